This design comes from an exercise in tuning for small area, a short achievable clock period and few clock cycles per item on the open sky130 flow, not from production work.
Function was checked by simulation only, so behaviour that the tests miss may differ from the original.
The runs stand in the order in which they began. Some may have run side by side, so a run need not build on the results above it, and the first need not be the original design.
The series may have gaps, and a smaller design here may also do less where the tests do not look.
Power figures rest on the tool's default switching activity, not on a simulated workload.

[design/flow/run.sh]
#!/bin/bash
# synth_recipe.tcl (not shown) runs the flow's synth.tcl, then flattens the netlist and writes it again
# the make line also repeats each setting of config.mk as NAME=value (left out here)
make -C /OpenROAD-flow-scripts/flow DESIGN_CONFIG=/design/flow/config.mk WORK_HOME=/design/flow/orfs CLKGATE_MAP_FILE= SYNTH_SCRIPT=/design/flow/synth_recipe.tcl finish
[design/flow/config.mk]
export PLATFORM = sky130hd
export DESIGN_NAME = tilt_angle_from_imu_core
export DESIGN_NICKNAME = tilt_angle_from_imu_core
export VERILOG_FILES = /design/flow/design.v
export SDC_FILE = /design/flow/constraint.sdc
export NUM_CORES = 4
export LEC_CHECK = 0
export CAP_MARGIN = 20
export CORE_MARGIN = 2
export CORE_UTILIZATION = 40
export SLEW_MARGIN = 20
[design/flow/constraint.sdc]
create_clock -name core_clock -period 11.0 [get_ports {clock}]
set_input_delay 2.2000 -clock core_clock [delete_from_list [all_inputs] [get_ports {clock}]]
set_output_delay 2.2000 -clock core_clock [all_outputs]
set_load 0.01 [all_outputs]
[design/flow/design.v]
module tafi_isqrt (
   input  logic                          clock,
   input  logic                          reset,
   input  logic                          start,
   input  logic [61:0] value,
   output logic                          done,
   output logic [30:0] root
);
   localparam int CORDIC_STEPS = 16;
   localparam int ATAN_ENTRIES = 24;
   localparam int CORDIC_ITERS = (CORDIC_STEPS > ATAN_ENTRIES) ? ATAN_ENTRIES : CORDIC_STEPS;
   localparam int SQRT_W = 62;
   localparam int ROOT_W = SQRT_W / 2;
   localparam int CX_W   = 34;
   localparam int Z_W    = 25;
   localparam int ACC_W  = 24;
   localparam int SQ_W   = 45;
   localparam int MUL_W  = 27;
   localparam int PROD_W = 2 * MUL_W;
   localparam int TILT_LIMIT     = 11520;
   localparam int TILT_HALF_TURN = 23040;
   localparam int ACC_SCALE  = 624;
   localparam int ACC_BIAS   = 5 + 10 * 4194304;
   localparam int ACC_UNBIAS = 4194304;
   localparam int RECIP10    = 53687092;
   localparam int RATE_SCALE  = 56;
   localparam int RATE_BIAS   = 25 + 50 * 65536;
   localparam int RATE_UNBIAS = 65536;
   localparam int RECIP50     = 10737419;
   localparam int RECIP_SHIFT = 29;
   localparam int REM_W = ROOT_W + 3;
   logic [SQRT_W-1:0] val_ff;
   logic [REM_W-1:0]  rem_ff, rem_in, rem_sh, trial;
   logic [ROOT_W-1:0] root_ff, root_in;
   logic [4:0]        cnt_ff;
   logic              busy_ff;
   always_comb begin
      rem_sh = {rem_ff[REM_W-3:0], val_ff[SQRT_W-1:SQRT_W-2]};
      trial  = {1'b0, root_ff, 2'b01};
      if (rem_sh >= trial) begin
         rem_in  = rem_sh - trial;
         root_in = {root_ff[ROOT_W-2:0], 1'b1};
      end else begin
         rem_in  = rem_sh;
         root_in = {root_ff[ROOT_W-2:0], 1'b0};
      end
   end
   always_ff @(posedge clock) begin
      if (reset) begin
         busy_ff <= 1'b0;
         cnt_ff  <= '0;
      end else if (start) begin
         busy_ff <= 1'b1;
         cnt_ff  <= '0;
      end else if (busy_ff) begin
         cnt_ff <= cnt_ff + 5'd1;
         if (cnt_ff == 5'(ROOT_W - 1)) busy_ff <= 1'b0;
      end
   end
   always_ff @(posedge clock) begin
      if (start) begin
         val_ff  <= value;
         rem_ff  <= '0;
         root_ff <= '0;
      end else if (busy_ff) begin
         val_ff  <= {val_ff[SQRT_W-3:0], 2'b00};
         rem_ff  <= rem_in;
         root_ff <= root_in;
      end
   end
   assign done = busy_ff && (cnt_ff == 5'(ROOT_W - 1));
   assign root = root_ff;
endmodule
module tafi_cordic (
   input  logic                          clock,
   input  logic                          reset,
   input  logic                          start,
   input  logic signed [23:0] num,
   input  logic [30:0] den,
   output logic                          done,
   output logic signed [15:0]            tilt
);
   localparam int CORDIC_STEPS = 16;
   localparam int ATAN_ENTRIES = 24;
   localparam int CORDIC_ITERS = (CORDIC_STEPS > ATAN_ENTRIES) ? ATAN_ENTRIES : CORDIC_STEPS;
   localparam int SQRT_W = 62;
   localparam int ROOT_W = SQRT_W / 2;
   localparam int CX_W   = 34;
   localparam int Z_W    = 25;
   localparam int ACC_W  = 24;
   localparam int SQ_W   = 45;
   localparam int MUL_W  = 27;
   localparam int PROD_W = 2 * MUL_W;
   localparam int TILT_LIMIT     = 11520;
   localparam int TILT_HALF_TURN = 23040;
   localparam int ACC_SCALE  = 624;
   localparam int ACC_BIAS   = 5 + 10 * 4194304;
   localparam int ACC_UNBIAS = 4194304;
   localparam int RECIP10    = 53687092;
   localparam int RATE_SCALE  = 56;
   localparam int RATE_BIAS   = 25 + 50 * 65536;
   localparam int RATE_UNBIAS = 65536;
   localparam int RECIP50     = 10737419;
   localparam int RECIP_SHIFT = 29;
   function automatic logic [22:0] atan_entry(input logic [4:0] idx);
      case (idx)
         5'd0:  atan_entry = 23'd2949120;
         5'd1:  atan_entry = 23'd1740967;
         5'd2:  atan_entry = 23'd919879;
         5'd3:  atan_entry = 23'd466945;
         5'd4:  atan_entry = 23'd234379;
         5'd5:  atan_entry = 23'd117304;
         5'd6:  atan_entry = 23'd58666;
         5'd7:  atan_entry = 23'd29335;
         5'd8:  atan_entry = 23'd14668;
         5'd9:  atan_entry = 23'd7334;
         5'd10: atan_entry = 23'd3667;
         5'd11: atan_entry = 23'd1833;
         5'd12: atan_entry = 23'd917;
         5'd13: atan_entry = 23'd458;
         5'd14: atan_entry = 23'd229;
         5'd15: atan_entry = 23'd115;
         5'd16: atan_entry = 23'd57;
         5'd17: atan_entry = 23'd29;
         5'd18: atan_entry = 23'd14;
         5'd19: atan_entry = 23'd7;
         5'd20: atan_entry = 23'd4;
         5'd21: atan_entry = 23'd2;
         5'd22: atan_entry = 23'd1;
         default: atan_entry = 23'd0;
      endcase
   endfunction
   logic signed [CX_W-1:0] x_ff, y_ff, dx, dy;
   logic signed [Z_W-1:0]  z_ff, ang, zr;
   logic [4:0]             cnt_ff;
   logic                   busy_ff, done_ff, zero_ff, lim_ff, neg_ff;
   always_comb begin
      dx  = y_ff >>> cnt_ff;
      dy  = x_ff >>> cnt_ff;
      ang = Z_W'(atan_entry(cnt_ff));
      zr  = (z_ff + Z_W'(256)) >>> 9;
      if (zero_ff) begin
         tilt = '0;
      end else if (lim_ff) begin
         tilt = neg_ff ? -(16'(TILT_LIMIT)) : 16'(TILT_LIMIT);
      end else if (zr > Z_W'(TILT_LIMIT)) begin
         tilt = 16'(TILT_LIMIT);
      end else if (zr < -(Z_W'(TILT_LIMIT))) begin
         tilt = -(16'(TILT_LIMIT));
      end else begin
         tilt = 16'(zr);
      end
   end
   always_ff @(posedge clock) begin
      if (reset) begin
         busy_ff <= 1'b0;
         done_ff <= 1'b0;
         cnt_ff  <= '0;
      end else if (start) begin
         busy_ff <= !(num == '0 || den == '0);
         done_ff <= (num == '0 || den == '0);
         cnt_ff  <= '0;
      end else if (busy_ff) begin
         cnt_ff <= cnt_ff + 5'd1;
         if (cnt_ff == 5'(CORDIC_ITERS - 1)) begin
            busy_ff <= 1'b0;
            done_ff <= 1'b1;
         end
      end else begin
         done_ff <= 1'b0;
      end
   end
   always_ff @(posedge clock) begin
      if (start) begin
         x_ff    <= CX_W'(den);
         y_ff    <= CX_W'(num) <<< 8;
         z_ff    <= '0;
         zero_ff <= (num == '0);
         lim_ff  <= (den == '0);
         neg_ff  <= num[ACC_W-1];
      end else if (busy_ff) begin
         if (!y_ff[CX_W-1]) begin
            x_ff <= x_ff + dx;
            y_ff <= y_ff - dy;
            z_ff <= z_ff + ang;
         end else begin
            x_ff <= x_ff - dx;
            y_ff <= y_ff + dy;
            z_ff <= z_ff - ang;
         end
      end
   end
   assign done = done_ff;
endmodule
module tilt_angle_from_imu_core (
   input  logic         clock,
   input  logic         reset,
   input  logic         req_tvalid,
   output logic         req_tready,
   input  logic [79:0]  req_tdata,
   output logic         rsp_tvalid,
   input  logic         rsp_tready,
   output logic [135:0] rsp_tdata,
   input  logic         csr_valid,
   output logic         csr_ready,
   input  logic [1:0]   csr_index,
   input  logic [15:0]  csr_data
);
   localparam int CORDIC_STEPS = 16;
   localparam int ATAN_ENTRIES = 24;
   localparam int CORDIC_ITERS = (CORDIC_STEPS > ATAN_ENTRIES) ? ATAN_ENTRIES : CORDIC_STEPS;
   localparam int SQRT_W = 62;
   localparam int ROOT_W = SQRT_W / 2;
   localparam int CX_W   = 34;
   localparam int Z_W    = 25;
   localparam int ACC_W  = 24;
   localparam int SQ_W   = 45;
   localparam int MUL_W  = 27;
   localparam int PROD_W = 2 * MUL_W;
   localparam int TILT_LIMIT     = 11520;
   localparam int TILT_HALF_TURN = 23040;
   localparam int ACC_SCALE  = 624;
   localparam int ACC_BIAS   = 5 + 10 * 4194304;
   localparam int ACC_UNBIAS = 4194304;
   localparam int RECIP10    = 53687092;
   localparam int RATE_SCALE  = 56;
   localparam int RATE_BIAS   = 25 + 50 * 65536;
   localparam int RATE_UNBIAS = 65536;
   localparam int RECIP50     = 10737419;
   localparam int RECIP_SHIFT = 29;
   localparam logic [1:0] CSR_OFFSET_X = 2'd0;
   localparam logic [1:0] CSR_OFFSET_Y = 2'd1;
   localparam logic [1:0] CSR_OFFSET_Z = 2'd2;
   localparam logic [1:0] CSR_PERIOD   = 2'd3;
   localparam logic [4:0] ST_IDLE = 5'd0;
   localparam logic [4:0] ST_M_AX = 5'd1;
   localparam logic [4:0] ST_M_AY = 5'd2;
   localparam logic [4:0] ST_M_AZ = 5'd3;
   localparam logic [4:0] ST_M_RX = 5'd4;
   localparam logic [4:0] ST_M_RY = 5'd5;
   localparam logic [4:0] ST_D_AX = 5'd6;
   localparam logic [4:0] ST_D_AY = 5'd7;
   localparam logic [4:0] ST_D_AZ = 5'd8;
   localparam logic [4:0] ST_D_RX = 5'd9;
   localparam logic [4:0] ST_D_RY = 5'd10;
   localparam logic [4:0] ST_SQ_X = 5'd11;
   localparam logic [4:0] ST_SQ_Y = 5'd12;
   localparam logic [4:0] ST_SQ_Z = 5'd13;
   localparam logic [4:0] ST_I_X = 5'd14;
   localparam logic [4:0] ST_I_Y = 5'd15;
   localparam logic [4:0] ST_I_END = 5'd16;
   localparam logic [4:0] ST_RY_GO = 5'd17;
   localparam logic [4:0] ST_RY_WAIT = 5'd18;
   localparam logic [4:0] ST_CY_GO = 5'd19;
   localparam logic [4:0] ST_CY_WAIT = 5'd20;
   localparam logic [4:0] ST_RX_GO = 5'd21;
   localparam logic [4:0] ST_RX_WAIT = 5'd22;
   localparam logic [4:0] ST_CX_GO = 5'd23;
   localparam logic [4:0] ST_CX_WAIT = 5'd24;
   localparam logic [4:0] ST_FOLD = 5'd25;
   logic [4:0] state_ff, state_in;
   logic signed [15:0] raw_ax_ff, raw_ay_ff, raw_az_ff, raw_gx_ff, raw_gy_ff;
   logic signed [15:0] off_x_ff, off_y_ff, off_z_ff;
   logic [15:0]        period_ff;
   logic signed [MUL_W-1:0]  mul_a, mul_b;
   logic signed [PROD_W-1:0] p_ff;
   logic signed [MUL_W-1:0] nx_ff, ny_ff, nz_ff, nrx_ff, nry_ff;
   logic signed [ACC_W-1:0] ax_ff, ay_ff, az_ff;
   logic signed [16:0]      rx_ff, ry_ff;
   logic [SQ_W-1:0]         sqx_ff, sqy_ff, sqz_ff;
   logic signed [31:0]      acc_x_ff, acc_y_ff, acc_sat;
   logic signed [15:0]      tx_ff, ty_ff;
   logic signed [ACC_W+1:0] acc_conv;
   logic signed [16:0]      rate_conv;
   logic signed [33:0]      delta;
   logic signed [34:0]      acc_sum;
   logic signed [31:0]      acc_sel;
   logic                    sqrt_start, sqrt_done, cor_start, cor_done;
   logic [SQRT_W-1:0]       sqrt_val;
   logic [ROOT_W-1:0]       root;
   logic signed [ACC_W-1:0] cor_num;
   logic signed [15:0]      cor_tilt;
   logic signed [16:0] abs_tx, abs_ty, m_x, m_y, fold_x, fold_y;
   logic signed [15:0] fin_x, fin_y;
   logic         out_valid_ff;
   logic [135:0] out_data_ff;
   logic         out_free;
   assign out_free   = !out_valid_ff || rsp_tready;
   assign req_tready = (state_ff == ST_IDLE);
   assign rsp_tvalid = out_valid_ff;
   assign rsp_tdata  = out_data_ff;
   assign csr_ready  = 1'b1;
   always_comb begin
      state_in = state_ff;
      case (state_ff)
         ST_IDLE:    if (req_tvalid) state_in = ST_M_AX;
         ST_M_AX:    state_in = ST_M_AY;
         ST_M_AY:    state_in = ST_M_AZ;
         ST_M_AZ:    state_in = ST_M_RX;
         ST_M_RX:    state_in = ST_M_RY;
         ST_M_RY:    state_in = ST_D_AX;
         ST_D_AX:    state_in = ST_D_AY;
         ST_D_AY:    state_in = ST_D_AZ;
         ST_D_AZ:    state_in = ST_D_RX;
         ST_D_RX:    state_in = ST_D_RY;
         ST_D_RY:    state_in = ST_SQ_X;
         ST_SQ_X:    state_in = ST_SQ_Y;
         ST_SQ_Y:    state_in = ST_SQ_Z;
         ST_SQ_Z:    state_in = ST_I_X;
         ST_I_X:     state_in = ST_I_Y;
         ST_I_Y:     state_in = ST_I_END;
         ST_I_END:   state_in = ST_RY_GO;
         ST_RY_GO:   state_in = ST_RY_WAIT;
         ST_RY_WAIT: if (sqrt_done) state_in = ST_CY_GO;
         ST_CY_GO:   state_in = ST_CY_WAIT;
         ST_CY_WAIT: if (cor_done) state_in = ST_RX_GO;
         ST_RX_GO:   state_in = ST_RX_WAIT;
         ST_RX_WAIT: if (sqrt_done) state_in = ST_CX_GO;
         ST_CX_GO:   state_in = ST_CX_WAIT;
         ST_CX_WAIT: if (cor_done) state_in = ST_FOLD;
         ST_FOLD:    if (out_free) state_in = ST_IDLE;
         default:    state_in = ST_IDLE;
      endcase
   end
   always_comb begin
      mul_a      = '0;
      mul_b      = '0;
      sqrt_start = 1'b0;
      cor_start  = 1'b0;
      sqrt_val   = SQRT_W'({sqz_ff + sqy_ff, 16'd0});
      cor_num    = ax_ff;
      case (state_ff)
         ST_M_AX: begin mul_a = -(MUL_W'(raw_ax_ff)); mul_b = MUL_W'(ACC_SCALE); end
         ST_M_AY: begin mul_a = MUL_W'(raw_ay_ff);  mul_b = MUL_W'(ACC_SCALE); end
         ST_M_AZ: begin mul_a = MUL_W'(raw_az_ff);  mul_b = MUL_W'(ACC_SCALE); end
         ST_M_RX: begin mul_a = MUL_W'(raw_gx_ff);  mul_b = MUL_W'(RATE_SCALE); end
         ST_M_RY: begin mul_a = MUL_W'(raw_gy_ff);  mul_b = MUL_W'(RATE_SCALE); end
         ST_D_AX: begin mul_a = nx_ff;  mul_b = MUL_W'(RECIP10); end
         ST_D_AY: begin mul_a = ny_ff;  mul_b = MUL_W'(RECIP10); end
         ST_D_AZ: begin mul_a = nz_ff;  mul_b = MUL_W'(RECIP10); end
         ST_D_RX: begin mul_a = nrx_ff; mul_b = MUL_W'(RECIP50); end
         ST_D_RY: begin mul_a = nry_ff; mul_b = MUL_W'(RECIP50); end
         ST_SQ_X: begin mul_a = MUL_W'(ax_ff); mul_b = MUL_W'(ax_ff); end
         ST_SQ_Y: begin mul_a = MUL_W'(ay_ff); mul_b = MUL_W'(ay_ff); end
         ST_SQ_Z: begin mul_a = MUL_W'(az_ff); mul_b = MUL_W'(az_ff); end
         ST_I_X:  begin mul_a = MUL_W'(rx_ff); mul_b = MUL_W'({1'b0, period_ff}); end
         ST_I_Y:  begin mul_a = MUL_W'(ry_ff); mul_b = MUL_W'({1'b0, period_ff}); end
         ST_RY_GO: sqrt_start = 1'b1;
         ST_CY_GO: cor_start = 1'b1;
         ST_RX_GO: begin
            sqrt_start = 1'b1;
            sqrt_val   = SQRT_W'({sqz_ff + sqx_ff, 16'd0});
         end
         ST_CX_GO: begin
            cor_start = 1'b1;
            cor_num   = ay_ff;
         end
         default: ;
      endcase
   end
   always_comb begin
      acc_conv  = $signed({2'b00, p_ff[RECIP_SHIFT+ACC_W-1:RECIP_SHIFT]})
                  - (ACC_W+2)'(ACC_UNBIAS);
      rate_conv = 17'($signed({1'b0, p_ff[RECIP_SHIFT+23:RECIP_SHIFT]})
                  - 25'(RATE_UNBIAS));
      delta     = ($signed(p_ff[33:0]) + 34'sd8) >>> 4;
      acc_sel   = (state_ff == ST_I_Y) ? acc_x_ff : acc_y_ff;
      acc_sum   = 35'(acc_sel) + 35'(delta);
      if (acc_sum > 35'sh7FFFFFFF) begin
         acc_sat = 32'sh7FFFFFFF;
      end else if (acc_sum < -35'sh80000000) begin
         acc_sat = 32'sh80000000;
      end else begin
         acc_sat = 32'(acc_sum);
      end
   end
   always_comb begin
      abs_tx = tx_ff[15] ? -(17'(tx_ff)) : 17'(tx_ff);
      abs_ty = ty_ff[15] ? -(17'(ty_ff)) : 17'(ty_ff);
      m_y    = 17'(TILT_HALF_TURN) - (abs_tx <<< 1);
      m_x    = 17'(TILT_HALF_TURN) - (abs_ty <<< 1);
      fold_y = ty_ff[15] ? (-(17'(ty_ff)) - m_y) : (m_y - 17'(ty_ff));
      fold_x = tx_ff[15] ? (-(17'(tx_ff)) - m_x) : (m_x - 17'(tx_ff));
      fin_x  = az_ff[ACC_W-1] ? 16'(fold_x) : tx_ff;
      fin_y  = az_ff[ACC_W-1] ? 16'(fold_y) : ty_ff;
   end
   always_ff @(posedge clock) begin
      if (reset) begin
         state_ff <= ST_IDLE;
      end else begin
         state_ff <= state_in;
      end
   end
   always_ff @(posedge clock) begin
      if (reset) begin
         off_x_ff  <= 16'sd985;
         off_y_ff  <= 16'sd221;
         off_z_ff  <= 16'sd1615;
         period_ff <= 16'd1311;
      end else if (csr_valid) begin
         case (csr_index)
            CSR_OFFSET_X: off_x_ff  <= csr_data;
            CSR_OFFSET_Y: off_y_ff  <= csr_data;
            CSR_OFFSET_Z: off_z_ff  <= csr_data;
            CSR_PERIOD:   period_ff <= csr_data;
            default: ;
         endcase
      end
   end
   always_ff @(posedge clock) begin
      if (reset) begin
         acc_x_ff <= '0;
         acc_y_ff <= '0;
      end else if (state_ff == ST_I_Y) begin
         acc_x_ff <= acc_sat;
      end else if (state_ff == ST_I_END) begin
         acc_y_ff <= acc_sat;
      end
   end
   always_ff @(posedge clock) begin
      p_ff <= mul_a * mul_b;
      case (state_ff)
         ST_IDLE: begin
            raw_ax_ff <= req_tdata[15:0];
            raw_ay_ff <= req_tdata[31:16];
            raw_az_ff <= req_tdata[47:32];
            raw_gx_ff <= req_tdata[63:48];
            raw_gy_ff <= req_tdata[79:64];
         end
         ST_M_AY: nx_ff  <= MUL_W'(p_ff) + MUL_W'(ACC_BIAS);
         ST_M_AZ: ny_ff  <= MUL_W'(p_ff) + MUL_W'(ACC_BIAS);
         ST_M_RX: nz_ff  <= MUL_W'(p_ff) + MUL_W'(ACC_BIAS);
         ST_M_RY: nrx_ff <= MUL_W'(p_ff) + MUL_W'(RATE_BIAS);
         ST_D_AX: nry_ff <= MUL_W'(p_ff) + MUL_W'(RATE_BIAS);
         ST_D_AY: ax_ff  <= ACC_W'(acc_conv + (ACC_W+2)'(off_x_ff));
         ST_D_AZ: ay_ff  <= ACC_W'(acc_conv + (ACC_W+2)'(off_y_ff));
         ST_D_RX: az_ff  <= ACC_W'(acc_conv + (ACC_W+2)'(off_z_ff));
         ST_D_RY: rx_ff  <= rate_conv;
         ST_SQ_X: ry_ff  <= rate_conv;
         ST_SQ_Y: sqx_ff <= p_ff[SQ_W-1:0];
         ST_SQ_Z: sqy_ff <= p_ff[SQ_W-1:0];
         ST_I_X:  sqz_ff <= p_ff[SQ_W-1:0];
         ST_CY_WAIT: if (cor_done) ty_ff <= cor_tilt;
         ST_CX_WAIT: if (cor_done) tx_ff <= cor_tilt;
         default: ;
      endcase
   end
   always_ff @(posedge clock) begin
      if (reset) begin
         out_valid_ff <= 1'b0;
      end else if (state_ff == ST_FOLD && out_free) begin
         out_valid_ff <= 1'b1;
      end else if (rsp_tready) begin
         out_valid_ff <= 1'b0;
      end
   end
   always_ff @(posedge clock) begin
      if (state_ff == ST_FOLD && out_free) begin
         out_data_ff <= {6'd0, acc_y_ff, acc_x_ff, ry_ff, rx_ff, fin_y, fin_x};
      end
   end
   tafi_isqrt u_isqrt (
      .clock (clock),
      .reset (reset),
      .start (sqrt_start),
      .value (sqrt_val),
      .done  (sqrt_done),
      .root  (root)
   );
   tafi_cordic u_cordic (
      .clock (clock),
      .reset (reset),
      .start (cor_start),
      .num   (cor_num),
      .den   (root),
      .done  (cor_done),
      .tilt  (cor_tilt)
   );
endmodule
==> results of run 1 <==
## power by group through the flow
stage / registers, uW / clock network [uW] / logic, uW
4_1_cts: 5220 / 3990 / 6310
3_5_place_dp: 5300 / 0 / 6260
2_1_floorplan: 5020 / 0 / 4300
6_report: 5230 / 3920 / 6340
3_3_place_gp: 5300 / 0 / 6170
5_1_grt: 5260 / 4130 / 6940
## routing by layer
metal / GRT usage / up-vias / routed length, um
met2: 0.423 / 2801 / 137000
met4: 0.113 / 4 / 14200
met5: 0 / - / 26
met3: 0.0407 / 625 / 21300
li1: - / 31400 / -
met1: 0.341 / 34400 / 122000
## worst max-delay path by stage
stage / endpoint / slack, ns / depth (start not counted)
CTS: p_ff[45] / 0.41 / 33
global route: p_ff[45] / 0.02 / 32
global placement: p_ff[48] / 0.68 / 29
finish: p_ff[48] / 0.35 / 30
floorplan: p_ff[50] / 0.69 / 31
detailed placement: p_ff[45] / 0.55 / 33
## sequential cells by signal (all words and copies together), names as in the netlist, 34 cells and up
signal / cells
sqy_ff: 45
u_cordic.y_ff: 34
u_cordic.x_ff: 34
sqz_ff: 45
out_data_ff: 130
u_isqrt.val_ff: 46
sqx_ff: 45
p_ff: 53
## layout make-up
| class | instances | share of cell area |
|---|---|---|
| multi-input combinational | 6529 | 0.556 |
| antenna | 11 | 0.000280 |
| timing repair buffer | 416 | 0.0379 |
| inverter | 1151 | 0.0439 |
| tap | 2958 | 0.0376 |
| clock inverter | 72 | 0.00736 |
| sequential | 1045 | 0.286 |
| clock buffer | 136 | 0.0310 |
## through the flow
step                      power [uW]  cells  area, um2  hold WS (ns)
after floorplan                 9310   9118      88500         0.408
after global placement         11500  12100      94600         0.420
after detailed placement       11600  12100      94600         0.431
after CTS                      15500  12300      98400         0.447
after global routing           16300  12300      98500         0.461
final                          15500  12300      98500         0.444
## layout by cell type, fill, tap and decap left out, drive strengths merged, types with 40 or more instances in the layout
| cell type | instances |
|---|---|
| a31oi | 67 |
| clkinv | 48 |
| ha | 506 |
| o22ai | 45 |
| buf | 182 |
| nor2 | 900 |
| edfxtp | 724 |
| nand2b | 76 |
| nand3b | 42 |
| dfxtp | 321 |
| nand3 | 119 |
| or3 | 57 |
| o21a | 67 |
| clkbuf | 137 |
| a21o | 145 |
| nor3 | 120 |
| nor2b | 62 |
| nand2 | 940 |
| inv | 1161 |
| o31ai | 40 |
| mux2 | 108 |
| a22oi | 86 |
| nand4 | 58 |
| clkdlybuf4s50 | 233 |
| a211oi | 74 |
| fa | 761 |
| mux4 | 94 |
| o21ai | 352 |
| a22o | 47 |
| xnor2 | 395 |
| xor2 | 203 |
| and3 | 88 |
| o21bai | 40 |
| a21oi | 454 |
| mux2i | 141 |
## kinds of logic after synthesis
kind of cell,synth area share
fa+ha+maj,0.244
other cells,0.0000849
mux,0.0548
simple gates,0.132
xor+xnor,0.0594
flops,0.318
buf+inv,0.0672
compound gates,0.124
## cell usage after synthesis (all sizes together), types with 88 or more instances
library cell  number
a21oi            454
o21ai            352
nand2            940
mux2i            141
a21o             145
dfxtp            321
nor2             900
xor2             203
nand3            119
clkbuf           309
mux2             108
and3              88
xnor2            395
ha               506
inv             1148
edfxtp           724
nor3             120
mux4              94
fa               761
## timing repair
item	CTS	global route
setup buffers	0	2
resized for setup	0	6
setup endpoints to repair	0	9
==> impl_metrics.yaml, run 1 <==
timing:
  maxSlewHeadroom: 0.213
  timing.fmax_ghz: 0.0939
  final.period_utilization: 0.968
  tightest_slew_ns: 1.18
  finClkSkew_ns: 0.0773
  fin_setup_tns_ns: 0
  finalSetupViolCount: 0
  slew_violations: 0
  timing.final.ws_setup_ns: 0.353
  final.min_clock_period_ns: 10.65
  rsz0062_at_grt: "false"
  hold_viol: 0
route:
  routed_wl_um: 295000
  drt-initial-drc-count: 6412
  via_count: 69200
  drcViolationCount: 0
  drtPass1Iterations: 6
  viasPerCell: 5.61
  ant_nets: 0
  wl_per_cell_um: 23.9
die:
  initial_core_util: 0.403
  core_um2: 220000
  io_pins: 242
  die_h_um: 474
  dieArea_um2: 225000
  std_cell_rows: 172
  die_w_um: 474
worst_setup_path:
  cp_slowest_cell: "and3_1"
  worstPathArrival_ns: 11.32
  cp_top_family: "adder cells"
  worst-setup-path-type: "reg -> reg"
  crit_top_cell: "fa_1"
  cp-startpoint: "state_ff[0]"
  timing.rr.end: "p_ff[48]"
  rrSetupSlack_ns: 0.35
  cpPeakStageDelay_ns: 0.91
  r2r_start: "state_ff[0]"
  reg2reg_depth: 30
  critPathBufInv: 6
  crit_path_max_fanout: 44
  cp_data_required_time_ns: 11.67
  crit_path_end_kind: "register"
  crit_path_start_kind: "register"
hold_path:
  holdPathEnd: "out_data_ff[100]"
  whs_path_depth: 0
  hp-start: "acc_y_ff[2]"
  min-delay-path-class: "reg -> reg"
pwr:
  p_switching_uw: 6210
  p_seq_frac: 0.338
  p_per_area_nw_per_um2: 157
  p_int_uw: 9270
  clockPowerShare: 0.253
  switching_share: 0.401
  p_leak_uw: 0.0415
  ir_drop_v: 0.000151
  p_comb_frac: 0.409
outcome:
  outcome: "timing/DRC/antenna clean"
yosys:
  ys_types: 104
  ys.flop_type: "edfxtp_1"
  ys_ff_latch: 1045
  avgSynthCellArea_um2: 9.71
  synth.area.top_cells: "edfxtp_1 (25%), fa_1 (17%), dfxtp_1 (7.3%)"
  syn-cell-area_um2: 88500
  synth.largest_area_cell: "edfxtp_1"
  synth_warnings: 3
  synth_top_cell_area_share: 0.246
  async_reset_ff_frac: 0
  ys_seq_area_frac: 0.318
  syn_inst: 9110
  synth_edf_count: 724
clock_tree:
  clkLatencyLatePin_ns: 0.78
  cts_buffer_depth: 3
  numCtsBuffers: 110
  cts_tree: "done"
  clk_pin_slew_ns: 0.07
  h-tree-depth: 3
  holdBufCountCts: 0
  cts.sinks: 1045
  ctsRootBufferMaster: "clkbuf_16"
cells_and_area:
  fill_cells: 21000
  area.sequential_um2: 28200
  drive_gt1_frac: 0.0706
  synthToLayoutAreaGrowth_pct: 11.3
  multiInputGateArea_um2: 54700
  fin_util: 0.448
  nNetsFinal: 10600
grt:
  antenna_found_initial: 18
  grt_use_total: 0.260
  overflow: 0
  grt_pass1_vias: 69700
  grt_max_degree: 97
  grt_pass1_wl_um: 441000
run:
  max_cap_viol_count: 0
placed_design:
  portBuffers: 234
  preCtsSetupSlack_ns: 0.552
  gp_congestion: 0.977
  dp.final_hpwl_um: 227000
Testbench counts, summed over its fixed seeds: cycles 60,424, items 512.
==> run 2: too many edits to list; what changed since run 1 <==
design/flow/design.v: 479 -> 7708 lines; modules unchanged: 0
  tilt_angle_from_imu_core: edited, 285 -> 7708 lines, shown in part
  removed: tafi_isqrt, tafi_cordic
==> module tilt_angle_from_imu_core as of run 2, first 57 of 7708 lines <==
module tilt_angle_from_imu_core (
   input  logic         clock,
   input  logic         reset,
   input  logic         req_tvalid,
   output logic         req_tready,
   input  logic [79:0]  req_tdata,
   output logic         rsp_tvalid,
   input  logic         rsp_tready,
   output logic [135:0] rsp_tdata,
   input  logic         csr_valid,
   output logic         csr_ready,
   input  logic [1:0]   csr_index,
   input  logic [15:0]  csr_data
);
   function automatic logic [15:0] div5_18(input logic [17:0] n);
      logic [35:0] t1, t2, t3, p;
      t1 = {18'd0, n} + {17'd0, n, 1'b0};
      t2 = t1 + {t1[31:0], 4'd0};
      t3 = t2 + {t2[27:0], 8'd0};
      p  = {t3[33:0], 2'd0} + {18'd0, n};
      div5_18 = p[33:18];
   endfunction
   logic signed [16:0] offx_ff, offy_ff, offz_ff;    
   logic        [15:0] per_ff;
   logic signed [16:0] csr_adj;
   logic               en, v_s0;
   logic signed [31:0] angx_q, angy_q;
   logic signed [15:0] tx_q, ty_q;
   logic signed [16:0] rx_q, ry_q;
   logic               ov_q;
   logic signed [15:0] rax_s0;
   logic signed [15:0] ray_s0;
   logic signed [15:0] raz_s0;
   logic signed [15:0] rgx_s0;
   logic signed [15:0] rgy_s0;
   logic [16:0] ax_u_w1;
   logic signed [21:0] ax_m_w2;
   logic [15:0] ax_q_w3;
   logic [16:0] ay_u_w4;
   logic signed [21:0] ay_m_w5;
   logic [15:0] ay_q_w6;
   logic [16:0] az_u_w7;
   logic signed [21:0] az_m_w8;
   logic [15:0] az_q_w9;
   logic [17:0] rx_n_w10;
   logic [15:0] rx_h_w11;
   logic [17:0] ry_n_w12;
   logic [15:0] ry_h_w13;
   logic signed [15:0] rgx_s1;
   logic signed [15:0] rgy_s1;
   logic signed [21:0] ax_m_s1;
   logic [15:0] ax_q_s1;
   logic signed [21:0] ay_m_s1;
   logic [15:0] ay_q_s1;
   logic signed [21:0] az_m_s1;
   logic [15:0] az_q_s1;
   logic [15:0] rx_h_s1;
--- a/design/flow/config.mk
+++ b/design/flow/config.mk
@@ -5,6 +5,7 @@
 export SDC_FILE = /design/flow/constraint.sdc
 export NUM_CORES = 4
 export LEC_CHECK = 0
+export ABC_AREA = 1
 export CAP_MARGIN = 20
 export CORE_MARGIN = 2
 export CORE_UTILIZATION = 40
==> run 2 against run 1 <==
  * Still clean
  * Register-to-register slack improved by 0.78 ns
  * Sequential share of layout area decreased by 1.2 points
  * Clock skew is 0.038 ns higher
  * Sequential cell count rose by 2145
  * Global-route usage is 3.2 points lower
  * Fmax rose by 7.9%
  * Synthesized area grew to 3.6 times the previous value
  * Cell area rose to 3.5 times the previous value
  * Via count grew to 3.7 times the previous value
  * Critical path type unchanged
  * Critical endpoint is now remy_s10[17]
==> impl_metrics.yaml, run 2 <==
die:
  initial_core_util: 0.402
  core_um2: 789000
  die_h_um: 894
  die_w_um: 894
  io_pins: 242
  dieArea_um2: 799000
  std_cell_rows: 326
clock_tree:
  cts_tree: "done"
  cts_buffer_depth: 4
  cts.sinks: 3190
  holdBufCountCts: 0
  numCtsBuffers: 372
  clk_pin_slew_ns: 0.06
  ctsRootBufferMaster: "clkbuf_16"
  h-tree-depth: 5
  clkLatencyLatePin_ns: 1.06
cells_and_area:
  stdcell_area_um2: 344000
  final_cell_mix: "nand2_1 (8158), inv_1 (5851), ha_1 (3353), a21oi_1 (3278), edfxtp_1 (3039)"
  final_common_cell: "nand2_1"
  synthToLayoutAreaGrowth_pct: 8.61
  reg_top3: "Sx_s3 x43, Sy_s3 x43"
  drive_gt1_frac: 0.0344
  nNetsFinal: 43600
  fin_cells: 49700
placed_design:
  dp.cells: 49000
  gp_congestion: 0.959
  place_area_um2: 331000
  dp.final_hpwl_um: 773000
  portBuffers: 234
  preCtsSetupSlack_ns: 0.881
worst_setup_path:
  cp_slowest_cell: "o21ai_0"
  crit_path_end_kind: "register"
  worstPathArrival_ns: 10.65
  cp_data_required_time_ns: 11.79
  crit_path_max_fanout: 29
  cpPeakStageDelay_ns: 0.41
  crit_top_cell: "nand2_1"
  crit_path_start_kind: "register"
  worst-setup-path-type: "reg -> reg"
yosys:
  syn_inst: 38600
  ys_top_cells_by_count: "nand2_1 (8160), inv_1 (5854), ha_1 (3353)"
  synth_warnings: 1
  ys_types: 87
  ys.flop_type: "edfxtp_1"
  ys_seq_area_frac: 0.298
  synth_top_cell_area_share: 0.288
  avgSynthCellArea_um2: 8.20
  synth.area.top_cells: "edfxtp_1 (29%), ha_1 (13%), nand2_1 (9.7%)"
  syn-cell-area_um2: 317000
  async_reset_ff_frac: 0
  ys_ff_latch: 3190
  synth_edf_count: 3039
  synth.largest_area_cell: "edfxtp_1"
  yosysMostFrequentCell: "nand2_1"
timing:
  rsz0062_at_grt: "false"
  timing.final.ws_setup_ns: 1.13
  slew_violations: 0
  hold_viol: 0
  final.period_utilization: 0.897
  finalSetupViolCount: 0
  fin_setup_tns_ns: 0
  tightest_slew_ns: 1.26
  maxSlewHeadroom: 0.155
  finClkSkew_ns: 0.116
  final.min_clock_period_ns: 9.87
  timing.fmax_ghz: 0.101
route:
  ant_nets: 0
  via_count: 258000
  drtPass1Iterations: 9
  drt-initial-drc-count: 19000
  drcViolationCount: 0
  wl_per_cell_um: 18.9
  routed_wl_um: 939000
  viasPerCell: 5.20
grt:
  grt_use_total: 0.228
  antenna_found_initial: 33
  grt_max_degree: 203
  overflow: 0
  grt_pass1_vias: 253000
  grt_pass1_wl_um: 1450000
outcome:
  outcome: "timing/DRC/antenna clean"
run:
  max_cap_viol_count: 0
hold_path:
  min-delay-path-class: "reg -> reg"
## run 2: changes by cell type after synthesis, sizes merged, moves of 1418 or more
cell	before	now
nor2	900	2318
ha	506	3353
inv	1148	5917
a21oi	454	3295
nand2	940	8276
o21ai	352	2255
edfxtp	724	3039
xor2	203	2932
## run 2: layout make-up
cell class                 count  area, um2
clock buffer                 427       9570
fill                       78300     445000
clock inverter               262       2940
antenna                       15       37.5
sequential                  3190      94300
inverter                    5923      22300
multi-input combinational  28900     198000
tap                        10500      13100
timing repair buffer         465       4280
## run 2: path summary, 6_finish.rpt
kind | from | slack (ns) | to | depth (start not counted)
setup / recovery | rooty_s9[0] | 1.13 | remy_s10[17] | 52
setup reg to reg | rooty_s9[0] | 1.13 | remy_s10[17] | 52
hold / removal | rx_s14[15] | 0.36 | rx_s15[15] | 0
hold reg to reg | rx_s14[15] | 0.36 | rx_s15[15] | 0
## run 2: cells by family after synthesis
family / share of synthesized area
xor+xnor: 0.113
fa+ha+maj: 0.216
flops: 0.298
compound gates: 0.121
mux: 0.000308
buf+inv: 0.0790
other cells: 0.0000237
simple gates: 0.173
## run 2: worst max-delay path, delay by kind of cell, from the launching register on
kind / cells / cell delay, ns
DFF: 1 / 0.40
adders and majority gates: 3 / 0.95
AOI/OAI and AO/OA: 21 / 4.49
and+or+nand+nor: 23 / 2.69
buffers and inverters: 5 / 1.05
## run 2: timing repair
| item | in CTS | in global routing |
|---|---|---|
| setup buffers | 0 | 0 |
| gates resized for setup | 0 | 1 |
| setup endpoints to repair | 0 | 15 |
## run 2: through the flow
| step | hold WS [ns] | util |
|---|---|---|
| global route | 0.371 | 0.436 |
| floorplan | 0.400 | - |
| CTS | 0.366 | 0.436 |
| detailed placement | 0.405 | 0.420 |
| finish | 0.363 | 0.436 |
| global placement | 0.400 | 0.420 |
## run 2: layer usage
layer  global-route usage  vias up  part of all wire
met3               0.0259     1243             0.052
li1                     -   128000                 -
met4               0.0630       10             0.031
met1                0.317   122000              0.46
met5                    0        -           0.00041
met2                0.376     6354              0.45
Testbench counts for the RTL of run 2, summed over its fixed seeds: cycles 672, items 512.
Power of run 2 is left out: the tool's default activity adds up to more than one toggle a clock period on the data nets, which glitch-free logic cannot reach.
--- run 3: outline of the changes from run 2 ---
design/flow/design.v: 7708 -> 10573 lines; modules unchanged: 0
  tilt_angle_from_imu_core: edited, 7708 -> 10573 lines, shown in part
==> module tilt_angle_from_imu_core, changes in run 3, first 64 of 15818 lines <==
@@ -20,9 +20,9 @@
       p  = {t3[33:0], 2'd0} + {18'd0, n};
       div5_18 = p[33:18];
    endfunction
-   logic signed [16:0] offx_ff, offy_ff, offz_ff;    
+   logic signed [21:0] offx_ff, offy_ff, offz_ff;    
    logic        [15:0] per_ff;
-   logic signed [16:0] csr_adj;
+   logic signed [21:0] csr_adj;
    logic               en, v_s0;
    logic signed [31:0] angx_q, angy_q;
    logic signed [15:0] tx_q, ty_q;
@@ -33,63 +33,44 @@
    logic signed [15:0] raz_s0;
    logic signed [15:0] rgx_s0;
    logic signed [15:0] rgy_s0;
-   logic [16:0] ax_u_w1;
-   logic signed [21:0] ax_m_w2;
-   logic [15:0] ax_q_w3;
-   logic [16:0] ay_u_w4;
-   logic signed [21:0] ay_m_w5;
-   logic [15:0] ay_q_w6;
-   logic [16:0] az_u_w7;
-   logic signed [21:0] az_m_w8;
-   logic [15:0] az_q_w9;
-   logic [17:0] rx_n_w10;
-   logic [15:0] rx_h_w11;
-   logic [17:0] ry_n_w12;
-   logic [15:0] ry_h_w13;
-   logic signed [15:0] rgx_s1;
-   logic signed [15:0] rgy_s1;
-   logic signed [21:0] ax_m_s1;
-   logic [15:0] ax_q_s1;
-   logic signed [21:0] ay_m_s1;
-   logic [15:0] ay_q_s1;
-   logic signed [21:0] az_m_s1;
-   logic [15:0] az_q_s1;
-   logic [15:0] rx_h_s1;
-   logic [15:0] ry_h_s1;
-   logic v_s1;
-   logic signed [21:0] ax_w14;
-   logic signed [21:0] ay_w15;
-   logic signed [21:0] az_w16;
-   logic [12:0] rx_p_w17;
-   logic [12:0] ry_p_w18;
-   logic signed [15:0] rgx_s2;
-   logic signed [15:0] rgy_s2;
-   logic signed [21:0] ax_s2;
-   logic signed [21:0] ay_s2;
-   logic signed [21:0] az_s2;
-   logic [12:0] rx_p_s2;
-   logic [12:0] ry_p_s2;
-   logic v_s2;
-   logic signed [16:0] rx_w19;
-   logic signed [16:0] ry_w20;
-   logic hs21;
-   logic hc22;
+   logic hs1;
+   logic hc2;
+   logic hs3;
+   logic hc4;
+   logic hs5;
+   logic hc6;
+   logic hs7;
--- a/design/flow/config.mk
+++ b/design/flow/config.mk
@@ -8,5 +8,6 @@
 export ABC_AREA = 1
 export CAP_MARGIN = 20
 export CORE_MARGIN = 2
-export CORE_UTILIZATION = 40
+export CORE_UTILIZATION = 50
+export SETUP_SLACK_MARGIN = 3.5
 export SLEW_MARGIN = 20
==> run 3 against run 2 <==
  * Clock-buffer cell count down 26
  * Synthesized area down 1.4%
  * Critical path type unchanged
  * Register-to-register slack gained 2.5 ns
  * Cell count decreased by 4.1%
==> impl_metrics.yaml, run 3 <==
cells_and_area:
  fin_cells: 47600
  fill_cells: 58400
  nNetsFinal: 43800
  stdcell_area_um2: 343000
  drive_gt1_frac: 0.0564
  final_common_cell: "nand2_1"
  final_cell_mix: "nand2_1 (8236), inv_1 (6243), ha_1 (3021), a21oi_1 (2869), edfxtp_1 (2840)"
  synthToLayoutAreaGrowth_pct: 9.73
  reg_top3: "Sx_s2 x43, Sy_s2 x43"
placed_design:
  dp.final_hpwl_um: 844000
  portBuffers: 234
  place_area_um2: 324000
  gp_congestion: 1.02
  dp.cells: 46600
worst_setup_path:
  cpPeakStageDelay_ns: 0.68
  crit_path_start_kind: "register"
  crit_path_max_fanout: 24
  reg2reg_depth: 22
  cp_slowest_cell: "fa_1"
  r2r_start: "az_s1[4]"
  crit_top_cell: "fa_1"
  worst-setup-path-type: "reg -> reg"
  cp-startpoint: "az_s1[4]"
  worstPathArrival_ns: 8.07
  crit_path_end_kind: "register"
  cp_data_required_time_ns: 11.72
  cp_cell_sequence: "buf_4 > nand2_1 > fa_1 > inv_1 > fa_1 > fa_1 > fa_1 > inv_1 > fa_1 > fa_1 > inv_1 > fa_1 > ha_1 > nand2_1 > o21ai_0 > nand2_1 > o211ai_1 > a31oi_1 > o21bai_1 > nand2_1 > o211ai_1 > xor2_1"
route:
  drt-initial-drc-count: 20700
  wl_per_cell_um: 21.6
  viasPerCell: 5.48
  routed_wl_um: 1030000
  via_count: 261000
  ant_nets: 0
  drcViolationCount: 0
  drtPass1Iterations: 9
die:
  std_cell_rows: 290
  initial_core_util: 0.501
  die_h_um: 794
  die_w_um: 794
  core_um2: 623000
  io_pins: 242
  dieArea_um2: 631000
hold_path:
  hp-start: "Ax_s3[17]"
  whs_path_depth: 0
  min-delay-path-class: "reg -> reg"
grt:
  met3_usage: 0.0407
  overflow: 0
  grt_pass1_vias: 256000
  grtUsageMet2: 0.534
  grt_pass1_wl_um: 1540000
  grt_max_degree: 202
  top_usage_layer: "met2"
  antenna_found_initial: 62
  grt_use_total: 0.315
  met1_usage: 0.398
yosys:
  ys_types: 86
  ys_ff_latch: 2996
  synth_warnings: 1
  syn_inst: 38500
  synth_top_cell_area_share: 0.273
  ys.flop_type: "edfxtp_1"
  synth_edf_count: 2840
  synth.largest_area_cell: "edfxtp_1"
  avgSynthCellArea_um2: 8.12
  async_reset_ff_frac: 0
  ys_seq_area_frac: 0.283
  syn-cell-area_um2: 312000
  yosysMostFrequentCell: "nand2_1"
  ys_top_cells_by_count: "nand2_1 (8289), inv_1 (6291), ha_1 (3067)"
  synth.area.top_cells: "edfxtp_1 (27%), ha_1 (12%), fa_1 (11%)"
clock_tree:
  numCtsBuffers: 345
  cts_buffer_depth: 4
  clkLatencyLatePin_ns: 1.07
  h-tree-depth: 5
  cts.sinks: 2996
  clk_pin_slew_ns: 0.06
  ctsRootBufferMaster: "clkbuf_16"
  cts_tree: "done"
timing:
  rsz0062_at_grt: "true"
  fin_setup_tns_ns: 0
  timing.fmax_ghz: 0.136
  final.min_clock_period_ns: 7.35
  maxSlewHeadroom: 0.195
  slew_violations: 0
  finClkSkew_ns: 0.0835
  final.period_utilization: 0.668
  finalSetupViolCount: 0
  tightest_slew_ns: 1.21
  hold_viol: 0
run:
  max_cap_viol_count: 0
outcome:
  outcome: "timing/DRC/antenna clean"
## run 3: routing by layer
metal  part of all wire  vias to the layer above
met3              0.059                     1942
met5           0.000013                        -
met4              0.057                        2
li1                   -                   127000
met1               0.41                   124000
met2               0.47                     7898
## run 3: worst paths after layout
kind,endpoint,slack (ns)
min reg2reg,Ax_s4[17],0.39
max,Sy_s2[36],3.65
max reg2reg,Sy_s2[36],3.65
min,Ax_s4[17],0.39
## run 3: cell families after synthesis
group | Yosys count | synth area share
buffers and inverters | 7006 | 0.0857
AND/OR/NAND/NOR | 13500 | 0.179
adder cells (fa/ha/maj) | 4775 | 0.232
other | 2 | 0.0000241
XOR/XNOR | 3542 | 0.100
multiplexers | 4 | 0.000128
flip-flops | 2996 | 0.283
AO/OA/AOI/OAI | 6631 | 0.119
## run 3: per-stage QoR
step / setup WS, ns / hold WS, ns / util
2_1_floorplan: -0.137 / 0.400 / -
3_3_place_gp: 1.92 / 0.400 / 0.520
3_5_place_dp: 1.80 / 0.405 / 0.520
4_1_cts: 3.34 / 0.383 / 0.542
5_1_grt: 3.40 / 0.392 / 0.550
6_report: 3.65 / 0.387 / 0.550
## run 3: timing repair
| item | CTS | global route |
|---|---|---|
| pin swaps | 11 | 114 |
| gates resized for setup | 240 | 723 |
| hold endpoints to repair | 0 | 0 |
| cloned | 16 | 27 |
| endpoints found under the setup margin | 593 | 603 |
| setup buffers | 85 | 201 |
| hold buffers | 0 | 0 |
## run 3: critical path, delay by kind of cell (launching register included)
kind / cells / cell delay, ns
flip-flops: 1 / 0.39
buffers and inverters: 4 / 0.58
adder cells (fa/ha/maj): 8 / 4.06
XOR/XNOR: 1 / 0.68
AND/OR/NAND/NOR: 4 / 0.46
AO/OA/AOI/OAI: 5 / 0.85
## run 3: final cells by class
cell class / instances / area [um2] / share of cell area
Tap cell: 8322 / 10400 / 0.0304
Sequential cell: 2996 / 88400 / 0.258
Clock inverter: 236 / 2930 / 0.00855
Clock buffer: 401 / 8940 / 0.0261
Timing Repair inverter: 24 / 168 / 0.000489
Timing Repair Buffer: 744 / 6870 / 0.0200
Multi-Input combinational cell: 28500 / 201000 / 0.586
Antenna cell: 37 / 92.6 / 0.000270
Inverter: 6370 / 24100 / 0.0704
Testbench counts for the RTL of run 3, summed over its fixed seeds: cycles 664, items 512.
Power of run 3 is left out for the same reason.
## Run 4: large edit since run 3, in outline
design/flow/design.v: 10573 -> 10656 lines; modules unchanged: 0
  tilt_angle_from_imu_core: edited, 10573 -> 10656 lines, shown in part
==> module tilt_angle_from_imu_core, changes in run 4, first 68 of 2635 lines <==
@@ -3348,20 +3348,6 @@
    logic [5:0] rnx_w3297;
    logic [4:0] rtx_w3298;
    logic [33:0] Sxn_w3299;
-   logic signed [16:0] rx_s3;
-   logic signed [16:0] ry_s3;
-   logic [1:0] fy_s3;
-   logic [1:0] fx_s3;
-   logic [0:0] azn_s3;
-   logic signed [21:0] Ay_s3;
-   logic signed [21:0] Ax_s3;
-   logic [5:0] remy_s3;
-   logic [4:0] rooty_s3;
-   logic [33:0] Sy_s3;
-   logic [5:0] remx_s3;
-   logic [4:0] rootx_s3;
-   logic [33:0] Sx_s3;
-   logic v_s3;
    logic [7:0] rsy_w3300;
    logic [8:0] dfy_w3301;
    logic [0:0] gey_w3302;
@@ -3374,6 +3360,20 @@
    logic [6:0] rnx_w3309;
    logic [5:0] rtx_w3310;
    logic [31:0] Sxn_w3311;
+   logic signed [16:0] rx_s3;
+   logic signed [16:0] ry_s3;
+   logic [1:0] fy_s3;
+   logic [1:0] fx_s3;
+   logic [0:0] azn_s3;
+   logic signed [21:0] Ay_s3;
+   logic signed [21:0] Ax_s3;
+   logic [6:0] remy_s3;
+   logic [5:0] rooty_s3;
+   logic [31:0] Sy_s3;
+   logic [6:0] remx_s3;
+   logic [5:0] rootx_s3;
+   logic [31:0] Sx_s3;
+   logic v_s3;
    logic [8:0] rsy_w3312;
    logic [9:0] dfy_w3313;
    logic [0:0] gey_w3314;
@@ -3644,6 +3644,18 @@
    logic [0:0] gex_w3509;
    logic [23:0] rnx_w3510;
    logic [22:0] rtx_w3511;
+   logic signed [16:0] rx_s9;
+   logic signed [16:0] ry_s9;
+   logic [1:0] fy_s9;
+   logic [1:0] fx_s9;
+   logic [0:0] azn_s9;
+   logic signed [21:0] Ay_s9;
+   logic signed [21:0] Ax_s9;
+   logic [23:0] remy_s9;
+   logic [22:0] rooty_s9;
+   logic [23:0] remx_s9;
+   logic [22:0] rootx_s9;
+   logic v_s9;
    logic [25:0] rsy_w3512;
    logic [26:0] dfy_w3513;
    logic [0:0] gey_w3514;
@@ -3654,18 +3666,6 @@
    logic [0:0] gex_w3519;
    logic [24:0] rnx_w3520;
    logic [23:0] rtx_w3521;
-   logic signed [16:0] rx_s9;
-   logic signed [16:0] ry_s9;
-   logic [1:0] fy_s9;
--- a/design/flow/config.mk
+++ b/design/flow/config.mk
@@ -8,6 +8,6 @@
 export ABC_AREA = 1
 export CAP_MARGIN = 20
 export CORE_MARGIN = 2
-export CORE_UTILIZATION = 50
-export SETUP_SLACK_MARGIN = 3.5
+export CORE_UTILIZATION = 55
+export SETUP_SLACK_MARGIN = 5
 export SLEW_MARGIN = 20
==> run 4 against run 3 <==
  * Highest routed layer unchanged
  * Worst hold slack worse by 0.020 ns
  * Critical path depth is 3 higher
  * Global-route usage is 0.32 points lower
  * Cell area is 5.9% higher
  * Synthesized cell count is 2.6% lower
  * Cell count is 2.2% lower
  * Wire length is 6.7% lower
  * Sequential share of layout area is 3.9 points higher
  * Worst setup slack better by 0.89 ns
  * Fmax is 14% higher
  * Via count is 0.72% lower
==> impl_metrics.yaml, run 4 <==
yosys:
  async_reset_ff_frac: 0
  ys_top_cells_by_count: "nand2_1 (7485), inv_1 (6388), edfxtp_1 (3483)"
  avgSynthCellArea_um2: 8.63
  ys_types: 93
  syn_inst: 37500
  yosysMostFrequentCell: "nand2_1"
  syn-cell-area_um2: 323000
  ys_seq_area_frac: 0.333
  ys_ff_latch: 3642
  synth.largest_area_cell: "edfxtp_1"
  synth_edf_count: 3483
  ys.flop_type: "edfxtp_1"
  synth_warnings: 1
  synth_top_cell_area_share: 0.324
  synth.area.top_cells: "edfxtp_1 (32%), ha_1 (11%), fa_1 (11%)"
worst_setup_path:
  crit_path_max_fanout: 6
  worstPathArrival_ns: 7.30
  worst-setup-path-type: "reg -> reg"
  crit_top_cell: "fa_1"
  crit_path_end_kind: "register"
  cp_slowest_cell: "fa_2"
  crit_path_start_kind: "register"
  cp_top_family: "adder cells"
  cpPeakStageDelay_ns: 0.54
  cp_data_required_time_ns: 11.84
  critPathBufInv: 5
  rrSetupSlack_ns: 4.55
route:
  ant_nets: 0
  drcViolationCount: 0
  wl_per_cell_um: 20.6
  drtPass1Iterations: 9
  viasPerCell: 5.57
  drt-initial-drc-count: 22100
  routed_wl_um: 957000
  via_count: 259000
cells_and_area:
  drive_gt1_frac: 0.0876
  final_common_cell: "nand2_1"
  stdcell_area_um2: 363000
  reg_top3: "Sx_s2 x43, Sy_s2 x43"
  final_cell_mix: "nand2_1 (7300), inv_1 (6229), edfxtp_1 (3483), ha_1 (2795), a21oi_1 (2640)"
  synthToLayoutAreaGrowth_pct: 12.3
  fin_cells: 46600
  nNetsFinal: 43200
clock_tree:
  numCtsBuffers: 403
  cts_buffer_depth: 4
  ctsRootBufferMaster: "clkbuf_16"
  cts.sinks: 3642
  h-tree-depth: 5
  clkLatencyLatePin_ns: 1.14
  clk_pin_slew_ns: 0.07
  cts_tree: "done"
  holdBufCountCts: 0
outcome:
  outcome: "timing/DRC/antenna clean"
timing:
  tightest_slew_ns: 1.26
  final.min_clock_period_ns: 6.45
  hold_viol: 0
  finalSetupViolCount: 0
  finClkSkew_ns: 0.137
  rsz0062_at_grt: "true"
  timing.fmax_ghz: 0.155
  maxSlewHeadroom: 0.158
  final.period_utilization: 0.587
  slew_violations: 0
die:
  io_pins: 242
  dieArea_um2: 594000
  die_w_um: 771
  die_h_um: 771
  std_cell_rows: 281
  core_um2: 585000
  initial_core_util: 0.552
hold_path:
  min-delay-path-class: "reg -> reg"
placed_design:
  dp.cells: 45000
  dp.final_hpwl_um: 750000
  place_area_um2: 334000
  portBuffers: 234
  gp_congestion: 0.981
grt:
  grt_pass1_vias: 250000
  antenna_found_initial: 44
  grt_use_total: 0.312
  grt_pass1_wl_um: 1450000
  grt_max_degree: 188
  overflow: 0
run:
  max_cap_viol_count: 0
run 4: final timing paths:
kind / from / end / cells past startpoint
setup reg to reg: az_s1[10] / Sy_s2[42] / 25
hold reg to reg: Ay_s3[0] / Ay_s4[0] / 0
hold / removal: Ay_s3[0] / Ay_s4[0] / 0
setup / recovery: az_s1[10] / Sy_s2[42] / 25
run 4: worst reg2reg max path: cells and delay by family, from the launching register on:
kind / cells / cell delay (ns)
fa+ha+maj: 8 / 3.62
buf+inv: 5 / 0.45
flops: 1 / 0.44
simple gates: 6 / 0.55
compound gates: 5 / 0.94
xor+xnor: 1 / 0.15
run 4: cell families after synthesis:
kind of cell	Yosys count	synth area share
AND/OR/NAND/NOR	12000	0.154
flip-flops	3642	0.333
AO/OA/AOI/OAI	6443	0.112
other	2	0.0000232
buffers and inverters	7064	0.0833
multiplexers	5	0.000155
adder cells (fa/ha/maj)	4663	0.220
XOR/XNOR	3599	0.0977
run 4: repair_timing:
item | CTS | global route
setup buffers | 286 | 415
gates cloned | 31 | 30
setup endpoints to repair | 657 | 1012
pin swaps | 195 | 524
resized for setup | 732 | 1547
run 4: layer usage:
layer	track usage	vias to the layer above	routed length, um
met5	0	-	131
met4	0.108	22	39600
met3	0.0446	1858	65600
met2	0.505	8644	435000
met1	0.429	124000	416000
li1	-	125000	-
run 4: area by class of cell:
class                      count  area [um2]
fill                       50600      222000
multi-input combinational  26800      196000
sequential                  3642      108000
inverter                    6447       24500
timing repair buffer        1133       10900
clock buffer                 478       10400
tap                         7782        9740
clock inverter               267        3160
timing repair inverter        20         149
antenna                       15        37.5
run 4: per-stage QoR:
stage | setup WS, ns | utilization | hold WS (ns) | setup TNS, ns
floorplan | -1.53 | - | 0.400 | -305.02
global placement | 3.25 | 0.571 | 0.400 | 0
detailed placement | 3.17 | 0.571 | 0.405 | 0
CTS | 4.60 | 0.603 | 0.361 | 0
global route | 4.44 | 0.620 | 0.369 | 0
finish | 4.55 | 0.620 | 0.367 | 0
Testbench counts for the RTL of run 4, summed over its fixed seeds: cycles 688, items 512.
Power of run 4 is left out for the same reason.
## Run 5: large edit since run 4, in outline
design/flow/design.v: 10656 -> 10668 lines; modules unchanged: 0
  tilt_angle_from_imu_core: edited, 10656 -> 10668 lines, shown in part
==> module tilt_angle_from_imu_core as of run 5, first 76 of 10668 lines <==
module tilt_angle_from_imu_core (
   input  logic         clock,
   input  logic         reset,
   input  logic         req_tvalid,
   output logic         req_tready,
   input  logic [79:0]  req_tdata,
   output logic         rsp_tvalid,
   input  logic         rsp_tready,
   output logic [135:0] rsp_tdata,
   input  logic         csr_valid,
   output logic         csr_ready,
   input  logic [1:0]   csr_index,
   input  logic [15:0]  csr_data
);
   function automatic logic [15:0] div5_18(input logic [17:0] n);
      logic [35:0] t1, t2, t3, p;
      t1 = {18'd0, n} + {17'd0, n, 1'b0};
      t2 = t1 + {t1[31:0], 4'd0};
      t3 = t2 + {t2[27:0], 8'd0};
      p  = {t3[33:0], 2'd0} + {18'd0, n};
      div5_18 = p[33:18];
   endfunction
   logic signed [21:0] offx_ff, offy_ff, offz_ff;    
   logic        [15:0] per_ff;
   logic signed [21:0] csr_adj;
   logic               en, v_s0;
   logic signed [31:0] angx_q, angy_q;
   logic signed [15:0] tx_q, ty_q;
   logic signed [16:0] rx_q, ry_q;
   logic               ov_q;
   logic signed [15:0] rax_s0;
   logic signed [15:0] ray_s0;
   logic signed [15:0] raz_s0;
   logic signed [15:0] rgx_s0;
   logic signed [15:0] rgy_s0;
   logic hs1;
   logic hc2;
   logic hs3;
   logic hc4;
   logic hs5;
   logic hc6;
   logic hs7;
   logic hc8;
   logic hs9;
   logic hc10;
   logic hs11;
   logic hc12;
   logic hs13;
   logic hc14;
   logic fs15;
   logic fc16;
   logic hs17;
   logic hc18;
   logic fs19;
   logic fc20;
   logic fs21;
   logic fc22;
   logic fs23;
   logic fc24;
   logic fs25;
   logic fc26;
   logic hs27;
   logic hc28;
   logic fs29;
   logic fc30;
   logic fs31;
   logic fc32;
   logic hs33;
   logic hc34;
   logic fs35;
   logic fc36;
   logic fs37;
   logic fc38;
   logic fs39;
   logic fc40;
   logic fs41;
==> run 5 against run 4 <==
  * Non-clock buffer count fell by 260
  * Wire length rose by 0.35%
  * Sequential share of layout area rose by 0.63 points
  * Critical endpoint is now req_tready
  * Still clean on timing, DRC and antenna
  * Sequential cell count rose by 77
  * Cell count rose by 1.2%
  * Register-to-register slack improved by 0.60 ns
  * Critical path depth fell by 21
==> impl_metrics.yaml, run 5 <==
worst_setup_path:
  r2r_start: "yx_s19[18]"
  crit_path_max_fanout: 26
  crit_path_start_kind: "input pin"
  cp_slowest_cell: "clkdlybuf4s50_1"
  rrSetupSlack_ns: 5.15
  reg2reg_depth: 33
  worstPathArrival_ns: 3.74
  cp_cell_sequence: "clkdlybuf4s50_1 > nor2_4 > inv_8 > buf_4"
  cpPeakStageDelay_ns: 0.49
  timing.rr.end: "tx_s20[14]"
  crit_path_end_kind: "output port"
  worst-setup-path-type: "in -> out"
  cp_data_required_time_ns: 8.80
placed_design:
  place_area_um2: 339000
  dp.final_hpwl_um: 760000
  portBuffers: 234
  preCtsSetupSlack_ns: 3.72
  gp_congestion: 1.00
grt:
  grt_pass1_wl_um: 1460000
  grt_use_total: 0.308
  overflow: 0
  grt_pass1_vias: 253000
  antenna_found_initial: 42
  grt_max_degree: 194
cells_and_area:
  largest_reg_flops: 42
  synthToLayoutAreaGrowth_pct: 10.5
  multiInputGateArea_um2: 196000
  final_cell_mix: "nand2_1 (7726), inv_1 (6384), edfxtp_1 (3560), ha_1 (2806), a21oi_1 (2762)"
  stdcell_area_um2: 363000
  drive_gt1_frac: 0.0696
  nNetsFinal: 43700
  final_common_cell: "nand2_1"
  reg_top3: "Sx_0_s2 x42, Sy_0_s2 x41"
  area.sequential_um2: 110000
  regMostFlops: "Sx_0_s2"
  fill_cells: 52000
timing:
  maxSlewHeadroom: 0.251
  hold_viol: 0
  timing.fmax_ghz: 0.168
  tightest_slew_ns: 1.12
  final.period_utilization: 0.540
  timing.final.ws_setup_ns: 5.06
  finClkSkew_ns: 0.146
  slew_violations: 0
  rsz0062_at_grt: "true"
  finalSetupViolCount: 0
  final.min_clock_period_ns: 5.94
die:
  initial_core_util: 0.553
  io_pins: 242
  dieArea_um2: 604000
  die_h_um: 777
  std_cell_rows: 283
  core_um2: 595000
  die_w_um: 777
clock_tree:
  cts.sinks: 3719
  numCtsBuffers: 408
  cts_tree: "done"
  h-tree-depth: 5
  clkLatencyLatePin_ns: 1.11
  clk_pin_slew_ns: 0.06
  cts_buffer_depth: 4
  ctsRootBufferMaster: "clkbuf_16"
  holdBufCountCts: 0
yosys:
  synth_warnings: 1
  avgSynthCellArea_um2: 8.60
  synth_top_cell_area_share: 0.325
  syn-cell-area_um2: 329000
  ys_top_cells_by_count: "nand2_1 (7837), inv_1 (6466), edfxtp_1 (3560)"
  yosysMostFrequentCell: "nand2_1"
  ys_types: 95
  syn_inst: 38200
  synth.largest_area_cell: "edfxtp_1"
  ys.flop_type: "edfxtp_1"
  ys_ff_latch: 3719
  synth_edf_count: 3560
  ys_seq_area_frac: 0.335
  synth.area.top_cells: "edfxtp_1 (33%), ha_1 (11%), fa_1 (10%)"
  async_reset_ff_frac: 0
outcome:
  outcome: "timing/DRC/antenna clean"
hold_path:
  hp-start: "Ax_s2[13]"
  whs_path_depth: 0
  min-delay-path-class: "reg -> reg"
  holdPathEnd: "Ax_s3[13]"
route:
  drtPass1Iterations: 10
  wl_per_cell_um: 20.4
  drcViolationCount: 0
  viasPerCell: 5.59
  ant_nets: 0
  routed_wl_um: 960000
  via_count: 263000
  drt-initial-drc-count: 23300
run:
  max_cap_viol_count: 0
[run 5: cell types whose count changed in the layout (fill, tap and decap cells not counted), moves of 79 or more]
cell / delta
buf_6: -80
nor2_1: +79
buf_4: -136
inv_1: +155
nand2_1: +426
a21oi_1: +122
nand3_1: +105
[run 5: cell families (layout without fill, tap and decap cells)]
logic type      after synthesis  in the layout  synth area share
flops                      3719           3719             0.335
fa+ha+maj                  4663           4663             0.217
buf+inv                    7171           8192            0.0834
mux                           5              5          0.000152
simple gates              12700          12700             0.160
compound gates             6441           6441             0.110
other cells                   2             24         0.0000229
xor+xnor                   3574           3574            0.0955
[run 5: cell type report]
type | count | share of cell area
repair inverters | 25 | 0.000507
multi-input cells | 27400 | 0.541
flip-flops and latches | 3719 | 0.303
clock buffers | 478 | 0.0292
well taps | 7837 | 0.0270
inverters | 6536 | 0.0684
diodes | 17 | 0.000117
clock inverters | 280 | 0.00895
repair buffers | 873 | 0.0219
[run 5: what timing repair did]
| action | 4_1_cts | 5_1_grt |
|---|---|---|
| setup endpoints to repair | 603 | 615 |
| gates resized for setup | 358 | 1131 |
| hold endpoints to repair | 0 | 0 |
| pin swaps | 39 | 314 |
| setup buffers | 143 | 306 |
| cloned | 23 | 36 |
[run 5: how the worst max path moves through the flow]
stage                 start           to  slack [ns]
2_1_floorplan    rsp_tready   req_tready       -1.70
3_3_place_gp   rooty_s11[0]  remy_s12[3]        3.80
3_5_place_dp   rootx_s7[13]  remx_s8[19]        3.72
4_1_cts         rooty_s6[0]  remy_s7[14]        4.98
5_1_grt          yx_s19[18]    tx_s20[4]        4.83
6_report         rsp_tready   req_tready        5.06
[run 5: worst max-delay path, delay by kind of cell]
family                 cells  cell delay (ns)
buffers and inverters      3             1.03
AND/OR/NAND/NOR            1             0.38
[run 5: routing by layer]
metal,vias to the layer above,wire length [um],global-route usage
met1,126000,439000,0.451
met5,-,98,0
met2,8959,417000,0.475
met4,14,30900,0.0861
met3,1377,73600,0.0483
li1,127000,-,-
[run 5: metrics by stage]
step           hold WS (ns)  setup TNS [ns]  std cells   util
2_1_floorplan         0.400         -964.01      38200      -
3_3_place_gp          0.400               0      45900  0.571
3_5_place_dp          0.405               0      45900  0.571
4_1_cts               0.363               0      46800  0.598
5_1_grt               0.365               0      47100  0.611
6_report              0.362               0      47100  0.611
Testbench counts for the RTL of run 5, summed over its fixed seeds: cycles 688, items 512.
Power of run 5 is left out for the same reason.
==> run 6: changes to the inputs <==
--- a/design/flow/config.mk
+++ b/design/flow/config.mk
@@ -9,5 +9,6 @@
 export CAP_MARGIN = 20
 export CORE_MARGIN = 2
 export CORE_UTILIZATION = 55
+export CTS_BUF_LIST = sky130_fd_sc_hd__clkbuf_8
 export SETUP_SLACK_MARGIN = 5
 export SLEW_MARGIN = 20
==> run 6 against run 5 <==
  * Cell area decreased by 0.25%
  * First-iteration DRC count decreased by 0.18%
  * Wire length rose by 0.32%
  * Global-route usage rose by 0.054 points
  * Utilization shrank 0.15 points
  * Clock-buffer cell count rose by 188
  * Synthesized area unchanged
  * Highest routed layer unchanged
  * Still clean
  * Cell count rose by 0.86%
  * Via count rose by 0.57%
  * Sequential share of layout area up 0.076 points
  * Clock skew fell by 0.037 ns
  * Sequential cell count did not move
==> impl_metrics.yaml, run 6 <==
timing:
  tightest_slew_ns: 1.09
  maxSlewHeadroom: 0.265
  rsz0062_at_grt: "true"
  finalSetupViolCount: 0
  timing.fmax_ghz: 0.168
  final.period_utilization: 0.542
  timing.final.ws_setup_ns: 5.04
  slew_violations: 0
  final.min_clock_period_ns: 5.96
  finClkSkew_ns: 0.109
  hold_viol: 0
placed_design:
  dp.final_hpwl_um: 760000
  place_area_um2: 339000
  gp_congestion: 1.00
  preCtsSetupSlack_ns: 3.72
  portBuffers: 234
  dp.cells: 45900
worst_setup_path:
  cp.depth: 4
  cp_top_family: "buffers and inverters"
  crit_path_max_fanout: 26
  crit_path_start_kind: "input pin"
  worst-setup-path-type: "in -> out"
  cp-endpoint: "req_tready"
  cp_data_required_time_ns: 8.80
  critPathBufInv: 3
  crit_path_end_kind: "output port"
  cp_cell_sequence: "clkdlybuf4s50_1 > nor2_4 > inv_8 > buf_4"
  worstPathArrival_ns: 3.76
  cpPeakStageDelay_ns: 0.50
  reg2reg_depth: 33
  cp-startpoint: "rsp_tready"
  rrSetupSlack_ns: 5.06
  r2r_start: "yx_s19[18]"
  timing.rr.end: "tx_s20[13]"
  cp_slowest_cell: "clkdlybuf4s50_1"
route:
  drcViolationCount: 0
  routed_wl_um: 963000
  ant_nets: 0
  viasPerCell: 5.57
  drtPass1Iterations: 9
  drt-initial-drc-count: 23200
  via_count: 265000
  wl_per_cell_um: 20.3
yosys:
  synth_edf_count: 3560
  yosysMostFrequentCell: "nand2_1"
  synth.largest_area_cell: "edfxtp_1"
  synth_warnings: 1
  synth_top_cell_area_share: 0.325
  ys.flop_type: "edfxtp_1"
  avgSynthCellArea_um2: 8.60
  ys_top_cells_by_count: "nand2_1 (7837), inv_1 (6466), edfxtp_1 (3560)"
  synth.area.top_cells: "edfxtp_1 (33%), ha_1 (11%), fa_1 (10%)"
  syn_inst: 38200
  ys_ff_latch: 3719
  ys_types: 95
  syn-cell-area_um2: 329000
  ys_seq_area_frac: 0.335
  async_reset_ff_frac: 0
cells_and_area:
  stdcell_area_um2: 362000
  largest_reg_flops: 42
  final_common_cell: "nand2_1"
  fin_util: 0.609
  synthToLayoutAreaGrowth_pct: 10.2
  fin_cells: 47500
  drive_gt1_frac: 0.0737
  fill_cells: 52400
  nNetsFinal: 43900
  final_cell_mix: "nand2_1 (7724), inv_1 (6536), edfxtp_1 (3560), ha_1 (2810), a21oi_1 (2771)"
  regMostFlops: "Sx_0_s2"
  reg_top3: "Sx_0_s2 x42, Sy_0_s2 x41"
die:
  die_h_um: 777
  dieArea_um2: 604000
  die_w_um: 777
  io_pins: 242
  initial_core_util: 0.553
  core_um2: 595000
  std_cell_rows: 283
clock_tree:
  numCtsBuffers: 652
  cts.sinks: 3719
  clk_pin_slew_ns: 0.06
  ctsRootBufferMaster: "clkbuf_8"
  cts_tree: "done"
  clkLatencyLatePin_ns: 1.34
  h-tree-depth: 6
  cts_buffer_depth: 4
  holdBufCountCts: 0
grt:
  antenna_found_initial: 42
  grt_pass1_wl_um: 1470000
  grt_max_degree: 194
  grt_pass1_vias: 255000
  grt_use_total: 0.309
  overflow: 0
hold_path:
  min-delay-path-class: "reg -> reg"
  hp-start: "Ax_s4[13]"
outcome:
  outcome: "timing/DRC/antenna clean"
run:
  max_cap_viol_count: 0
run 6: worst min-delay path by stage:
stage | end | slack, ns | cells past startpoint
3_3_place_gp | rx_s10[4] | 0.40 | 0
3_5_place_dp | Ax_s10[17] | 0.40 | 0
6_report | Ax_s5[13] | 0.38 | 0
4_1_cts | Ax_s6[7] | 0.37 | 0
5_1_grt | Ax_s6[7] | 0.37 | 0
2_1_floorplan | Ax_s10[0] | 0.40 | 0
run 6: cell families after synthesis:
kind of cell / after synthesis / share of synthesized area
AOI/OAI and AO/OA: 6441 / 0.110
buffers and inverters: 7171 / 0.0834
adders and majority gates: 4663 / 0.217
other: 2 / 0.0000229
muxes: 5 / 0.000152
and+or+nand+nor: 12700 / 0.160
DFF: 3719 / 0.335
xor gates and xnor gates: 3574 / 0.0955
run 6: area by class of cell:
class	count	area (um2)	area share
Timing Repair Buffer	870	7940	0.0219
Sequential cell	3719	110000	0.304
Clock buffer	666	9170	0.0253
Inverter	6536	24800	0.0685
Timing Repair inverter	21	146	0.000404
Clock inverter	506	4040	0.0112
Multi-Input combinational cell	27400	196000	0.541
Antenna cell	17	42.5	0.000117
Tap cell	7837	9810	0.0271
run 6: per-layer routing:
layer	wire (um)	up-vias	global-route usage
li1	-	128000	-
met4	31000	18	0.0885
met2	418000	9254	0.475
met3	76300	1512	0.0518
met5	120	-	0
met1	438000	126000	0.449
run 6: metrics by stage:
stage | hold slack [ns] | setup TNS (ns)
global route | 0.369 | 0
global placement | 0.400 | 0
finish | 0.376 | 0
detailed placement | 0.405 | 0
CTS | 0.369 | 0
floorplan | 0.400 | -964.01
run 6: repair_timing:
action,in CTS,in global routing
resized for setup,341,1096
setup buffers,142,304
pin swaps,39,302
endpoints found under the setup margin,599,607
cloned,24,31
Power of run 6 is left out for the same reason.
==> run 7: changes to the inputs <==
--- a/design/flow/config.mk
+++ b/design/flow/config.mk
@@ -8,7 +8,7 @@
 export ABC_AREA = 1
 export CAP_MARGIN = 20
 export CORE_MARGIN = 2
-export CORE_UTILIZATION = 55
-export CTS_BUF_LIST = sky130_fd_sc_hd__clkbuf_8
+export CORE_UTILIZATION = 60
+export PLACE_DENSITY = 0.68
 export SETUP_SLACK_MARGIN = 5
 export SLEW_MARGIN = 20
==> run 7 against run 6 <==
  * Via count hardly changed
  * Clock skew is 0.0079 ns lower
  * Synthesized cell count stayed put
  * Cell area hardly changed
  * Wire length is 2.2% lower
  * Worst setup slack worse by 0.12 ns
  * Still clean
==> impl_metrics.yaml, run 7 <==
timing:
  slew_violations: 0
  finClkSkew_ns: 0.101
  hold_viol: 0
  timing.fmax_ghz: 0.165
  rsz0062_at_grt: "true"
  finalSetupViolCount: 0
  final.min_clock_period_ns: 6.08
  tightest_slew_ns: 1.20
  maxSlewHeadroom: 0.198
  final.period_utilization: 0.552
cells_and_area:
  fill_cells: 45000
  largest_reg_flops: 42
  synthToLayoutAreaGrowth_pct: 10.2
  regMostFlops: "Sx_0_s2"
  reg_top3: "Sx_0_s2 x42, Sy_0_s2 x41"
  final_cell_mix: "nand2_1 (7737), inv_1 (6388), edfxtp_1 (3560), ha_1 (2807), a21oi_1 (2765)"
  final_common_cell: "nand2_1"
  stdcell_area_um2: 362000
  nNetsFinal: 43700
  drive_gt1_frac: 0.0685
worst_setup_path:
  crit_path_end_kind: "register"
  crit_path_max_fanout: 5
  crit_top_cell: "nand2_1"
  cp_data_required_time_ns: 11.77
  worstPathArrival_ns: 6.84
  reg2reg_depth: 31
  crit_path_start_kind: "register"
  rrSetupSlack_ns: 4.92
  cp_slowest_cell: "fa_2"
  timing.rr.end: "tx_s20[12]"
  cpPeakStageDelay_ns: 0.60
  worst-setup-path-type: "reg -> reg"
  r2r_start: "yx_s19[18]"
grt:
  grt_pass1_wl_um: 1440000
  overflow: 0
  grt_max_degree: 203
  grt_use_total: 0.330
  antenna_found_initial: 22
  grt_pass1_vias: 258000
clock_tree:
  ctsRootBufferMaster: "clkbuf_16"
  h-tree-depth: 5
  cts.sinks: 3719
  cts_tree: "done"
  clk_pin_slew_ns: 0.07
  holdBufCountCts: 0
  cts_buffer_depth: 4
  numCtsBuffers: 402
  clkLatencyLatePin_ns: 1.08
yosys:
  muxShareOfSynthArea: 0.000152
  ys_top_cells_by_count: "nand2_1 (7837), inv_1 (6466), edfxtp_1 (3560)"
  synth_compound_gate_area_share: 0.110
  synth_fa_ha_area_frac: 0.217
  async_reset_ff_frac: 0
  ys_ff_latch: 3719
  synth.area.top_cells: "edfxtp_1 (33%), ha_1 (11%), fa_1 (10%)"
  syn-cell-area_um2: 329000
  avgSynthCellArea_um2: 8.60
  synth_edf_count: 3560
  ys_seq_area_frac: 0.335
  ys.flop_type: "edfxtp_1"
  synth.largest_area_cell: "edfxtp_1"
  synth_warnings: 1
  synth_xor_area_frac: 0.0955
  syn_inst: 38200
  ys_types: 95
  synth_comb_area_leader: "adder cells"
  yosysMostFrequentCell: "nand2_1"
  synth_top_cell_area_share: 0.325
  synth-simple-area-share: 0.160
route:
  routed_wl_um: 942000
  ant_nets: 0
  drt-initial-drc-count: 23300
  drcViolationCount: 0
  wl_per_cell_um: 20.3
  via_count: 265000
  drtPass1Iterations: 7
  viasPerCell: 5.70
placed_design:
  gp_congestion: 0.992
  dp.final_hpwl_um: 737000
  portBuffers: 234
  place_area_um2: 339000
die:
  std_cell_rows: 271
  die_w_um: 744
  dieArea_um2: 554000
  initial_core_util: 0.603
  io_pins: 242
  die_h_um: 744
  core_um2: 545000
hold_path:
  holdPathEnd: "ry_s9[12]"
  hp-start: "ry_s8[12]"
  whs_path_depth: 0
  min-delay-path-class: "reg -> reg"
outcome:
  outcome: "timing/DRC/antenna clean"
run:
  max_cap_viol_count: 0
-- run 7: worst max path at each step --
stage	start	endpoint	slack [ns]	cells after the start
2_1_floorplan	rsp_tready	req_tready	-1.70	3
3_3_place_gp	rootx_s6[13]	remx_s7[15]	3.37	27
3_5_place_dp	rootx_s6[13]	remx_s7[11]	3.41	27
4_1_cts	yy_s13[30]	xy_s14[28]	4.99	26
5_1_grt	yx_s19[18]	tx_s20[9]	4.74	33
6_report	yx_s19[18]	tx_s20[12]	4.92	31
-- run 7: logic make-up (layout without fill, tap and decap cells) --
logic type | after synthesis | count (layout)
other | 2 | 19
AND/OR/NAND/NOR | 12700 | 12700
buffers and inverters | 7171 | 8188
AO/OA/AOI/OAI | 6441 | 6441
multiplexers | 5 | 5
flip-flops | 3719 | 3719
XOR/XNOR | 3574 | 3574
adder cells (fa/ha/maj) | 4663 | 4663
-- run 7: worst max-delay path, delay by kind of cell, from the launching register on --
kind	cells	cell delay [ns]
AO/OA/AOI/OAI	8	1.23
XOR/XNOR	1	0.13
adder cells (fa/ha/maj)	6	2.28
buffers and inverters	7	0.72
flip-flops	1	0.41
AND/OR/NAND/NOR	9	0.94
-- run 7: per-stage QoR --
stage | instances | setup TNS (ns) | utilization | hold WS (ns) | worst slack, ns
finish | 46500 | 0 | 0.664 | 0.377 | 4.92
CTS | 46200 | 0 | 0.651 | 0.373 | 4.99
global route | 46500 | 0 | 0.664 | 0.380 | 4.74
global placement | 45200 | 0 | 0.621 | 0.400 | 3.37
detailed placement | 45200 | 0 | 0.621 | 0.405 | 3.41
floorplan | 38200 | -964.01 | - | 0.400 | -1.70
-- run 7: repair_timing --
item / 4_1_cts / 5_1_grt
cloned: 26 / 32
gates resized for setup: 353 / 1071
setup buffers: 156 / 311
pin swaps: 39 / 282
endpoints found under the setup margin: 604 / 682
-- run 7: layout make-up --
class | instances | area, um2 | area share
Clock inverter | 295 | 3500 | 0.00965
Inverter | 6536 | 24800 | 0.0686
Tap cell | 7234 | 9050 | 0.0250
Sequential cell | 3719 | 110000 | 0.304
Antenna cell | 12 | 30.0 | 0.0000829
Multi-Input combinational cell | 27400 | 196000 | 0.542
Timing Repair inverter | 23 | 178 | 0.000491
Clock buffer | 454 | 10400 | 0.0286
Timing Repair Buffer | 880 | 7960 | 0.0220
-- run 7: per-layer routing --
layer  vias to the layer above  GRT usage  wire, um
li1                     127000          -         -
met1                    126000      0.432    389000
met2                      9924      0.547    438000
met3                      2285     0.0490     66700
met4                        20      0.144     48900
met5                         -          0       145
Power of run 7 is left out for the same reason.

[separate check: timing with driven ports]
In the flow no input, the clock included, has a driving cell. The finished layouts below were timed again as built, in two steps.
Step 1: set_driving_cell puts a clkbuf_16 on clock and a buf_2 on each other input, an assumption about the parent block.
Step 2 moves the port delays by t, midway between the first and last clock arrival at a register: inputs arrive t later, outputs are due t later. That takes back most of the time a late clock gives input paths.
Three values: no drivers, after step 1, after step 2; two values: the first two.
run | t, ns | setup WS [ns] | worst setup path after step 2 | worst data-port slew with drivers (ns)
run 1 | 0.830 | 0.353 / 0.353 / 0.353 | register to register | 0.19
run 2 | 1.161 | 1.135 / 1.135 / 1.135 | register to register | 0.19
run 3 | 1.179 | 3.653 / 3.653 / 3.653 | register to register | 0.23
run 4 | 1.198 | 4.547 / 4.547 / 4.238 | input to register | 0.15
run 5 | 1.175 | 5.060 / 5.037 / 4.173 | input to register | 0.09
run 6 | 1.413 | 5.041 / 5.018 / 4.145 | input to register | 0.09
run 7 | 1.164 | 4.923 / 4.923 / 4.150 | input to register | 0.14
After both steps setup and hold are still met in every run listed. The setup slack of run 6, which loses most, moves by -0.023 ns with the drivers and by -0.896 ns with both steps.
